What follows belongs to an exercise in optimizing a design on an open flow for small area; a production flow would make more cautious choices.
The RTL was checked by simulation tests, not by an equivalence proof against the original design.
The runs stand in the order in which they began. Some may have run side by side, so a run need not build on the results above it, and the first need not be the original design.
The series may have gaps, and a smaller design here may also do less where the tests do not look.
No activity file was given, so power comes from the tool's default toggle rates. The clock port is modelled as an ideal driver; clocking choices that lean on that would not hold on a real chip.

===== config.mk =====
export PLATFORM = sky130hd
export DESIGN_NAME = systolic_job_ctrl
export DESIGN_NICKNAME = systolic_job_ctrl
export VERILOG_FILES = /design/flow/design.v
export SDC_FILE = /design/flow/constraint.sdc
export NUM_CORES = 4
export LEC_CHECK = 0
export CAP_MARGIN = 20
export CORE_MARGIN = 2
export CORE_UTILIZATION = 35
export SLEW_MARGIN = 20

===== constraint.sdc =====
create_clock -name core_clock -period 10.0 [get_ports {clk}]
set_input_delay 2.0000 -clock core_clock [delete_from_list [all_inputs] [get_ports {clk}]]
set_output_delay 2.0000 -clock core_clock [all_outputs]
set_load 0.01 [all_outputs]

===== design.v =====
package sys_job_pkg;
    typedef logic [1:0] state_t;
    localparam state_t StLoad    = 2'd0;
    localparam state_t StFeed    = 2'd1;
    localparam state_t StCollect = 2'd2;
    localparam state_t StOut     = 2'd3;
    localparam int unsigned WDOG_MULT = 4;
endpackage
import sys_job_pkg::*;
module sys_mat_buf
#(
    parameter int unsigned WIDTH  = 16,
    parameter int unsigned N_SIZE = 5
) (
    input  logic                            clk,
    input  logic                            rst_n,
    input  logic                            wr_en,
    input  logic [((N_SIZE < 2) ? 1 : $clog2(N_SIZE))-1:0]    wr_row,
    input  logic [N_SIZE*WIDTH-1:0]         wr_data,
    input  logic [((N_SIZE < 2) ? 1 : $clog2(N_SIZE))-1:0]    rd_row,
    output logic [N_SIZE*WIDTH-1:0]         rd_row_data,
    input  logic [((N_SIZE < 2) ? 1 : $clog2(N_SIZE))-1:0]    rd_col,
    output logic [N_SIZE*WIDTH-1:0]         rd_col_data
);
    localparam int unsigned IW = ((N_SIZE < 2) ? 1 : $clog2(N_SIZE));
    logic [WIDTH-1:0] mem_q [N_SIZE][N_SIZE];
    always_ff @(posedge clk or negedge rst_n) begin
        if (!rst_n) begin
            for (int i = 0; i < N_SIZE; i++) begin
                for (int j = 0; j < N_SIZE; j++) begin
                    mem_q[i][j] <= '0;
                end
            end
        end else if (wr_en) begin
            for (int i = 0; i < N_SIZE; i++) begin
                if (wr_row == IW'(i)) begin
                    for (int j = 0; j < N_SIZE; j++) begin
                        mem_q[i][j] <= wr_data[j*WIDTH +: WIDTH];
                    end
                end
            end
        end
    end
    always_comb begin
        rd_row_data = '0;
        rd_col_data = '0;
        for (int i = 0; i < N_SIZE; i++) begin
            for (int j = 0; j < N_SIZE; j++) begin
                if (rd_row == IW'(i)) begin
                    rd_row_data[j*WIDTH +: WIDTH] = mem_q[i][j];
                end
                if (rd_col == IW'(j)) begin
                    rd_col_data[i*WIDTH +: WIDTH] = mem_q[i][j];
                end
            end
        end
    end
endmodule
import sys_job_pkg::*;
module systolic_job_ctrl
#(
    parameter int unsigned DATAWIDTH = 16,
    parameter int unsigned N_SIZE    = 8
) (
    input  logic                          clk,
    input  logic                          rst_n,
    input  logic                          ld_valid,
    output logic                          ld_ready,
    input  logic                          ld_sel,
    input  logic [N_SIZE*DATAWIDTH-1:0]   ld_data,
    output logic                          res_valid,
    input  logic                          res_ready,
    output logic [N_SIZE*2*DATAWIDTH-1:0] res_data,
    output logic                          res_last,
    output logic                          busy,
    output logic                          err,
    output logic                          arr_rst_n,
    output logic                          arr_valid_in,
    output logic [N_SIZE*DATAWIDTH-1:0]   arr_a,
    output logic [N_SIZE*DATAWIDTH-1:0]   arr_b,
    input  logic                          arr_valid_out,
    input  logic [N_SIZE*2*DATAWIDTH-1:0] arr_c
);
    localparam int unsigned   IW      = ((N_SIZE < 2) ? 1 : $clog2(N_SIZE));
    localparam int unsigned   RW      = N_SIZE * DATAWIDTH;
    localparam int unsigned   CRW     = N_SIZE * 2 * DATAWIDTH;
    localparam logic [IW-1:0] LastIdx = IW'(N_SIZE - 1);
    sys_job_pkg::state_t state_q, state_d;
    logic [IW-1:0] a_cnt_q, a_cnt_d;
    logic [IW-1:0] b_cnt_q, b_cnt_d;
    logic          a_full_q, a_full_d;
    logic          b_full_q, b_full_d;
    logic [IW-1:0] k_q, k_d;
    logic [IW-1:0] r_q, r_d;
    logic          arr_rst_n_q, arr_rst_n_d;
    logic           in_feed, in_collect, in_out;
    logic           ld_fire, a_wr, b_wr, c_wr, res_fire;
    logic [RW-1:0]  a_col, b_row;
    logic [CRW-1:0] c_row;
    logic [RW-1:0]  unused_a_row, unused_b_col;
    logic [CRW-1:0] unused_c_col;
    assign in_feed    = (state_q == StFeed);
    assign in_collect = (state_q == StCollect);
    assign in_out     = (state_q == StOut);
    assign ld_ready = !in_feed && !(ld_sel ? b_full_q : a_full_q);
    assign ld_fire  = ld_valid && ld_ready;
    assign a_wr     = ld_fire && !ld_sel;
    assign b_wr     = ld_fire && ld_sel;
    assign c_wr     = in_collect && arr_valid_out;
    assign res_valid = in_out;
    assign res_fire  = res_valid && res_ready;
    assign res_last  = in_out && (r_q == LastIdx);
    assign res_data  = in_out ? c_row : '0;
    assign busy         = (state_q != StLoad);
    assign arr_rst_n    = arr_rst_n_q;
    assign arr_valid_in = in_feed;
    assign arr_a        = in_feed ? a_col : '0;
    assign arr_b        = in_feed ? b_row : '0;
    sys_mat_buf #(
        .WIDTH  (DATAWIDTH),
        .N_SIZE (N_SIZE)
    ) u_a_buf (
        .clk         (clk),
        .rst_n       (rst_n),
        .wr_en       (a_wr),
        .wr_row      (a_cnt_q),
        .wr_data     (ld_data),
        .rd_row      ('0),
        .rd_row_data (unused_a_row),
        .rd_col      (k_q),
        .rd_col_data (a_col)
    );
    sys_mat_buf #(
        .WIDTH  (DATAWIDTH),
        .N_SIZE (N_SIZE)
    ) u_b_buf (
        .clk         (clk),
        .rst_n       (rst_n),
        .wr_en       (b_wr),
        .wr_row      (b_cnt_q),
        .wr_data     (ld_data),
        .rd_row      (k_q),
        .rd_row_data (b_row),
        .rd_col      ('0),
        .rd_col_data (unused_b_col)
    );
    sys_mat_buf #(
        .WIDTH  (2 * DATAWIDTH),
        .N_SIZE (N_SIZE)
    ) u_c_buf (
        .clk         (clk),
        .rst_n       (rst_n),
        .wr_en       (c_wr),
        .wr_row      (r_q),
        .wr_data     (arr_c),
        .rd_row      (r_q),
        .rd_row_data (c_row),
        .rd_col      ('0),
        .rd_col_data (unused_c_col)
    );
    logic wdog_expired;
    logic err_d;
    assign wdog_expired = 1'b0;
    assign err          = 1'b0;
    always_comb begin
        state_d     = state_q;
        a_cnt_d     = a_cnt_q;
        b_cnt_d     = b_cnt_q;
        a_full_d    = a_full_q;
        b_full_d    = b_full_q;
        k_d         = k_q;
        r_d         = r_q;
        arr_rst_n_d = arr_rst_n_q;
        err_d       = err;
        if (a_wr) begin
            if (a_cnt_q == LastIdx) begin
                a_cnt_d  = '0;
                a_full_d = 1'b1;
            end else begin
                a_cnt_d = a_cnt_q + 1'b1;
            end
        end
        if (b_wr) begin
            if (b_cnt_q == LastIdx) begin
                b_cnt_d  = '0;
                b_full_d = 1'b1;
            end else begin
                b_cnt_d = b_cnt_q + 1'b1;
            end
        end
        unique case (state_q)
            StLoad: begin
                if (a_full_q && b_full_q) begin
                    state_d     = StFeed;
                    k_d         = '0;
                    arr_rst_n_d = 1'b1;
                end
            end
            StFeed: begin
                if (k_q == LastIdx) begin
                    state_d  = StCollect;
                    k_d      = '0;
                    r_d      = '0;
                    a_full_d = 1'b0;
                    b_full_d = 1'b0;
                end else begin
                    k_d = k_q + 1'b1;
                end
            end
            StCollect: begin
                if (arr_valid_out && (r_q == LastIdx)) begin
                    state_d     = StOut;
                    r_d         = '0;
                    arr_rst_n_d = 1'b0;
                end else if (wdog_expired) begin
                    state_d     = StLoad;
                    r_d         = '0;
                    arr_rst_n_d = 1'b0;
                    err_d       = 1'b1;
                end else if (arr_valid_out) begin
                    r_d = r_q + 1'b1;
                end
            end
            StOut: begin
                if (res_fire) begin
                    if (r_q == LastIdx) begin
                        r_d = '0;
                        if (a_full_q && b_full_q) begin
                            state_d     = StFeed;
                            k_d         = '0;
                            arr_rst_n_d = 1'b1;
                        end else begin
                            state_d = StLoad;
                        end
                    end else begin
                        r_d = r_q + 1'b1;
                    end
                end
            end
            default: state_d = StLoad;
        endcase
    end
    always_ff @(posedge clk or negedge rst_n) begin
        if (!rst_n) begin
            state_q     <= StLoad;
            a_cnt_q     <= '0;
            b_cnt_q     <= '0;
            a_full_q    <= 1'b0;
            b_full_q    <= 1'b0;
            k_q         <= '0;
            r_q         <= '0;
            arr_rst_n_q <= 1'b0;
        end else begin
            state_q     <= state_d;
            a_cnt_q     <= a_cnt_d;
            b_cnt_q     <= b_cnt_d;
            a_full_q    <= a_full_d;
            b_full_q    <= b_full_d;
            k_q         <= k_d;
            r_q         <= r_d;
            arr_rst_n_q <= arr_rst_n_d;
        end
    end
    logic unused_err_d;
    assign unused_err_d = err_d;
endmodule

===== run.sh =====
#!/bin/bash
# synth_recipe.tcl (not shown) runs the flow's synth.tcl, then flattens the netlist and writes it again
# the make line also repeats each setting of config.mk as NAME=value (left out here)
make -C /OpenROAD-flow-scripts/flow DESIGN_CONFIG=/design/flow/config.mk WORK_HOME=/design/flow/orfs CLKGATE_MAP_FILE= SYNTH_SCRIPT=/design/flow/synth_recipe.tcl finish

==> results of run 1 <==
[worst paths after layout]
path	startpoint	to	slack [ns]	depth (start not counted)
setup / recovery	r_q[2]	res_data[102]	2.09	9
hold / removal	u_b_buf.mem_q[22][12]	u_b_buf.mem_q[22][12]	0.49	1
setup reg to reg	state_q[1]	u_b_buf.mem_q[9][14]	4.67	10
hold reg to reg	u_b_buf.mem_q[22][12]	u_b_buf.mem_q[22][12]	0.49	1
max in group asynchronous	rst_n	u_c_buf.mem_q[12][21]	6.69	3
min in group asynchronous	rst_n	u_a_buf.mem_q[52][1]	0.88	1
[power by group]
group | leakage [nW] | internal, mW | total [mW] | switching, mW
Combinational | 37.7 | 11.8 | 24.5 | 12.7
Sequential | 53.4 | 23.1 | 26.5 | 3.33
Clock | 7.29 | 9.71 | 16.8 | 7.14
Total | 98.5 | 44.7 | 67.8 | 23.1
[per-layer routing]
metal	share of wire, %	GRT usage [%]	vias to the layer above	wire length (um)
li1	-	-	58970	-
met1	43	31.34	73652	290400
met2	45	34.97	4627	297900
met3	7.9	5.265	1158	52900
met4	4.0	8.849	76	26420
met5	0.073	0	-	489
[per-stage QoR]
stage	cells	total power [mW]	hold slack, ns
final	24047	67.81	0.4943
after global routing	24004	71.23	0.4998
after global placement	23167	50.29	0.4778
after floorplan	16007	42.08	0.4699
after CTS	23965	67.81	0.4964
after detailed placement	23167	50.88	0.4822
[cell usage in the layout (no fill, tap or decap), types with 113 or more instances in the layout]
cell type        netlist  layout
mux2_4               360     360
buf_4                  2     251
a221oi_1             513     513
clkbuf_16              0     449
clkdlybuf4s50_1        0     871
dfrtp_1             4113    4112
o311a_1              255     255
a32oi_1              256     256
o211ai_1             510     510
o21ai_0              920     919
nand2b_1             767     767
mux2_2              3736    3736
clkbuf_8               0     131
clkbuf_1            1022     113
a21oi_1              770     770
o32ai_1              256     244
nor2b_1              518     516
nand2_1             1293    1277
[critical path, cell delays in order, from the launching register on]
cell	delay, ns
dfrtp_4	0.61
inv_1	0.19
ha_4	0.16
buf_4	0.58
buf_12	0.75
buf_4	0.77
a21oi_1	0.16
o311a_1	0.15
o21ai_0	0.70
clkdlybuf4s50_1	0.68
[kinds of logic after synthesis]
| kind of cell | share of synthesized area [%] |
|---|---|
| multiplexers | 24.31 |
| AO/OA/AOI/OAI | 12.55 |
| buffers and inverters | 3.535 |
| other | 0.001919 |
| flip-flops | 52.68 |
| AND/OR/NAND/NOR | 6.739 |
| adder cells (fa/ha/maj) | 0.1857 |
[cell usage after synthesis, types with 10 or more instances]
master / instances / area share (%)
mux2_2: 3736 / 22
buf_12: 33 / 0.34
inv_1: 17 / 0.033
ha_1: 29 / 0.19
nand3_1: 14 / 0.036
buf_2: 405 / 1.0
mux2_4: 360 / 2.8
o311a_1: 255 / 1.3
o21ai_0: 920 / 2.4
nand2b_1: 767 / 2.5
a221oi_1: 513 / 2.3
buf_6: 10 / 0.058
buf_1: 51 / 0.098
dfrtp_1: 4113 / 53
clkbuf_1: 1022 / 2.0
a21oi_1: 770 / 2.0
o211ai_1: 510 / 2.0
a32oi_1: 256 / 1.1
nand2_1: 1293 / 2.5
nor2b_1: 518 / 1.7
o21ai_1: 111 / 0.28
o32ai_1: 256 / 1.1
[state kept, by name (all words and copies together), names as in the netlist, 2 cells and up]
| signal | count |
|---|---|
| a_cnt_q | 3 |
| b_cnt_q | 3 |
| k_q | 3 |
| r_q | 3 |
| state_q | 2 |
| u_a_buf.mem_q | 1024 |
| u_b_buf.mem_q | 1024 |
| u_c_buf.mem_q | 2048 |
[area by class of cell]
type | count | area share [%]
Antenna cell | 82 | 0.09092
Clock inverter | 105 | 0.6192
Sequential cell | 4113 | 45.60
Clock buffer | 693 | 5.965
Multi-Input combinational cell | 10354 | 38.13
Tap cell | 7452 | 4.131
Timing Repair Buffer | 1231 | 5.431
Inverter | 17 | 0.02827
==> metrics.cfg, run 1 <==
[synthesis]
ys_async_sr_fraction_pct = 100.0
synthDistinctLibCells = 52
yosysSeqAreaShare_pct = 52.68
synth-seq-cells = 4113
ys_warn_count = 5
netlist_instances = 16007
ys.flop_type = dfrtp_1
syn_nets = 16426
synth_edf_count = 0
synth.cell_area_sq_um = 195400
avgSynthCellArea_sq_um = 12.21

[global_route]
grt_overflow_total = 0
grt_usage_pct = 22.82
grt_pass1_vias = 136874
antenna_found_initial = 171
grt_start_max_net_pins = 193
grt_pass1_wl_um = 972100

[final_layout]
final_nets = 16582
seqCellArea_sq_um = 102900
nFillCells = 52419
synthToLayoutAreaGrowth_pct = 15.52
multiInputGateArea_sq_um = 86060
finish.instance_area_sq_um = 225700
drive_gt1_share_pct = 31.51
final_core_util_pct = 40.56

[routing]
drt-total-wl_um = 668100
dr.first_iter.drc_count = 12733
viasPerCell = 5.759
drtPass1Iterations = 5
vias = 138483
ant_nets = 0
drc_errors = 0
wire_per_inst_um = 27.78

[placement]
place_ws_ns = 3.135
portBuffers = 907
placed_area_sq_um = 210600
post-dp-hpwl_um = 381100
routabilityCongestion = 0.8070

[clock_tree]
htreeDepth = 5
insertion_delay_ns = 1.10
cts_tree = built
cts_sinks = 4113
clk_path_buf_depth = 4
root_buffer = clkbuf_16
cts_inserted_buffers = 446
worst_setup_hold_path_clk_slew_ns = 0.06
post_cts_buffers = 0
cts_resized = 0
holdBufCountCts = 0

[sta]
setup-violations-final = 0
fin_crit_ns = 7.913
max_freq_mhz = 126.4
final.period_utilization_pct = 79.13
fin_skew_ns = 0.1648
tns_ns = 0
hold_violations = 0
maxSlewHeadroom_pct = 10.70
tightestPinTransition_ns = 1.335
drv_slew = 0
worst_slack_ns = 2.087
rsz0062_at_grt = no

[worst_hold_path]
hp-class = flop to flop

[floorplan]
dieArea_sq_um = 564200
coreArea_sq_um = 556400
dieHeight_um = 751.1
io_pins = 909
die_w_um = 751.1
rows = 274
start_util_pct = 35.11

[setup_path]
cp_max_fo = 131
crit_type = flop to output pin
crit_required_ns = 8.00
start_kind = flop
cp-end-kind = output pin
cp.arrival_ns = 5.91

[power_and_ir_drop]
power_density_nw_per_um2 = 300.5
peakVddDrop_mv = 0.3211
leakage_nw = 98.46

[outcome]
status = finished clean

[job]
maxCapViolations = 0

==> run 2, diff against run 1 <==
==> design.v (replaced) <==
package sys_job_pkg;
    typedef logic [1:0] state_t;
    localparam state_t StLoad    = 2'b00;
    localparam state_t StFeed    = 2'b01;
    localparam state_t StCollect = 2'b11;
    localparam state_t StOut     = 2'b10;
    localparam int unsigned WDOG_MULT = 4;
endpackage
import sys_job_pkg::*;
module sys_mat_buf
#(
    parameter int unsigned WIDTH  = 16,
    parameter int unsigned N_SIZE = 5
) (
    input  logic                     clk,
    input  logic                     shift,
    input  logic [WIDTH-1:0]         wr_data,
    output logic [N_SIZE*WIDTH-1:0]  rows
);
    logic [N_SIZE*WIDTH-1:0] mem_q;
    always_ff @(posedge clk) begin
        if (shift) begin
            mem_q <= {wr_data, mem_q[N_SIZE*WIDTH-1:WIDTH]};
        end
    end
    assign rows = mem_q;
endmodule
import sys_job_pkg::*;
module systolic_job_ctrl
#(
    parameter int unsigned DATAWIDTH = 16,
    parameter int unsigned N_SIZE    = 8
) (
    input  logic                          clk,
    input  logic                          rst_n,
    input  logic                          ld_valid,
    output logic                          ld_ready,
    input  logic                          ld_sel,
    input  logic [N_SIZE*DATAWIDTH-1:0]   ld_data,
    output logic                          res_valid,
    input  logic                          res_ready,
    output logic [N_SIZE*2*DATAWIDTH-1:0] res_data,
    output logic                          res_last,
    output logic                          busy,
    output logic                          err,
    output logic                          arr_rst_n,
    output logic                          arr_valid_in,
    output logic [N_SIZE*DATAWIDTH-1:0]   arr_a,
    output logic [N_SIZE*DATAWIDTH-1:0]   arr_b,
    input  logic                          arr_valid_out,
    input  logic [N_SIZE*2*DATAWIDTH-1:0] arr_c
);
    localparam int unsigned   IW      = ((N_SIZE < 2) ? 1 : $clog2(N_SIZE));
    localparam int unsigned   RW      = N_SIZE * DATAWIDTH;
    localparam int unsigned   CRW     = N_SIZE * 2 * DATAWIDTH;
    localparam logic [IW-1:0] LastIdx = IW'(N_SIZE - 1);
    sys_job_pkg::state_t state_q, state_d;
    logic [IW-1:0] a_cnt_q, a_cnt_d;
    logic [IW-1:0] b_cnt_q, b_cnt_d;
    logic          a_full_q, a_full_d;
    logic          b_full_q, b_full_d;
    logic [IW-1:0] idx_q, idx_d;
    logic            in_load, in_feed, in_collect, in_out;
    logic            ld_fire, a_wr, b_wr, idx_step, idx_last;
    logic            b_shift, c_shift;
    logic [N_SIZE*RW-1:0] a_rows, b_rows;
    logic [N_SIZE*CRW-1:0] c_rows;
    assign in_load    = (state_q == StLoad);
    assign in_feed    = (state_q == StFeed);
    assign in_collect = (state_q == StCollect);
    assign in_out     = (state_q == StOut);
    assign ld_ready = !in_feed && !(ld_sel ? b_full_q : a_full_q);
    assign ld_fire  = ld_valid && ld_ready;
    assign a_wr     = ld_fire && !ld_sel;
    assign b_wr     = ld_fire && ld_sel;
    assign idx_step = in_feed || (in_collect && arr_valid_out) || (in_out && res_ready);
    assign idx_last = (idx_q == LastIdx);
    assign b_shift = b_wr || in_feed;
    assign c_shift = (in_collect && arr_valid_out) || (in_out && res_ready);
    assign res_valid    = in_out;
    assign res_last     = in_out && idx_last;
    assign res_data     = c_rows[CRW-1:0];
    assign busy         = !in_load;
    assign err          = 1'b0;
    assign arr_rst_n    = state_q[0];
    assign arr_valid_in = in_feed;
    assign arr_b        = b_rows[RW-1:0];
    always_comb begin
        arr_a = '0;
        for (int i = 0; i < N_SIZE; i++) begin
            for (int j = 0; j < N_SIZE; j++) begin
                if (idx_q == IW'(j)) begin
                    arr_a[i*DATAWIDTH +: DATAWIDTH] = a_rows[i*RW + j*DATAWIDTH +: DATAWIDTH];
                end
            end
        end
    end
    sys_mat_buf #(
        .WIDTH  (RW),
        .N_SIZE (N_SIZE)
    ) u_a_buf (
        .clk     (clk),
        .shift   (a_wr),
        .wr_data (ld_data),
        .rows    (a_rows)
    );
    sys_mat_buf #(
        .WIDTH  (RW),
        .N_SIZE (N_SIZE)
    ) u_b_buf (
        .clk     (clk),
        .shift   (b_shift),
        .wr_data (ld_data),
        .rows    (b_rows)
    );
    sys_mat_buf #(
        .WIDTH  (CRW),
        .N_SIZE (N_SIZE)
    ) u_c_buf (
        .clk     (clk),
        .shift   (c_shift),
        .wr_data (arr_c),
        .rows    (c_rows)
    );
    always_comb begin
        state_d  = state_q;
        a_cnt_d  = a_cnt_q;
        b_cnt_d  = b_cnt_q;
        a_full_d = a_full_q;
        b_full_d = b_full_q;
        idx_d    = idx_step ? idx_q + 1'b1 : idx_q;
        if (a_wr) begin
            a_cnt_d = a_cnt_q + 1'b1;
            if (a_cnt_q == LastIdx) a_full_d = 1'b1;
        end
        if (b_wr) begin
            b_cnt_d = b_cnt_q + 1'b1;
            if (b_cnt_q == LastIdx) b_full_d = 1'b1;
        end
        unique case (state_q)
            StLoad: begin
                if (a_full_q && b_full_q) state_d = StFeed;
            end
            StFeed: begin
                if (idx_last) begin
                    state_d  = StCollect;
                    a_full_d = 1'b0;
                    b_full_d = 1'b0;
                end
            end
            StCollect: begin
                if (arr_valid_out && idx_last) state_d = StOut;
            end
            StOut: begin
                if (res_ready && idx_last) begin
                    state_d = (a_full_q && b_full_q) ? StFeed : StLoad;
                end
            end
            default: state_d = StLoad;
        endcase
    end
    always_ff @(posedge clk or negedge rst_n) begin
        if (!rst_n) begin
            state_q  <= StLoad;
            a_cnt_q  <= '0;
            b_cnt_q  <= '0;
            a_full_q <= 1'b0;
            b_full_q <= 1'b0;
            idx_q    <= '0;
        end else begin
            state_q  <= state_d;
            a_cnt_q  <= a_cnt_d;
            b_cnt_q  <= b_cnt_d;
            a_full_q <= a_full_d;
            b_full_q <= b_full_d;
            idx_q    <= idx_d;
        end
    end
endmodule
==> run 2 against run 1 <==
Net effect:
- total power is 26% lower
- core utilization is 1.2 points higher
- first-iteration DRC count is 51% lower
- still clean on timing, DRC and antenna
==> metrics.cfg, run 2 <==
[outcome]
status = finished clean

[global_route]
grt_pass1_wl_um = 400600
grt_start_max_net_pins = 231
grt_usage_pct = 13.69
grt_pass1_vias = 56748
grt_overflow_total = 0
antenna_found_initial = 58

[clock_tree]
clk_path_buf_depth = 4
cts_resized = 0
root_buffer = clkbuf_16
htreeDepth = 5
cts_tree = built
holdBufCountCts = 0
cts_sinks = 4109
cts_inserted_buffers = 411
insertion_delay_ns = 0.99
post_cts_buffers = 0
worst_setup_hold_path_clk_slew_ns = 0.06

[floorplan]
rows = 230
start_util_pct = 35.14
dieHeight_um = 631.6
dieArea_sq_um = 398900
die_w_um = 631.6
coreArea_sq_um = 392200
io_pins = 909

[synthesis]
yosysMostFrequentCell = edfxtp_1
ys.flop_type = edfxtp_1
yosys-top-cells-area = edfxtp_1 89%, buf_4 2.1%, a21oi_1 1.5%, a221oi_2 1.3%, nand2_1 0.73%
synth_edf_count = 4096
yosys.area.top_type = edfxtp_1
netlist_instances = 6471
synth-seq-cells = 4109
yosys.area.top_type_share_pct = 89.23
synthDistinctLibCells = 35
synth_common_cells = 4096 x edfxtp_1, 401 x a21oi_1, 388 x buf_4
ys_warn_count = 3
syn_nets = 6871
synth.cell_area_sq_um = 137800
avgSynthCellArea_sq_um = 21.30
yosysSeqAreaShare_pct = 89.47
ys_async_sr_fraction_pct = 0.3164

[sta]
tightestPinTransition_ns = 1.265
hold_violations = 0
rsz0062_at_grt = no
final.period_utilization_pct = 85.44
max_freq_mhz = 117.0
fin_skew_ns = 0.1011
tns_ns = 0
maxSlewHeadroom_pct = 15.67
drv_slew = 0
fin_crit_ns = 8.544
setup-violations-final = 0

[final_layout]
final_common_cell = edfxtp_1
nFillCells = 33867
drive_gt1_share_pct = 10.35
final_nets = 7631
largest_reg_flops = 2048
finish.instance_area_sq_um = 163700
top_regs = u_c_buf.mem_q: 2048 flops, u_a_buf.mem_q: 1024 flops, u_b_buf.mem_q: 1024 flops
seqCellArea_sq_um = 123300
multiInputGateArea_sq_um = 9634
synthToLayoutAreaGrowth_pct = 18.73
layout_common_cells = 4096 x edfxtp_1, 907 x clkdlybuf4s50_1, 411 x clkbuf_16
top_register = u_c_buf.mem_q

[power_and_ir_drop]
peakVddDrop_mv = 0.3858
switching_share_pct = 28.84
seqPwrFrac_pct = 50.3
comb_power_share_pct = 19.9
clkPwrFrac_pct = 29.8
p_int_mw = 35.92
leakage_nw = 52.70
p_sw_mw = 14.56
power_density_nw_per_um2 = 308.4

[routing]
wire_per_inst_um = 22.20
drt-total-wl_um = 284100
dr.first_iter.drc_count = 6249
viasPerCell = 4.609
drtPass1Iterations = 5
vias = 58998
ant_nets = 0
drc_errors = 0

[setup_path]
crit_type = flop to output pin
start_kind = flop
cp.arrival_ns = 6.54
crit_required_ns = 8.00
cp-end-kind = output pin
cp_max_fo = 71

[placement]
placed_area_sq_um = 150300
portBuffers = 907
routabilityCongestion = 0.8319
post-dp-hpwl_um = 181300

[worst_hold_path]
hp-class = flop to flop

[job]
maxCapViolations = 0

## run 2: changes by cell type in the layout (fill, tap and decap cells not counted), moves of 255 or more
cell	change
nand2_1	-1012
edfxtp_1	+4096
a221oi_1	-505
mux2_2	-3734
o311a_1	-255
dfrtp_1	-4100
nand2b_1	-638
a21oi_1	-369
o211ai_1	-510
mux2_4	-360
o21ai_0	-917
nor2b_1	-511
a32oi_1	-256
## run 2: layout make-up
| cell class | instances | area share, % |
|---|---|---|
| antenna | 16 | 0.02446 |
| clock buffer | 487 | 6.459 |
| timing repair buffer | 976 | 6.041 |
| tap | 5220 | 3.991 |
| clock inverter | 259 | 1.637 |
| multi-input combinational | 1471 | 5.887 |
| inverter | 262 | 0.6047 |
| sequential | 4109 | 75.36 |
## run 2: worst paths after layout
| kind | from | endpoint | slack, ns | cells past startpoint |
|---|---|---|---|---|
| max reg2reg | state_q[0] | u_c_buf.mem_q[848] | 6.20 | 4 |
| min in group asynchronous | rst_n | b_full_q | 1.43 | 1 |
| max | idx_q[2] | arr_a[52] | 1.46 | 9 |
| min reg2reg | u_b_buf.mem_q[1005] | u_b_buf.mem_q[877] | 0.34 | 0 |
| min | u_b_buf.mem_q[1005] | u_b_buf.mem_q[877] | 0.34 | 0 |
| max in group asynchronous | rst_n | idx_q[2] | 8.04 | 1 |
## run 2: cells by family after synthesis
kind of cell,after synthesis,synth area share [%]
compound gates,916,4.698
xor+xnor,3,0.01907
fa+ha+maj,10,0.09077
buf+inv,891,3.628
flops,4109,89.47
mux,2,0.01634
other cells,1,0.002721
simple gates,539,2.074
## run 2: worst max-delay path, cell delays in order (launching register included)
cell and delay, ns:
dfrtp_4 0.79, inv_4 0.89, ha_4 0.59, buf_4 0.74, buf_4 0.69, nand2_1 0.11
nand2_1 0.10, o22ai_1 0.08, a21oi_1 0.70, clkdlybuf4s50_1 0.68
## run 2: power by group through the flow
stage                     registers, mW  logic (mW)  clock network, mW
after global placement             25.6        9.99                  0
final                              25.4        10.1               15.0
after global routing               25.7        10.7               16.1
after detailed placement           25.8        10.1                  0
after CTS                          25.5        10.2               15.5
after floorplan                    26.9        5.33                  0
## run 2: metrics by stage
stage | cells | util (%) | hold slack [ns] | setup WS [ns] | power [mW]
global placement | 12036 | 38.32 | 0.4001 | 2.465 | 35.63
detailed placement | 12036 | 38.32 | 0.4045 | 2.506 | 35.93
CTS | 12782 | 41.70 | 0.3444 | 1.362 | 51.11
global route | 12790 | 41.72 | 0.3641 | 1.380 | 52.49
finish | 12800 | 41.72 | 0.3403 | 1.456 | 50.48
floorplan | 6471 | - | 0.4003 | -7.941 | 32.21
## run 2: per-layer routing
layer | GRT usage [%] | up-vias | part of all wire (%)
li1 | - | 26396 | -
met1 | 18.10 | 29847 | 41
met2 | 21.87 | 2224 | 48
met3 | 3.142 | 515 | 7.1
met4 | 5.582 | 16 | 4.0
met5 | 0 | - | 0.039
==> run 3, diff against run 2 <==
--- a/design.v
+++ b/design.v
@@ -15,4 +15,5 @@
     input  logic                     clk,
     input  logic                     shift,
+    input  logic                     keep,
     input  logic [WIDTH-1:0]         wr_data,
     output logic [N_SIZE*WIDTH-1:0]  rows
@@ -20,7 +21,6 @@
     logic [N_SIZE*WIDTH-1:0] mem_q;
     always_ff @(posedge clk) begin
-        if (shift) begin
-            mem_q <= {wr_data, mem_q[N_SIZE*WIDTH-1:WIDTH]};
-        end
+        mem_q <= ({N_SIZE*WIDTH{shift}} & ~{wr_data, mem_q[N_SIZE*WIDTH-1:WIDTH]})
+               | ({N_SIZE*WIDTH{keep}}  & ~mem_q);
     end
     assign rows = mem_q;
@@ -61,9 +61,12 @@
     logic          b_full_q, b_full_d;
     logic [IW-1:0] idx_q, idx_d;
+    logic          ph_q;
     logic            in_load, in_feed, in_collect, in_out;
     logic            ld_fire, a_wr, b_wr, idx_step, idx_last;
-    logic            b_shift, c_shift;
-    logic [N_SIZE*RW-1:0] a_rows, b_rows;
+    logic            a_keep, b_shift, b_keep, c_shift, c_keep;
+    logic [N_SIZE*RW-1:0] b_rows;
     logic [N_SIZE*CRW-1:0] c_rows;
+    logic [RW-1:0]   ld_x, a_col;
+    logic [CRW-1:0]  arr_c_x;
     assign in_load    = (state_q == StLoad);
     assign in_feed    = (state_q == StFeed);
@@ -76,33 +79,35 @@
     assign idx_step = in_feed || (in_collect && arr_valid_out) || (in_out && res_ready);
     assign idx_last = (idx_q == LastIdx);
+    assign a_keep  = !a_wr && !in_feed && (a_full_q || (a_cnt_q != '0));
     assign b_shift = b_wr || in_feed;
+    assign b_keep  = !b_shift && (b_full_q || (b_cnt_q != '0));
     assign c_shift = (in_collect && arr_valid_out) || (in_out && res_ready);
+    assign c_keep  = state_q[1] && !c_shift;
     assign res_valid    = in_out;
     assign res_last     = in_out && idx_last;
-    assign res_data     = c_rows[CRW-1:0];
+    assign res_data     = c_rows[CRW-1:0] ^ {CRW{ph_q}};
     assign busy         = !in_load;
     assign err          = 1'b0;
     assign arr_rst_n    = state_q[0];
     assign arr_valid_in = in_feed;
-    assign arr_b        = b_rows[RW-1:0];
+    assign arr_b        = b_rows[RW-1:0] ^ {RW{ph_q}};
+    assign arr_a        = a_col ^ {RW{ph_q}};
+    assign ld_x    = ld_data ^ {RW{ph_q}};
+    assign arr_c_x = arr_c ^ {CRW{ph_q}};
+    logic [RW-1:0] a_q [N_SIZE];
+    logic [RW-1:0] a_up [N_SIZE];
+    logic [RW-1:0] a_left [N_SIZE];
     always_comb begin
-        arr_a = '0;
         for (int i = 0; i < N_SIZE; i++) begin
-            for (int j = 0; j < N_SIZE; j++) begin
-                if (idx_q == IW'(j)) begin
-                    arr_a[i*DATAWIDTH +: DATAWIDTH] = a_rows[i*RW + j*DATAWIDTH +: DATAWIDTH];
-                end
-            end
+            a_up[i]   = (i == N_SIZE - 1) ? ld_x : a_q[(i + 1) % N_SIZE];
+            a_left[i] = {{DATAWIDTH{1'b0}}, a_q[i][RW-1:DATAWIDTH]};
+            a_col[i*DATAWIDTH +: DATAWIDTH] = a_q[i][DATAWIDTH-1:0];
         end
     end
-    sys_mat_buf #(
-        .WIDTH  (RW),
-        .N_SIZE (N_SIZE)
-    ) u_a_buf (
-        .clk     (clk),
-        .shift   (a_wr),
-        .wr_data (ld_data),
-        .rows    (a_rows)
-    );
+    always_ff @(posedge clk) begin
+        for (int i = 0; i < N_SIZE; i++) begin
+            a_q[i] <= ~(({RW{a_wr}} & a_up[i]) | ({RW{in_feed}} & a_left[i]) | ({RW{a_keep}} & a_q[i]));
+        end
+    end
     sys_mat_buf #(
         .WIDTH  (RW),
@@ -111,5 +116,6 @@
         .clk     (clk),
         .shift   (b_shift),
-        .wr_data (ld_data),
+        .keep    (b_keep),
+        .wr_data (ld_x),
         .rows    (b_rows)
     );
@@ -120,5 +126,6 @@
         .clk     (clk),
         .shift   (c_shift),
-        .wr_data (arr_c),
+        .keep    (c_keep),
+        .wr_data (arr_c_x),
         .rows    (c_rows)
     );
@@ -168,4 +175,5 @@
             b_full_q <= 1'b0;
             idx_q    <= '0;
+            ph_q     <= 1'b0;
         end else begin
             state_q  <= state_d;
@@ -175,4 +183,5 @@
             b_full_q <= b_full_d;
             idx_q    <= idx_d;
+            ph_q     <= !ph_q;
         end
     end
==> flow/run.sh (new file) <==
#!/bin/bash
# Own layout flow: the standard flow, with three changes:
#   - synthesis maps logic with an area-oriented ABC script (flow/area.abc) in place of ORFS's;
#     everything else in synthesis (registers, names) is the standard synthesis script
#   - ports are buffered with the smallest buffer
#   - clock tree: explicit clustering, no dummy loads
# Each tool's output stays in orfs/logs/; make's own output goes to flow_make.log here.
set -euo pipefail
W=$PWD
export MY_ABC_SCRIPT=$W/flow/area.abc
{
  echo 'proc abc {args} { set i [lsearch -exact $args -script]; if {$i >= 0} { lset args [expr {$i + 1}] $::env(MY_ABC_SCRIPT) }; yosys abc {*}$args }'
  cat "$W/synth_recipe.tcl"
} > "$W/flow_synth.tcl"
CTS="-sink_clustering_enable -repair_clock_nets -dont_use_dummy_load"
bash "$W/standard.sh" \
  "SYNTH_SCRIPT=$W/flow_synth.tcl" \
  "BUFFER_PORTS_ARGS=-buffer_cell sky130_fd_sc_hd__buf_1" \
  "CTS_ARGS=$CTS" \
  finish > "$W/flow_make.log" 2>&1
==> flow/area.abc (new file) <==
strash
&get -n
&st
&dch
&nf -R 1000
&put
==> standard.sh (new file) <==
#!/bin/bash
# synth_recipe.tcl (not shown) runs the flow's synth.tcl, then flattens the netlist and writes it again
# the make line also repeats each setting of config.mk as NAME=value (left out here)
make -C /OpenROAD-flow-scripts/flow DESIGN_CONFIG=/design/flow/config.mk WORK_HOME=/design/flow/orfs CLKGATE_MAP_FILE= SYNTH_SCRIPT=/design/flow/synth_recipe.tcl "${@:-finish}"
--- a/config.mk
+++ b/config.mk
@@ -8,4 +8,4 @@
 export CAP_MARGIN = 20
 export CORE_MARGIN = 2
-export CORE_UTILIZATION = 35
+export CORE_UTILIZATION = 55
 export SLEW_MARGIN = 20
removed: run.sh
==> run 3 against run 2 <==
Net effect:
- highest routed layer unchanged
- total power grew 23%
- synthesized area shrank 13%
- clock power shrank 16%
- critical endpoint is now arr_b[102]
- largest power group unchanged
- still clean on timing, DRC and antenna
- largest cell class unchanged
- core utilization grew 22 points
==> metrics.cfg, run 3 <==
[setup_path]
crit_required_ns = 8.00
cpMostUsedCell = buf_4
cpPeakStageDelay_ns = 0.92
crit_type = flop to output pin
cp.depth = 4
r2r-start = state_q[1]
cp.buffers_inverters = 3
start_kind = flop
cpMaxStageDelayCell = dfrtp_4
cp-end-kind = output pin
cp_max_fo = 53
r2r_end = u_b_buf.mem_q[212]
cp.arrival_ns = 4.05
crit_family = buffers and inverters
reg2reg_setup_slack_ns = 4.98
path_cells = buf_4 > buf_4 > xor2_1 > buf_1
r2r.worst_path.cells = 9

[synthesis]
yosys.area.top_type_share_pct = 68.48
ys_warn_count = 6
yosys-top-cells-area = dfxtp_1 68%, o22ai_1 16%, a222oi_1 7.5%, xor2_1 6.6%, a22oi_1 0.80%
synth.cell_area_sq_um = 119700
avgSynthCellArea_sq_um = 13.07
synthDistinctLibCells = 26
netlist_instances = 9160
yosys.area.top_type = dfxtp_1
ys_async_sr_fraction_pct = 0.3406
synth-seq-cells = 4110
synth_edf_count = 0
yosysMostFrequentCell = dfxtp_1
syn_nets = 9558
yosysSeqAreaShare_pct = 68.78
synth_common_cells = 4096 x dfxtp_1, 3072 x o22ai_1, 897 x xor2_1
ys.flop_type = dfxtp_1

[sta]
max_freq_mhz = 165.2
tightestPinTransition_ns = 1.320
drv_slew = 0
final.period_utilization_pct = 60.52
maxSlewHeadroom_pct = 12.00
fin_crit_ns = 6.052
tns_ns = 0
timing.hold.ws_ns = 0.4295
rsz0062_at_grt = no
hold_violations = 0
setup-violations-final = 0
fin_skew_ns = 0.04812

[final_layout]
layout_common_cells = 4096 x dfxtp_1, 3072 x o22ai_1, 907 x buf_1
top_register = u_c_buf.mem_q
multiInputGateArea_sq_um = 37420
drive_gt1_share_pct = 4.763
seqCellArea_sq_um = 82350
top_regs = u_c_buf.mem_q: 2048 flops, a_q: 1024 flops, u_b_buf.mem_q: 1024 flops
largest_reg_flops = 2048
final_nets = 10960
synthToLayoutAreaGrowth_pct = 15.27
finalNonFillerCells = 13426
final_common_cell = dfxtp_1
nFillCells = 17333

[power_and_ir_drop]
switching_share_pct = 34.37
leakage_nw = 49.78
seqPwrFrac_pct = 50.7
peakVddDrop_mv = 0.4026
comb_power_share_pct = 29.1
p_sw_mw = 21.38
finalPower_mw = 62.19
p_int_mw = 40.81
power_density_nw_per_um2 = 450.6
clkPwrFrac_pct = 20.2

[routing]
ant_nets = 0
dr.first_iter.drc_count = 9494
drc_errors = 0
viasPerCell = 6.371
vias = 85542
wire_per_inst_um = 20.55
drt-total-wl_um = 275900
drtPass1Iterations = 17

[global_route]
grt_pass1_wl_um = 430800
grt_pass1_vias = 78209
grt_start_max_net_pins = 268
grt_usage_pct = 23.48
antenna_found_initial = 16
grt_overflow_total = 0

[clock_tree]
cts_resized = 0
cts_inserted_buffers = 404
insertion_delay_ns = 0.94
holdBufCountCts = 0
cts_sinks = 4110
clk_path_buf_depth = 4
htreeDepth = 5
post_cts_buffers = 0
worst_setup_hold_path_clk_slew_ns = 0.06
root_buffer = clkbuf_16
cts_tree = built

[placement]
routabilityCongestion = 0.7989
dp.cells = 13008
portBuffers = 907
post-dp-hpwl_um = 169000

[floorplan]
io_pins = 909
start_util_pct = 55.24
coreArea_sq_um = 216700
rows = 171
dieHeight_um = 470.6
die_w_um = 470.6
dieArea_sq_um = 221500

[outcome]
status = finished clean

[worst_hold_path]
hp-class = flop to flop
hold_path_depth = 1
min_from = u_b_buf.mem_q[466]
hold-path-endpoint = u_b_buf.mem_q[338]

[job]
maxCapViolations = 0

-- run 3: cell count changes after synthesis, sizes merged, moves of 129 or more --
cell / change
nand2: -260
a222oi: +896
edfxtp: -4096
o22ai: +2944
dfxtp: +4096
nand2b: -129
xor2: +897
inv: -262
a21oi: -393
clkbuf: -151
buf: -477
-- run 3: metrics by stage --
stage / utilization [%] / area (sq um) / setup WS, ns
after CTS: 63.64 / 137900 / 3.862
after floorplan: - / 119700 / -918.18
after global placement: 58.97 / 127800 / 3.904
after detailed placement: 58.97 / 127800 / 3.829
final: 63.68 / 138000 / 3.948
after global routing: 63.68 / 138000 / 3.787
-- run 3: routing by layer --
metal  track usage [%]  vias up  share of wire [%]
li1                  -    41240                  -
met5                 0        -              0.021
met3             4.023      494                5.1
met2             35.95     1913                 45
met1             33.07    41885                 46
met4             9.374       10                3.7
-- run 3: cell families after synthesis --
group	share of synthesized area, %
buf+inv	0.02195
other cells	0.003132
xor+xnor	6.576
fa+ha+maj	0.08360
mux	0.03762
flops	68.78
simple gates	0.08779
compound gates	24.41
-- run 3: worst max path at each step --
stage	startpoint	end
3_3_place_gp	ld_sel	u_b_buf.mem_q[468]
6_report	ph_q	arr_b[102]
5_1_grt	ph_q	arr_b[102]
3_5_place_dp	ld_sel	u_b_buf.mem_q[248]
4_1_cts	ph_q	arr_b[102]
2_1_floorplan	state_q[0]	a_q[0][0]
-- run 3: layout make-up --
type	instances	area share [%]
well taps	2854	2.587
multi-input cells	5044	27.11
clock buffers	404	7.325
diodes	12	0.02176
repair buffers	997	3.274
inverters	5	0.01360
flip-flops and latches	4110	59.67
-- run 3: power by group through the flow --
| stage | Combinational, mW | Sequential [mW] | Clock [mW] |
|---|---|---|---|
| after global placement | 17.3 | 31.5 | 0 |
| after CTS | 18.1 | 31.5 | 12.9 |
| after global routing | 20.1 | 32.6 | 13.5 |
| after detailed placement | 18.0 | 31.8 | 0 |
| after floorplan | 19.4 | 33.1 | 0 |
| final | 18.1 | 31.6 | 12.6 |
==> run 4, diff against run 3 <==
--- a/flow/run.sh
+++ b/flow/run.sh
@@ -13,5 +13,5 @@
   cat "$W/synth_recipe.tcl"
 } > "$W/flow_synth.tcl"
-CTS="-sink_clustering_enable -repair_clock_nets -dont_use_dummy_load"
+CTS="-sink_clustering_enable -repair_clock_nets -dont_use_dummy_load -sink_clustering_size 30 -sink_clustering_max_diameter 100 -buf_list sky130_fd_sc_hd__clkbuf_16"
 bash "$W/standard.sh" \
   "SYNTH_SCRIPT=$W/flow_synth.tcl" \
==> run 4 against run 3 <==
Net effect:
- sequential share of layout area rose by 2.8 points
- synthesized cell count did not move
- clock skew fell by 0.012 ns
- via count fell by 2.0%
- combinational power barely moved
- total power fell by 8.5%
- core utilization fell by 2.9 points
- highest routed layer unchanged
- sequential cell count did not move
- count of clock-buffer cells in the layout fell by 250
- die area did not move
- register-to-register slack got worse by 0.03 ns
- critical endpoint is now arr_a[28]
- first-iteration DRC count rose by 2.8%
==> metrics.cfg, run 4 <==
[global_route]
grt_pass1_wl_um = 419300
grt_start_max_net_pins = 268
grt_pass1_vias = 75215
antenna_found_initial = 14
grt_usage_pct = 22.84
grt_overflow_total = 0

[floorplan]
start_util_pct = 55.24
rows = 171
coreArea_sq_um = 216700
dieArea_sq_um = 221500
die_w_um = 470.6
io_pins = 909
dieHeight_um = 470.6

[synthesis]
synthMuxAreaShare_pct = 0.03762
yosys.area.top_type_share_pct = 68.48
synth_comb_area_leader = compound AO/OA/AOI/OAI gates
synth_compound_area_share_pct = 24.41
synth-seq-cells = 4110
synth_fa_ha_area_share_pct = 0.08360
ys_async_sr_fraction_pct = 0.3406
yosysSeqAreaShare_pct = 68.78
synth_common_cells = 4096 x dfxtp_1, 3072 x o22ai_1, 897 x xor2_1
synth.cell_area_sq_um = 119700
synthSimpleGateAreaFrac_pct = 0.08778
yosys.area.top_type = dfxtp_1
ys_warn_count = 6
synthDistinctLibCells = 26
ys.flop_type = dfxtp_1
yosysMostFrequentCell = dfxtp_1
yosys-top-cells-area = dfxtp_1 68%, o22ai_1 16%, a222oi_1 7.5%, xor2_1 6.6%, a22oi_1 0.80%
synth-xor-area-share_pct = 6.576
synth_edf_count = 0
avgSynthCellArea_sq_um = 13.07
syn_nets = 9558
netlist_instances = 9160

[clock_tree]
post_cts_buffers = 0
clk_path_buf_depth = 3
htreeDepth = 4
cts_inserted_buffers = 154
insertion_delay_ns = 0.84
cts_sinks = 4110
worst_setup_hold_path_clk_slew_ns = 0.11
holdBufCountCts = 0
cts_tree = built
root_buffer = clkbuf_16
cts_resized = 0

[placement]
routabilityCongestion = 0.7989
placed_area_sq_um = 127800
post-dp-hpwl_um = 169000
portBuffers = 907
place_ws_ns = 3.829
dp.cells = 13008

[sta]
tightestPinTransition_ns = 1.267
worst_slack_ns = 4.023
drv_slew = 0
hold_violations = 0
rsz0062_at_grt = no
final.period_utilization_pct = 59.77
maxSlewHeadroom_pct = 15.54
tns_ns = 0
fin_crit_ns = 5.977
max_freq_mhz = 167.3
setup-violations-final = 0
fin_skew_ns = 0.03638

[final_layout]
finalNonFillerCells = 13173
final_nets = 10710
top_regs = u_c_buf.mem_q: 2048 flops, a_q: 1024 flops, u_b_buf.mem_q: 1024 flops
nFillCells = 17950
finish.instance_area_sq_um = 131800
synthToLayoutAreaGrowth_pct = 10.04
largest_reg_flops = 2048
drive_gt1_share_pct = 2.454
top_register = u_c_buf.mem_q
final_common_cell = dfxtp_1
layout_common_cells = 4096 x dfxtp_1, 3072 x o22ai_1, 907 x buf_1

[routing]
ant_nets = 0
dr.first_iter.drc_count = 9757
vias = 83864
drc_errors = 0
wire_per_inst_um = 20.44
drt-total-wl_um = 269300
viasPerCell = 6.366
drtPass1Iterations = 15

[power_and_ir_drop]
peakVddDrop_mv = 0.4023
power_density_nw_per_um2 = 431.7
leakage_nw = 46.69

[setup_path]
cp-end-kind = output pin
cp.arrival_ns = 3.98
crit_required_ns = 8.00
cp_max_fo = 53
crit_type = flop to output pin
cpMaxStageDelayCell = dfrtp_4
start_kind = flop
cpMostUsedCell = buf_4
cpPeakStageDelay_ns = 0.94
path_cells = buf_4 > buf_4 > xor2_1 > buf_1

[worst_hold_path]
hp-class = flop to flop

[outcome]
status = finished clean

[job]
maxCapViolations = 0

-- run 4: logic make-up (layout without fill, tap and decap cells) --
kind of cell | after synthesis | after routing
buffers and inverters | 6 | 1156
adder cells (fa/ha/maj) | 8 | 8
AND/OR/NAND/NOR | 21 | 21
other | 1 | 10
flip-flops | 4110 | 4110
multiplexers | 4 | 4
AO/OA/AOI/OAI | 4111 | 4111
XOR/XNOR | 899 | 899
-- run 4: path summary, 6_finish.rpt --
kind / from / to / slack, ns / cells after the start
max: ph_q / arr_a[28] / 4.02 / 4
min: u_b_buf.mem_q[694] / u_b_buf.mem_q[566] / 0.44 / 1
max reg2reg: state_q[1] / u_b_buf.mem_q[248] / 4.95 / 9
min reg2reg: u_b_buf.mem_q[694] / u_b_buf.mem_q[566] / 0.44 / 1
max in group asynchronous: rst_n / ph_q / 8.13 / 1
min in group asynchronous: rst_n / state_q[1] / 1.25 / 1
-- run 4: where the power goes --
group	total [mW]	switching [mW]	internal, mW	leakage (nW)
clock	7.42	4.62	2.79	1.90
combinational	18.0	10.2	7.85	10.1
sequential	31.4	5.63	25.8	34.7
-- run 4: area by class of cell --
cell class | instances | area, sq um | area share (%)
inverter | 5 | 18.77 | 0.01424
timing repair buffer | 997 | 4516 | 3.427
multi-input combinational | 5044 | 37420 | 28.40
clock buffer | 154 | 3854 | 2.925
tap | 2854 | 3571 | 2.710
sequential | 4110 | 82350 | 62.51
antenna | 9 | 22.52 | 0.01709
-- run 4: critical path: cells and delay by family (launching register included) --
family                    cells  cell delay (ns)
xor gates and xnor gates      1             0.32
buffers and inverters         3             1.76
DFF                           1             0.94
-- run 4: routing by layer --
metal	share of wire (%)	up-vias	routed length [um]	track usage, %
met2	45	1734	121900	35.04
met4	3.4	10	9232	7.935
met1	47	41120	125600	32.93
li1	-	40689	-	-
met3	4.6	311	12500	3.379
met5	0.023	-	61	0
-- run 4: per-stage QoR --
step	util, %	power, mW	hold WS [ns]
floorplan	-	52.51	0.4120
global placement	58.97	48.78	0.4179
detailed placement	58.97	49.75	0.4266
CTS	60.75	57.11	0.4256
global route	60.78	60.78	0.4450
finish	60.79	56.88	0.4381
==> run 5, diff against run 4 <==
--- a/design.v
+++ b/design.v
@@ -17,12 +17,13 @@
     input  logic                     keep,
     input  logic [WIDTH-1:0]         wr_data,
-    output logic [N_SIZE*WIDTH-1:0]  rows
+    output logic [WIDTH-1:0]         head
 );
-    logic [N_SIZE*WIDTH-1:0] mem_q;
+    localparam int unsigned SW = WIDTH + 1;
+    logic [N_SIZE*SW-1:0] mem_q;
     always_ff @(posedge clk) begin
-        mem_q <= ({N_SIZE*WIDTH{shift}} & ~{wr_data, mem_q[N_SIZE*WIDTH-1:WIDTH]})
-               | ({N_SIZE*WIDTH{keep}}  & ~mem_q);
+        mem_q <= ({N_SIZE*SW{shift}} & ~{1'b0, wr_data, mem_q[N_SIZE*SW-1:SW]})
+               | ({N_SIZE*SW{keep}}  & ~mem_q);
     end
-    assign rows = mem_q;
+    assign head = mem_q[WIDTH-1:0] ^ {WIDTH{mem_q[WIDTH]}};
 endmodule
 import sys_job_pkg::*;
@@ -61,12 +62,7 @@
     logic          b_full_q, b_full_d;
     logic [IW-1:0] idx_q, idx_d;
-    logic          ph_q;
     logic            in_load, in_feed, in_collect, in_out;
     logic            ld_fire, a_wr, b_wr, idx_step, idx_last;
     logic            a_keep, b_shift, b_keep, c_shift, c_keep;
-    logic [N_SIZE*RW-1:0] b_rows;
-    logic [N_SIZE*CRW-1:0] c_rows;
-    logic [RW-1:0]   ld_x, a_col;
-    logic [CRW-1:0]  arr_c_x;
     assign in_load    = (state_q == StLoad);
     assign in_feed    = (state_q == StFeed);
@@ -86,26 +82,22 @@
     assign res_valid    = in_out;
     assign res_last     = in_out && idx_last;
-    assign res_data     = c_rows[CRW-1:0] ^ {CRW{ph_q}};
     assign busy         = !in_load;
     assign err          = 1'b0;
     assign arr_rst_n    = state_q[0];
     assign arr_valid_in = in_feed;
-    assign arr_b        = b_rows[RW-1:0] ^ {RW{ph_q}};
-    assign arr_a        = a_col ^ {RW{ph_q}};
-    assign ld_x    = ld_data ^ {RW{ph_q}};
-    assign arr_c_x = arr_c ^ {CRW{ph_q}};
-    logic [RW-1:0] a_q [N_SIZE];
-    logic [RW-1:0] a_up [N_SIZE];
-    logic [RW-1:0] a_left [N_SIZE];
+    logic [RW:0] a_q [N_SIZE];
+    logic [RW:0] a_up [N_SIZE];
+    logic [RW:0] a_left [N_SIZE];
     always_comb begin
         for (int i = 0; i < N_SIZE; i++) begin
-            a_up[i]   = (i == N_SIZE - 1) ? ld_x : a_q[(i + 1) % N_SIZE];
-            a_left[i] = {{DATAWIDTH{1'b0}}, a_q[i][RW-1:DATAWIDTH]};
-            a_col[i*DATAWIDTH +: DATAWIDTH] = a_q[i][DATAWIDTH-1:0];
+            a_up[i]   = (i == N_SIZE - 1) ? {1'b0, ld_data} : a_q[(i + 1) % N_SIZE];
+            a_left[i] = {a_q[i][RW], {DATAWIDTH{1'b0}}, a_q[i][RW-1:DATAWIDTH]};
+            arr_a[i*DATAWIDTH +: DATAWIDTH] = a_q[i][DATAWIDTH-1:0] ^ {DATAWIDTH{a_q[i][RW]}};
         end
     end
     always_ff @(posedge clk) begin
         for (int i = 0; i < N_SIZE; i++) begin
-            a_q[i] <= ~(({RW{a_wr}} & a_up[i]) | ({RW{in_feed}} & a_left[i]) | ({RW{a_keep}} & a_q[i]));
+            a_q[i] <= ~(({(RW+1){a_wr}} & a_up[i]) | ({(RW+1){in_feed}} & a_left[i])
+                      | ({(RW+1){a_keep}} & a_q[i]));
         end
     end
@@ -117,6 +109,6 @@
         .shift   (b_shift),
         .keep    (b_keep),
-        .wr_data (ld_x),
-        .rows    (b_rows)
+        .wr_data (ld_data),
+        .head    (arr_b)
     );
     sys_mat_buf #(
@@ -127,6 +119,6 @@
         .shift   (c_shift),
         .keep    (c_keep),
-        .wr_data (arr_c_x),
-        .rows    (c_rows)
+        .wr_data (arr_c),
+        .head    (res_data)
     );
     always_comb begin
@@ -175,5 +167,4 @@
             b_full_q <= 1'b0;
             idx_q    <= '0;
-            ph_q     <= 1'b0;
         end else begin
             state_q  <= state_d;
@@ -183,5 +174,4 @@
             b_full_q <= b_full_d;
             idx_q    <= idx_d;
-            ph_q     <= !ph_q;
         end
     end
--- a/flow/run.sh
+++ b/flow/run.sh
@@ -13,5 +13,5 @@
   cat "$W/synth_recipe.tcl"
 } > "$W/flow_synth.tcl"
-CTS="-sink_clustering_enable -repair_clock_nets -dont_use_dummy_load -sink_clustering_size 30 -sink_clustering_max_diameter 100 -buf_list sky130_fd_sc_hd__clkbuf_16"
+CTS="-sink_clustering_enable -repair_clock_nets -dont_use_dummy_load -sink_clustering_size 26 -sink_clustering_max_diameter 100 -buf_list sky130_fd_sc_hd__clkbuf_16"
 bash "$W/standard.sh" \
   "SYNTH_SCRIPT=$W/flow_synth.tcl" \
--- a/config.mk
+++ b/config.mk
@@ -8,4 +8,4 @@
 export CAP_MARGIN = 20
 export CORE_MARGIN = 2
-export CORE_UTILIZATION = 55
+export CORE_UTILIZATION = 38
 export SLEW_MARGIN = 20
==> run 5 against run 4 <==
Net effect:
- wire length is 5.3% higher
- still clean on timing, DRC and antenna
- synthesized cell count is 3.7% lower
- worst hold slack worse by 0.065 ns
- clock power is about 10% higher
- highest routed layer unchanged
- final area is 0.32% lower
- setup slack better by 0.53 ns
- total power is 4.8% higher
- global-route usage is 6.2 points lower
- critical path type unchanged
- non-clock buffer count is 4 lower
- combinational power is 9% higher
- sequential power hardly changed
==> metrics.cfg, run 5 <==
[sta]
drv_slew = 0
hold_violations = 0
final.period_utilization_pct = 54.51
timing.hold.ws_ns = 0.3728
max_freq_mhz = 183.5
fin_skew_ns = 0.1145
rsz0062_at_grt = no
fin_crit_ns = 5.451
tns_ns = 0
setup-violations-final = 0
maxSlewHeadroom_pct = 18.24
tightestPinTransition_ns = 1.226
worst_slack_ns = 4.549

[setup_path]
cp-end-kind = output pin
cp.arrival_ns = 3.45
crit_type = flop to output pin
crit_required_ns = 8.00
start_kind = flop
cp_max_fo = 97

[placement]
routabilityCongestion = 0.7816
place_ws_ns = 4.049
portBuffers = 907
post-dp-hpwl_um = 175200

[synthesis]
ys_async_sr_fraction_pct = 0.3145
netlist_instances = 8823
yosysSeqAreaShare_pct = 70.78
synthDistinctLibCells = 25
yosys-top-cells-area = dfxtp_1 71%, o22ai_1 17%, a222oi_1 7.7%, xor2_1 3.8%, a22oi_1 0.87%
yosys.area.top_type_share_pct = 70.51
synth-seq-cells = 4133
ys.flop_type = dfxtp_1
ys_warn_count = 6
synth.cell_area_sq_um = 117000
yosysMostFrequentCell = dfxtp_1
syn_nets = 9221
synth_common_cells = 4120 x dfxtp_1, 3086 x o22ai_1, 896 x a222oi_1
synth_edf_count = 0
avgSynthCellArea_sq_um = 13.26
yosys.area.top_type = dfxtp_1

[final_layout]
nFillCells = 28526
seqCellArea_sq_um = 82820
final_common_cell = dfxtp_1
largest_reg_flops = 2056
layout_common_cells = 4110 x dfxtp_1, 3086 x o22ai_1, 907 x buf_1
top_regs = u_c_buf.mem_q: 2056 flops, a_q: 1032 flops, u_b_buf.mem_q: 1032 flops
top_register = u_c_buf.mem_q
multiInputGateArea_sq_um = 34210
synthToLayoutAreaGrowth_pct = 12.27
drive_gt1_share_pct = 2.900
final_nets = 10400

[power_and_ir_drop]
comb_power_share_pct = 33.1
p_sw_mw = 22.37
switching_share_pct = 37.52
clkPwrFrac_pct = 13.7
leakage_nw = 47.50
seqPwrFrac_pct = 53.2
p_int_mw = 37.25
power_density_nw_per_um2 = 453.9
peakVddDrop_mv = 0.3662

[floorplan]
io_pins = 909
rows = 203
die_w_um = 558.8
coreArea_sq_um = 306100
dieArea_sq_um = 312300
start_util_pct = 38.22
dieHeight_um = 558.8

[clock_tree]
cts_sinks = 4133
cts_inserted_buffers = 185
post_cts_buffers = 0
root_buffer = clkbuf_16
cts_tree = built
clk_path_buf_depth = 4
worst_setup_hold_path_clk_slew_ns = 0.10
cts_resized = 0
holdBufCountCts = 0
insertion_delay_ns = 0.85
htreeDepth = 4

[global_route]
grt_pass1_vias = 74999
grt_usage_pct = 16.68
grt_start_max_net_pins = 266
grt_pass1_wl_um = 428100
antenna_found_initial = 44
grt_overflow_total = 0

[routing]
viasPerCell = 5.839
drc_errors = 0
dr.first_iter.drc_count = 10051
drt-total-wl_um = 283500
drtPass1Iterations = 22
wire_per_inst_um = 20.09
ant_nets = 0
vias = 82417

[job]
maxCapViolations = 0

[outcome]
status = finished clean

[worst_hold_path]
hp-class = flop to flop

run 5: changes by cell type after synthesis, sizes merged, moves of 2 or more:
cell,delta
a21oi,-2
a22oi,+7
dfxtp,+24
nand2,+2
o21ai,+3
o22ai,+14
xor2,-384
run 5: logic make-up after synthesis:
logic type                 share of synthesized area (%)
other                                           0.003206
xor gates and xnor gates                           3.856
and+or+nand+nor                                  0.08984
buffers and inverters                            0.02246
adders and majority gates                        0.08557
muxes                                            0.03850
AOI/OAI and AO/OA                                  25.12
DFF                                                70.78
run 5: metal layers:
layer | vias up | share of wire, % | track usage, %
met2 | 1822 | 45 | 26.00
li1 | 39761 | - | -
met3 | 389 | 5.3 | 2.734
met1 | 40415 | 46 | 23.16
met4 | 30 | 3.6 | 6.218
met5 | - | 0.070 | 0
run 5: path summary, 6_finish.rpt:
path	start	to	slack [ns]	depth (start not counted)
max	u_c_buf.mem_q[256]	res_data[45]	4.55	3
min	u_c_buf.mem_q[739]	u_c_buf.mem_q[482]	0.37	1
max reg2reg	state_q[1]	a_q[4][126]	5.09	8
min reg2reg	u_c_buf.mem_q[739]	u_c_buf.mem_q[482]	0.37	1
max in group asynchronous	rst_n	state_q[0]	8.34	1
min in group asynchronous	rst_n	b_full_q	1.18	1
run 5: power groups by stage:
stage / clock, mW / sequential, mW / combinational (mW)
after floorplan: 0 / 33.4 / 17.7
after global placement: 0 / 31.7 / 19.1
after detailed placement: 0 / 32.0 / 19.8
after CTS: 8.47 / 31.7 / 19.9
after global routing: 9.03 / 32.8 / 21.7
final: 8.17 / 31.7 / 19.7
run 5: area by class of cell:
type | count | area share, %
inverter | 5 | 0.01810
clock buffer | 185 | 3.525
timing repair buffer | 993 | 3.410
tap | 4100 | 3.906
multi-input combinational | 4684 | 26.05
sequential | 4133 | 63.06
antenna | 16 | 0.03049
run 5: through the flow:
step | power [mW] | instance area, sq um | cells | utilization [%]
6_report | 59.62 | 131300 | 14116 | 42.91
5_1_grt | 63.56 | 131300 | 14107 | 42.90
4_1_cts | 60.01 | 131300 | 14099 | 42.89
3_5_place_dp | 51.82 | 126600 | 13914 | 41.37
3_3_place_gp | 50.81 | 126600 | 13914 | 41.37
2_1_floorplan | 51.14 | 117000 | 8823 | -
run 5: worst max-delay path, stage by stage (launching register included):
cell,delay [ns]
dfxtp_4,0.98
buf_12,0.59
xor2_1,0.60
buf_1,0.23
==> run 6, diff against run 5 <==
--- a/flow/run.sh
+++ b/flow/run.sh
@@ -5,13 +5,15 @@
 #   - ports are buffered with the smallest buffer
 #   - clock tree: explicit clustering, no dummy loads
+#   - the resizer caps fanout (flow/fanout.tcl) when it buffers high-fanout nets
 # Each tool's output stays in orfs/logs/; make's own output goes to flow_make.log here.
 set -euo pipefail
 W=$PWD
 export MY_ABC_SCRIPT=$W/flow/area.abc
+export PRE_RESIZE_TCL=$W/flow/fanout.tcl
 {
   echo 'proc abc {args} { set i [lsearch -exact $args -script]; if {$i >= 0} { lset args [expr {$i + 1}] $::env(MY_ABC_SCRIPT) }; yosys abc {*}$args }'
   cat "$W/synth_recipe.tcl"
 } > "$W/flow_synth.tcl"
-CTS="-sink_clustering_enable -repair_clock_nets -dont_use_dummy_load -sink_clustering_size 26 -sink_clustering_max_diameter 100 -buf_list sky130_fd_sc_hd__clkbuf_16"
+CTS="-sink_clustering_enable -repair_clock_nets -dont_use_dummy_load -sink_clustering_size 30 -sink_clustering_max_diameter 100 -buf_list sky130_fd_sc_hd__clkbuf_16"
 bash "$W/standard.sh" \
   "SYNTH_SCRIPT=$W/flow_synth.tcl" \
==> flow/fanout.tcl (new file) <==
# Cap fanout before the resizer buffers high-fanout nets, so that no routed net is huge.
set_max_fanout 48 [current_design]
--- a/config.mk
+++ b/config.mk
@@ -8,4 +8,4 @@
 export CAP_MARGIN = 20
 export CORE_MARGIN = 2
-export CORE_UTILIZATION = 38
+export CORE_UTILIZATION = 45
 export SLEW_MARGIN = 20
==> run 6 against run 5 <==
Net effect:
- largest power group unchanged
- critical path depth up 9
- still clean on timing, DRC and antenna
- core utilization up 7.7 points
- register-to-register slack worse by 1.7 ns
- worst hold slack better by 0.026 ns
- clock power down 6.4%
==> metrics.cfg, run 6 <==
[synthesis]
ys.flop_type = dfxtp_1
syn_nets = 9221
yosys.area.top_type_share_pct = 70.51
ys_async_sr_fraction_pct = 0.3145
yosysSeqAreaShare_pct = 70.78
synthDistinctLibCells = 25
netlist_instances = 8823
synth_edf_count = 0
ys_warn_count = 6
yosys-top-cells-area = dfxtp_1 71%, o22ai_1 17%, a222oi_1 7.7%, xor2_1 3.8%, a22oi_1 0.87%
yosysMostFrequentCell = dfxtp_1
avgSynthCellArea_sq_um = 13.26
synth.cell_area_sq_um = 117000
yosys.area.top_type = dfxtp_1
synth-seq-cells = 4133
synth_common_cells = 4120 x dfxtp_1, 3086 x o22ai_1, 896 x a222oi_1

[setup_path]
cp.buffers_inverters = 9
crit_required_ns = 10.71
r2r.worst_path.cells = 11
cpPeakStageDelay_ns = 1.15
reg2reg_setup_slack_ns = 3.40
cp.depth = 12
cpMostUsedCell = buf_2
r2r_end = u_c_buf.mem_q[1172]
start_kind = input port
crit_family = buffers and inverters
r2r-start = state_q[1]
cp_max_fo = 48
crit_type = input port to flop
cp-end-kind = flop
cp.arrival_ns = 7.95
crit_path_start = arr_valid_out
cpMaxStageDelayCell = clkdlybuf4s50_1
crit_end = u_c_buf.mem_q[1172]
path_cells = buf_1 > and3_1 > a21oi_4 > buf_12 > clkdlybuf4s50_1 > buf_2 > buf_4 > buf_2 > buf_12 > clkdlybuf4s50_1 > buf_2 > o22ai_1

[clock_tree]
cts_inserted_buffers = 161
worst_setup_hold_path_clk_slew_ns = 0.11
holdBufCountCts = 0
clk_path_buf_depth = 3
root_buffer = clkbuf_16
cts_resized = 0
cts_sinks = 4133
cts_tree = built
post_cts_buffers = 0
htreeDepth = 4
insertion_delay_ns = 0.84

[floorplan]
die_w_um = 513.9
dieArea_sq_um = 264100
rows = 187
io_pins = 909
coreArea_sq_um = 259000
dieHeight_um = 513.9
start_util_pct = 45.17

[sta]
fin_skew_ns = 0.1097
tightestPinTransition_ns = 1.103
tns_ns = 0
maxSlewHeadroom_pct = 26.26
setup-violations-final = 0
hold_violations = 0
max_freq_mhz = 138.2
drv_slew = 0
rsz0062_at_grt = no
final.period_utilization_pct = 72.37
fin_crit_ns = 7.237

[power_and_ir_drop]
power_density_nw_per_um2 = 455.3
peakVddDrop_mv = 0.3295
leakage_nw = 48.01

[global_route]
grt_start_max_net_pins = 49
grt_usage_pct = 20.45
grt_pass1_vias = 76216
grt_pass1_wl_um = 439300
antenna_found_initial = 55
grt_overflow_total = 0

[job]
maxCapViolations = 0

[routing]
vias = 83892
dr.first_iter.drc_count = 9865
ant_nets = 0
drc_errors = 0
drt-total-wl_um = 289300
wire_per_inst_um = 21.26
drtPass1Iterations = 17
viasPerCell = 6.165

[final_layout]
top_regs = u_c_buf.mem_q: 2056 flops, a_q: 1032 flops, u_b_buf.mem_q: 1032 flops
multiInputGateArea_sq_um = 34210
final_common_cell = dfxtp_1
finish.instance_area_sq_um = 131000
top_register = u_c_buf.mem_q
synthToLayoutAreaGrowth_pct = 11.96
final_nets = 10579
layout_common_cells = 4110 x dfxtp_1, 3086 x o22ai_1, 907 x buf_1
drive_gt1_share_pct = 4.441
nFillCells = 22908
seqCellArea_sq_um = 82840
largest_reg_flops = 2056

[outcome]
status = finished clean

[placement]
post-dp-hpwl_um = 188800
portBuffers = 907
routabilityCongestion = 0.7802
placed_area_sq_um = 126900

[worst_hold_path]
hp-class = flop to flop

run 6: cell counts after synthesis:
No cell type changed its count.
run 6: report_power, final:
part	total [mW]	switching (mW)	internal, mW
clock	7.65	4.74	2.91
sequential	31.8	5.87	25.9
combinational	20.2	12.0	8.23
run 6: final cells by class:
type	instances	area share, %
clock buffers	161	3.076
inverters	5	0.01815
repair buffers	1196	4.231
multi-input cells	4684	26.12
flip-flops and latches	4133	63.25
diodes	27	0.05159
well taps	3402	3.250
run 6: worst min path at each step:
stage	start	to	slack, ns	depth (start not counted)
after global placement	u_b_buf.mem_q[1001]	u_b_buf.mem_q[1001]	0.42	1
after global routing	a_q[0][33]	a_q[0][17]	0.41	1
after detailed placement	u_b_buf.mem_q[768]	u_b_buf.mem_q[768]	0.43	1
after floorplan	u_b_buf.mem_q[1000]	u_b_buf.mem_q[1000]	0.41	1
final	a_q[0][33]	a_q[0][17]	0.40	1
after CTS	u_b_buf.mem_q[778]	u_b_buf.mem_q[649]	0.40	1
run 6: metrics by stage:
step / power (mW) / std cells / setup WS, ns / hold WS, ns / utilization, %
after floorplan: 51.14 / 8823 / -923.54 / 0.4120 / -
after global placement: 50.68 / 13221 / 3.900 / 0.4173 / 48.55
after detailed placement: 52.33 / 13420 / 1.842 / 0.4266 / 49.01
after CTS: 59.92 / 13581 / 2.829 / 0.3968 / 50.56
after global routing: 63.44 / 13599 / 2.385 / 0.4142 / 50.56
final: 59.63 / 13608 / 2.763 / 0.3988 / 50.57
run 6: routing by layer:
| layer | up-vias | global-route usage (%) | share of wire [%] |
|---|---|---|---|
| li1 | 40145 | - | - |
| met1 | 41444 | 28.71 | 46 |
| met2 | 1923 | 31.64 | 45 |
| met3 | 342 | 4.185 | 6.0 |
| met4 | 38 | 6.217 | 2.9 |
| met5 | - | 0 | 0.085 |
run 6: kinds of logic (layout without fill, tap and decap cells):
logic type	count (synthesis)	after routing	synth area share [%]
fa+ha+maj	8	8	0.08557
buf+inv	6	1362	0.02246
compound gates	4134	4134	25.12
simple gates	22	22	0.08984
mux	4	4	0.03850
other cells	1	28	0.003206
flops	4133	4133	70.78
xor+xnor	515	515	3.856
run 6: worst register-to-register path, stage by stage, from the launching register on:
cell and delay, ns:
dfrtp_1 0.52, nor2b_1 0.25, a21oi_4 0.37, buf_12 0.15, clkdlybuf4s50_1 1.15, buf_2 0.80
buf_4 0.26, buf_2 0.63, buf_12 0.25, clkdlybuf4s50_1 1.12, buf_2 0.80, o22ai_1 0.19

[what the ideal ports hide]
No port has a modelled driver above. Below, the same layouts with a new extraction and two added sets of constraints. Step 1: set_driving_cell puts a clkbuf_16 on clk and a buf_2 on each other input, an assumption about the parent block. Step 2 times the ports against the registers' clock, not the clock port: input delays grow and output delays shrink by t, the midpoint of the rising clock arrivals with the driver on. Three values: ideal, step 1, step 2; two values: the first two.
run	t (ns)	setup WS [ns]	worst setup path after step 2	clock arrival spread, ns	pins driven straight from the clock port
run 1	1.140	2.087 / 1.948 / 3.088	register to output	0.206 / 0.206	1
run 2	1.042	1.456 / 1.352 / 2.394	register to output	0.107 / 0.107	1
run 3	1.012	3.948 / 3.855 / 3.663	input to register	0.056 / 0.056	1
run 4	0.912	4.023 / 3.929 / 3.672	input to register	0.038 / 0.038	1
run 5	0.928	4.549 / 4.447 / 4.044	input to register	0.174 / 0.174	1
run 6	0.894	2.763 / 2.838 / 1.944	input to register	0.140 / 0.140	1
After both steps setup and hold are still met in every run listed. For run 6, which loses most, drivers alone change the setup slack by +0.075 ns; drivers and shift together by -0.819 ns.
